From an optimization exercise on the open Yosys and OpenROAD flow, aimed at small area and a short achievable clock period; shortcuts taken in it are not production practice.
Only simulation tests tie the RTL to the original design; equivalence was not proved.
Runs are listed by start time; runs that overlapped did not see each other's results, and the first one shown may already differ from the original design.
Some runs may be left out. An edit can pass the tests and still lose a function that they never use.
Power figures rest on the tool's default switching activity, not on a simulated workload.

## flow/run.sh

```bash
#!/bin/bash
# synth_recipe.tcl (not shown) runs the flow's synth.tcl, then flattens the netlist and writes it again
# the make line also repeats each setting of config.mk as NAME=value (left out here)
make -C /OpenROAD-flow-scripts/flow DESIGN_CONFIG=/design/flow/config.mk WORK_HOME=/design/flow/orfs CLKGATE_MAP_FILE= SYNTH_SCRIPT=/design/flow/synth_recipe.tcl finish
```

## flow/config.mk

```make
export PLATFORM = sky130hd
export DESIGN_NAME = decodeStage
export DESIGN_NICKNAME = decodeStage
export VERILOG_FILES = /design/flow/design.v
export SDC_FILE = /design/flow/constraint.sdc
export NUM_CORES = 4
export LEC_CHECK = 0
export CAP_MARGIN = 20
export CORE_MARGIN = 2
export CORE_UTILIZATION = 40
export SETUP_SLACK_MARGIN = 1.0
export SLEW_MARGIN = 20
```

## flow/constraint.sdc

```tcl
create_clock -name core_clock -period 8.0 [get_ports {CLK}]
set_input_delay 1.6000 -clock core_clock [delete_from_list [all_inputs] [get_ports {CLK}]]
set_output_delay 1.6000 -clock core_clock [all_outputs]
set_load 0.01 [all_outputs]
```

## flow/design.v

```verilog
`timescale 1ns/1ps
`default_nettype none
package decodePkg;
	typedef logic [31:0] word_t;     
	typedef logic [4:0]  regAddr_t;  
	typedef logic [4:0]  shamt_t;
	typedef logic [31:0] instr_t;
	localparam int       NUM_REGS    = 32;
	localparam regAddr_t LINK_REG    = 5'd31;  
	localparam word_t    LINK_OFFSET = 32'd4;
	localparam logic [5:0] OP_SPECIAL = 6'h00;
	localparam logic [5:0] OP_J       = 6'h02;
	localparam logic [5:0] OP_JAL     = 6'h03;
	localparam logic [5:0] OP_BEQ     = 6'h04;
	localparam logic [5:0] OP_BNE     = 6'h05;
	localparam logic [5:0] OP_BLEZ    = 6'h06;
	localparam logic [5:0] OP_BGTZ    = 6'h07;
	localparam logic [5:0] OP_ADDI    = 6'h08;
	localparam logic [5:0] OP_ADDIU   = 6'h09;
	localparam logic [5:0] OP_SLTI    = 6'h0a;
	localparam logic [5:0] OP_ANDI    = 6'h0c;
	localparam logic [5:0] OP_ORI     = 6'h0d;
	localparam logic [5:0] OP_XORI    = 6'h0e;
	localparam logic [5:0] OP_LUI     = 6'h0f;
	localparam logic [5:0] OP_LW      = 6'h23;
	localparam logic [5:0] OP_SW      = 6'h2b;
	localparam logic [5:0] FN_SLL  = 6'h00;
	localparam logic [5:0] FN_SRL  = 6'h02;
	localparam logic [5:0] FN_SRA  = 6'h03;
	localparam logic [5:0] FN_JR   = 6'h08;
	localparam logic [5:0] FN_ADD  = 6'h20;
	localparam logic [5:0] FN_ADDU = 6'h21;
	localparam logic [5:0] FN_SUB  = 6'h22;
	localparam logic [5:0] FN_SUBU = 6'h23;
	localparam logic [5:0] FN_AND  = 6'h24;
	localparam logic [5:0] FN_OR   = 6'h25;
	localparam logic [5:0] FN_XOR  = 6'h26;
	localparam logic [5:0] FN_NOR  = 6'h27;
	localparam logic [5:0] FN_SLT  = 6'h2a;
	localparam logic [5:0] FN_SLTU = 6'h2b;
	typedef enum logic [3:0] {
		ALU_ADD, ALU_ADDU, ALU_SUB, ALU_SUBU,
		ALU_AND, ALU_OR, ALU_XOR, ALU_NOR,
		ALU_SLT, ALU_SLTU,
		ALU_SLL, ALU_SRL, ALU_SRA,
		ALU_LUI
	} aluOp_t;
	typedef enum logic [2:0] {
		BR_NONE, BR_EQ, BR_NE, BR_LEZ, BR_GTZ
	} branchCond_t;
endpackage
`default_nettype wire
`timescale 1ns/1ps
`default_nettype none
module instrDecoder (
	input wire decodePkg::instr_t       instr,
	output decodePkg::aluOp_t           aluOp,
	output logic                        regWrite,
	output logic                        memRead,
	output logic                        memWrite,
	output logic                        memToReg,    
	output logic                        aluSrc,      
	output logic                        link,
	output logic                        jump,
	output logic                        jumpReg,
	output decodePkg::branchCond_t      branchCond,
	output decodePkg::regAddr_t         writeReg,
	output decodePkg::word_t            imm          
);
	logic [5:0] opcode;
	logic [5:0] funct;
	decodePkg::regAddr_t   rt;
	decodePkg::regAddr_t   rd;
	logic       immOp;     
	logic       zeroExt;
	logic       upperImm;  
	assign opcode = instr[31:26];
	assign funct  = instr[5:0];
	assign rt     = instr[20:16];
	assign rd     = instr[15:11];
	assign writeReg = (opcode == decodePkg::OP_SPECIAL) ? rd :
		((opcode == decodePkg::OP_JAL) ? decodePkg::LINK_REG : rt);
	always_comb begin
		aluOp      = decodePkg::ALU_ADD;
		regWrite   = 1'b0;
		memRead    = 1'b0;
		memWrite   = 1'b0;
		memToReg   = 1'b0;
		aluSrc     = 1'b0;
		link       = 1'b0;
		jump       = 1'b0;
		jumpReg    = 1'b0;
		branchCond = decodePkg::BR_NONE;
		immOp           = 1'b0;
		zeroExt         = 1'b0;
		upperImm        = 1'b0;
		case (opcode)
			decodePkg::OP_SPECIAL: begin
				regWrite = 1'b1;
				case (funct)
					decodePkg::FN_SLL:  aluOp = decodePkg::ALU_SLL;
					decodePkg::FN_SRL:  aluOp = decodePkg::ALU_SRL;
					decodePkg::FN_SRA:  aluOp = decodePkg::ALU_SRA;
					decodePkg::FN_ADD:  aluOp = decodePkg::ALU_ADD;
					decodePkg::FN_ADDU: aluOp = decodePkg::ALU_ADDU;
					decodePkg::FN_SUB:  aluOp = decodePkg::ALU_SUB;
					decodePkg::FN_SUBU: aluOp = decodePkg::ALU_SUBU;
					decodePkg::FN_AND:  aluOp = decodePkg::ALU_AND;
					decodePkg::FN_OR:   aluOp = decodePkg::ALU_OR;
					decodePkg::FN_XOR:  aluOp = decodePkg::ALU_XOR;
					decodePkg::FN_NOR:  aluOp = decodePkg::ALU_NOR;
					decodePkg::FN_SLT:  aluOp = decodePkg::ALU_SLT;
					decodePkg::FN_SLTU: aluOp = decodePkg::ALU_SLTU;
					decodePkg::FN_JR: begin
						regWrite = 1'b0;
						jump     = 1'b1;
						jumpReg  = 1'b1;
					end
					default: regWrite = 1'b0;  
				endcase
			end
			decodePkg::OP_J:    jump = 1'b1;
			decodePkg::OP_JAL: begin
				jump     = 1'b1;
				link     = 1'b1;
				regWrite = 1'b1;
			end
			decodePkg::OP_BEQ:  branchCond = decodePkg::BR_EQ;
			decodePkg::OP_BNE:  branchCond = decodePkg::BR_NE;
			decodePkg::OP_BLEZ: branchCond = decodePkg::BR_LEZ;
			decodePkg::OP_BGTZ: branchCond = decodePkg::BR_GTZ;
			decodePkg::OP_ADDI:  immOp = 1'b1;
			decodePkg::OP_ADDIU: begin
				immOp      = 1'b1;
				aluOp = decodePkg::ALU_ADDU;
			end
			decodePkg::OP_SLTI: begin
				immOp      = 1'b1;
				aluOp = decodePkg::ALU_SLT;
			end
			decodePkg::OP_ANDI: begin
				immOp      = 1'b1;
				zeroExt    = 1'b1;
				aluOp = decodePkg::ALU_AND;
			end
			decodePkg::OP_ORI: begin
				immOp      = 1'b1;
				zeroExt    = 1'b1;
				aluOp = decodePkg::ALU_OR;
			end
			decodePkg::OP_XORI: begin
				immOp      = 1'b1;
				zeroExt    = 1'b1;
				aluOp = decodePkg::ALU_XOR;
			end
			decodePkg::OP_LUI: begin
				immOp      = 1'b1;
				upperImm   = 1'b1;
				aluOp = decodePkg::ALU_LUI;
			end
			decodePkg::OP_LW: begin
				immOp         = 1'b1;
				memRead  = 1'b1;
				memToReg = 1'b1;
			end
			decodePkg::OP_SW: begin
				aluSrc   = 1'b1;
				memWrite = 1'b1;
			end
			default: ;  
		endcase
		if (immOp) begin
			aluSrc   = 1'b1;
			regWrite = 1'b1;
		end
	end
	always_comb begin
		if (upperImm)
			imm = {instr[15:0], 16'h0000};
		else if (zeroExt)
			imm = {16'h0000, instr[15:0]};
		else
			imm = {{16{instr[15]}}, instr[15:0]};
	end
endmodule
`default_nettype wire
`timescale 1ns/1ps
`default_nettype none
module operandFetch (
	input wire logic                 CLK,
	input wire decodePkg::instr_t    instr,
	input wire logic                 exWriteEn,
	input wire decodePkg::regAddr_t  exWriteReg,
	input wire decodePkg::word_t     exResult,
	input wire logic                 memWriteEn,
	input wire decodePkg::regAddr_t  memWriteReg,
	input wire decodePkg::word_t     memData,
	input wire logic                 wbWriteEn,
	input wire decodePkg::regAddr_t  wbWriteReg,
	input wire decodePkg::word_t     wbData,
	output decodePkg::word_t         opA,
	output decodePkg::word_t         rtValue
);
	decodePkg::word_t regFile [decodePkg::NUM_REGS];
	function automatic [31:0] forward(input [4:0] src, input [31:0] fileValue);
		if (exWriteEn && (exWriteReg == src))
			forward = exResult;
		else if (memWriteEn && (memWriteReg == src))
			forward = memData;
		else if (wbWriteEn && (wbWriteReg == src))
			forward = wbData;
		else
			forward = fileValue;
	endfunction
	always_ff @(posedge CLK) begin
		if (wbWriteEn)
			regFile[wbWriteReg] <= wbData;
	end
	always_comb begin
		opA     = forward(instr[25:21], regFile[instr[25:21]]);  
		rtValue = forward(instr[20:16], regFile[instr[20:16]]);  
	end
endmodule
`default_nettype wire
`timescale 1ns/1ps
`default_nettype none
module branchUnit (
	input wire decodePkg::word_t  opA,
	input wire decodePkg::word_t  opB,
	input wire decodePkg::word_t  pca,
	input wire decodePkg::word_t  cia,
	input wire decodePkg::instr_t instr,
	input wire decodePkg::branchCond_t ctrlBranchCond,
	input wire logic              ctrlJump,
	input wire logic              ctrlJumpReg,
	input wire decodePkg::word_t  ctrlImm,
	output logic                  takenBranch,
	output decodePkg::word_t      nextPc
);
	logic condMet;
	always_comb begin
		case (ctrlBranchCond)
			decodePkg::BR_EQ:   condMet = (opA == opB);
			decodePkg::BR_NE:   condMet = (opA != opB);
			decodePkg::BR_LEZ:  condMet = ($signed(opA) <= 0);
			decodePkg::BR_GTZ:  condMet = ($signed(opA) > 0);
			default: condMet = 1'b0;
		endcase
	end
	assign takenBranch = condMet | ctrlJump;
	always_comb begin
		if (ctrlJumpReg)
			nextPc = opA;                                 
		else if (ctrlJump)
			nextPc = {cia[31:28], instr[25:0], 2'b00};    
		else if (condMet)
			nextPc = pca + {ctrlImm[29:0], 2'b00};
		else
			nextPc = pca;
	end
endmodule
`default_nettype wire
`timescale 1ns/1ps
`default_nettype none
module idexRegister (
	input wire logic              CLK,
	input wire logic              RESET,
	input wire logic              freeze,
	input wire decodePkg::word_t  opA,
	input wire decodePkg::word_t  rtValue,
	input wire decodePkg::word_t  pca,
	input wire decodePkg::instr_t instr,
	input wire decodePkg::aluOp_t ctrlAluOp,
	input wire logic              ctrlRegWrite,
	input wire logic              ctrlMemRead,
	input wire logic              ctrlMemWrite,
	input wire logic              ctrlMemToReg,
	input wire logic              ctrlAluSrc,
	input wire logic              ctrlLink,
	input wire decodePkg::regAddr_t ctrlWriteReg,
	input wire decodePkg::word_t  ctrlImm,
	output decodePkg::word_t      aOut,
	output decodePkg::word_t      bOut,
	output decodePkg::word_t      storeData,
	output decodePkg::regAddr_t   writeReg,
	output logic                  writeBack,
	output logic                  memRead,
	output logic                  memWrite,
	output logic                  memToReg,
	output decodePkg::aluOp_t     aluOp,
	output decodePkg::shamt_t     shamt
);
	decodePkg::word_t aNext;
	decodePkg::word_t bNext;
	logic  writeBackNext;
	always_comb begin
		if (ctrlLink) begin
			aNext = pca;
			bNext = decodePkg::LINK_OFFSET;
		end else begin
			aNext = opA;
			bNext = ctrlAluSrc ? ctrlImm : rtValue;
		end
	end
	assign writeBackNext = (ctrlRegWrite && (ctrlWriteReg != '0)) || ctrlMemToReg;
	always_ff @(posedge CLK or negedge RESET) begin
		if (!RESET) begin
			aOut      <= '0;
			bOut      <= '0;
			storeData <= '0;
			writeReg  <= '0;
			writeBack <= 1'b0;
			memRead   <= 1'b0;
			memWrite  <= 1'b0;
			memToReg  <= 1'b0;
			aluOp     <= decodePkg::ALU_ADD;
			shamt     <= '0;
		end else if (!freeze) begin
			aOut      <= aNext;
			bOut      <= bNext;
			storeData <= rtValue;
			writeReg  <= ctrlWriteReg;
			writeBack <= writeBackNext;
			memRead   <= ctrlMemRead;
			memWrite  <= ctrlMemWrite;
			memToReg  <= ctrlMemToReg;
			aluOp     <= ctrlAluOp;
			shamt     <= instr[10:6];
		end
	end
endmodule
`default_nettype wire
`timescale 1ns/1ps
`default_nettype none
module decodeStage (
	input wire logic                CLK,
	input wire logic                RESET,
	input wire logic                freeze,
	input wire decodePkg::instr_t   instr,
	input wire decodePkg::word_t    pca,          
	input wire decodePkg::word_t    cia,          
	input wire decodePkg::word_t    exResult,
	input wire logic                memWriteEn,
	input wire decodePkg::regAddr_t memWriteReg,
	input wire decodePkg::word_t    memData,
	input wire logic                wbWriteEn,
	input wire decodePkg::regAddr_t wbWriteReg,
	input wire decodePkg::word_t    wbData,
	output logic                    takenBranch,
	output decodePkg::word_t        nextPc,
	output decodePkg::word_t        aOut,
	output decodePkg::word_t        bOut,
	output decodePkg::word_t        storeData,
	output decodePkg::regAddr_t     writeReg,
	output logic                    writeBack,
	output logic                    memRead,
	output logic                    memWrite,
	output logic                    memToReg,
	output decodePkg::aluOp_t       aluOp,
	output decodePkg::shamt_t       shamt
);
	decodePkg::word_t opA;
	decodePkg::word_t rtValue;
	decodePkg::aluOp_t      ctrlAluOp;
	logic        ctrlRegWrite;
	logic        ctrlMemRead;
	logic        ctrlMemWrite;
	logic        ctrlMemToReg;
	logic        ctrlAluSrc;
	logic        ctrlLink;
	logic        ctrlJump;
	logic        ctrlJumpReg;
	decodePkg::branchCond_t ctrlBranchCond;
	decodePkg::regAddr_t    ctrlWriteReg;
	decodePkg::word_t       ctrlImm;
	instrDecoder decoder (
		.instr (instr),
		.aluOp      (ctrlAluOp),
		.regWrite   (ctrlRegWrite),
		.memRead    (ctrlMemRead),
		.memWrite   (ctrlMemWrite),
		.memToReg   (ctrlMemToReg),
		.aluSrc     (ctrlAluSrc),
		.link       (ctrlLink),
		.jump       (ctrlJump),
		.jumpReg    (ctrlJumpReg),
		.branchCond (ctrlBranchCond),
		.writeReg   (ctrlWriteReg),
		.imm        (ctrlImm)
	);
	operandFetch fetch (
		.CLK         (CLK),
		.instr       (instr),
		.exWriteEn   (writeBack),
		.exWriteReg  (writeReg),
		.exResult    (exResult),
		.memWriteEn  (memWriteEn),
		.memWriteReg (memWriteReg),
		.memData     (memData),
		.wbWriteEn   (wbWriteEn),
		.wbWriteReg  (wbWriteReg),
		.wbData      (wbData),
		.opA         (opA),
		.rtValue     (rtValue)
	);
	branchUnit branch (
		.opA         (opA),
		.opB         (rtValue),
		.pca         (pca),
		.cia         (cia),
		.instr       (instr),
		.ctrlBranchCond (ctrlBranchCond),
		.ctrlJump    (ctrlJump),
		.ctrlJumpReg (ctrlJumpReg),
		.ctrlImm     (ctrlImm),
		.takenBranch (takenBranch),
		.nextPc      (nextPc)
	);
	idexRegister idex (
		.CLK       (CLK),
		.RESET     (RESET),
		.freeze    (freeze),
		.opA       (opA),
		.rtValue   (rtValue),
		.pca       (pca),
		.instr     (instr),
		.ctrlAluOp    (ctrlAluOp),
		.ctrlRegWrite (ctrlRegWrite),
		.ctrlMemRead  (ctrlMemRead),
		.ctrlMemWrite (ctrlMemWrite),
		.ctrlMemToReg (ctrlMemToReg),
		.ctrlAluSrc   (ctrlAluSrc),
		.ctrlLink     (ctrlLink),
		.ctrlWriteReg (ctrlWriteReg),
		.ctrlImm      (ctrlImm),
		.aOut      (aOut),
		.bOut      (bOut),
		.storeData (storeData),
		.writeReg  (writeReg),
		.writeBack (writeBack),
		.memRead   (memRead),
		.memWrite  (memWrite),
		.memToReg  (memToReg),
		.aluOp     (aluOp),
		.shamt     (shamt)
	);
endmodule
`default_nettype wire
```

==> flow_summary.yaml, run 1 <==
clock_tree:
  cts_root_buffer: "clkbuf_16"
  clock_path_buffers: 3
  cts_max_level: 3
  tritoncts: "done"
  cts_buffers: 121
  clk_pin_slew_ps: 60
  clock-sinks: 1137
  clkLatencyLatePin_ps: 790
sta:
  skew_ps: 50.8
  hold_viol: 0
  fin_crit_ps: 7340
  min_period_over_period_pct: 91.7
  rsz0062_at_grt: "true"
  whs_ps: 485
  tightest_slew_ps: 1180
  maxSlewViolCount: 0
  setup_viol: 0
  max_freq_mhz: 136
  slew_headroom_pct: 21.2
critical_path:
  end_kind: "primary output"
  cpMaxStageDelayCell: "nor4_1"
  required_ps: 6400
  cpPeakStageDelay_ps: 480
  setup.worst_path.start_class: "primary input"
  crit_buf_inv: 9
  critPathKind: "primary input to primary output"
  crit_arrival_ps: 5740
  cp_common_cell: "buf_4"
  critical_path.top_delay_family: "buffers and inverters"
  worst-path-max-fanout: 6
  path_cells: "buf_8 > bufbuf_16 > xnor2_1 > and2_4 > and2_4 > buf_12 > buf_4 > nor4_1 > a2bb2oi_2 > buf_4 > xnor2_2 > nand4_1 > nor4_2 > buf_4 > o221a_4 > nand3_4 > buf_12 > buf_6 > mux2_4 > a221o_1 > buf_2"
floorplan:
  rows: 140
  fp.dieH_um: 386
  die_area_um2: 149000
  start_util_pct: 40.1
  coreArea_um2: 145000
  io_pins: 354
  fp.dieW_um: 386
synthesis:
  synthFlopType: "edfxtp_1"
  synth-seq-cells: 1137
  ys_types: 87
  syn_area_per_cell_um2: 15.7
  ys_seq_area_share_pct: 57.6
  syn-num-nets: 3941
  synth_cells: 3704
  yosysTopAreaCell: "edfxtp_1"
  synth_area_um2: 58300
  yosys-top-cells-count: "edfxtp_1, mux4_2, nand2_1, nor2_1, o21ai_0"
  yosysMostFrequentCell: "edfxtp_1"
  ys_top_cells_by_area: "edfxtp_1, mux4_2, dfrtp_1"
  ys_warn_count: 4
  synth_top_area_share_pct: 52.7
  async_reset_ff_share_pct: 9.94
  synth_edf_count: 1024
power_and_ir_drop:
  peakVddDrop_uv: 194
  power_leakage_nw: 26.4
  power_density_nw_per_um2: 203
global_route:
  grt_max_degree: 85
  grt_pass1_vias: 42900
  grt_pass1_wl_um: 337000
  grt_usage_pct: 32.9
  antenna_found_initial: 13
  grt-ovfl-total: 0
routing:
  wl_um: 250000
  vias: 44300
  vias_per_cell: 6.68
  drc_errors: 0
  wl_per_cell_um: 37.7
  drt-initial-drc-count: 7190
  antenna_left: 0
  dr.pass1.iters: 6
placed_design:
  port_buffers: 325
  hpwl_um: 163000
  place_area_um2: 67400
  place.gp.congestion: 0.976
min_path:
  hold_path_class: "register to register"
final_layout:
  fin_area_um2: 76100
  nets: 4841
  fin_util_pct: 52.4
  drive_gt1_share_pct: 38.6
  syn2layout_area_growth_pct: 30.6
outcome:
  outcome: "complete, no violations"
run:
  cap_violations: 0
## final timing paths
kind,from,to,slack (ps),cells past startpoint
setup / recovery,instr[18],nextPc[6],660,21
min in group asynchronous,RESET,idex.aOut[30],900,1
hold reg to reg,idex.aOut[16],idex.aOut[16],480,2
max in group asynchronous,RESET,idex.bOut[9],5850,2
setup reg to reg,idex.writeReg[0],idex.bOut[11],4630,11
hold / removal,idex.aOut[16],idex.aOut[16],480,2
## flip-flops by register name (all words and copies together) (netlist names)
register,flops
idex.memToReg,1
idex.aOut,32
idex.bOut,32
idex.storeData,32
idex.writeReg,5
idex.aluOp,4
idex.memWrite,1
idex.writeBack,1
fetch.regFile,1024
idex.shamt,5
## layout make-up
cell class	instances	area [µm²]
clock inverter	80	967
inverter	58	220
tap	1917	2400
fill	11900	69100
timing repair buffer	1080	11400
sequential	1137	33600
multi-input combinational	2206	24400
antenna	10	25.0
clock buffer	143	3170
## power by group
part	switching, mW	internal, mW	total (mW)
Sequential	0.103	6.63	6.73
Clock	2.50	3.42	5.92
Combinational	1.49	1.29	2.79
## per-stage QoR
stage	setup WS [ps]	total power, mW	setup TNS [ps]	std cells
after floorplan	1010	7.93	0	3704
after global placement	-537	9.23	-4350	6164
after detailed placement	-594	9.24	-5390	6167
after CTS	819	15.3	0	6553
after global routing	495	15.8	0	6623
final	662	15.4	0	6631
## tightest hold or removal path, cell delays in order, from the launching register on
cell,delay (ps)
dfrtp_1,340
nand2_1,50
o21ai_0,60
## placed cells by master, fill, tap and decap left out, types with 31 or more instances in the layout
cell,count
a22o_1,33
nor2_1,128
buf_4,540
buf_6,67
nor2b_1,45
buf_16,38
buf_2,40
clkbuf_16,130
dfrtp_1,113
edfxtp_1,1024
clkdlybuf4s50_1,261
o22ai_1,86
nor2_4,38
nand3b_1,31
a21oi_1,72
mux2i_1,112
a221oi_1,35
o21ai_0,153
nand2_1,204
buf_12,86
nand3_1,36
xnor2_1,48
inv_1,53
mux4_2,497
nor3_1,50
## per-layer routing
metal / vias to the layer above / global-route usage (%) / wire (µm)
li1: 17200 / - / -
met1: 22600 / 42.9 / 89600
met2: 3693 / 49.0 / 109000
met3: 743 / 12.2 / 37100
met4: 30 / 14.5 / 13700
met5: - / 0 / 235
## cell families (layout without fill, tap and decap cells)
group                      count (synthesis)  count (layout)  synth area share (%)
muxes                                    637             637                  21.7
buffers and inverters                    362            1361                  3.54
xor gates and xnor gates                  87              87                  1.35
adders and majority gates                 30              30                 0.657
and+or+nand+nor                          697             698                  5.90
DFF                                     1137            1137                  57.6
other                                      0              10                     0
AOI/OAI and AO/OA                        754             754                  9.29
## repair_timing
item / CTS / global route
hold buffers: 0 / 0
setup endpoints to repair: 31 / 31
pin swaps: 109 / 98
setup buffers: 138 / 62
gates resized for setup: 471 / 149
cloned: 25 / 5
==> inputs of run 2 (changes only) <==
--- a/flow/design.v
+++ b/flow/design.v
@@ -203,22 +203,77 @@
 );
 	decodePkg::word_t regFile [decodePkg::NUM_REGS];
-	function automatic [31:0] forward(input [4:0] src, input [31:0] fileValue);
-		if (exWriteEn && (exWriteReg == src))
-			forward = exResult;
-		else if (memWriteEn && (memWriteReg == src))
-			forward = memData;
-		else if (wbWriteEn && (wbWriteReg == src))
-			forward = wbData;
-		else
-			forward = fileValue;
+	genvar r;
+	generate
+		for (r = 0; r < decodePkg::NUM_REGS; r++) begin : gRow
+			always_ff @(posedge CLK) begin
+				if (wbWriteEn && (wbWriteReg == 5'(r)))
+					regFile[r] <= wbData;
+			end
+		end
+	endgenerate
+	function automatic [34:0] selects(input [4:0] src);
+		logic exHit, memHit, wbHit, fileHit;
+		logic [34:0] s;
+		exHit   = exWriteEn && (exWriteReg == src);
+		memHit  = !exHit && memWriteEn && (memWriteReg == src);
+		wbHit   = !exHit && !memHit && wbWriteEn && (wbWriteReg == src);
+		fileHit = !exHit && !memHit && !wbHit;
+		for (int i = 0; i < decodePkg::NUM_REGS; i++)
+			s[i] = fileHit && (src == 5'(i));
+		s[32] = exHit;
+		s[33] = memHit;
+		s[34] = wbHit;
+		selects = s;
 	endfunction
-	always_ff @(posedge CLK) begin
-		if (wbWriteEn)
-			regFile[wbWriteReg] <= wbData;
-	end
+	logic [34:0] selA, selB;
+	decodePkg::word_t srcWord [35];
 	always_comb begin
-		opA     = forward(instr[25:21], regFile[instr[25:21]]);  
-		rtValue = forward(instr[20:16], regFile[instr[20:16]]);  
+		selA = selects(instr[25:21]);  
+		selB = selects(instr[20:16]);  
+		for (int i = 0; i < decodePkg::NUM_REGS; i++)
+			srcWord[i] = regFile[i];
+		srcWord[32] = exResult;
+		srcWord[33] = memData;
+		srcWord[34] = wbData;
 	end
+	genvar b, g;
+	generate
+		for (b = 0; b < 32; b++) begin : gBit
+			logic [11:0] aoA, aoB;
+			logic [2:0]  ndA, ndB;
+			for (g = 0; g < 11; g++) begin : gAo
+				aoi222 uA (.a1(selA[3*g]), .a2(srcWord[3*g][b]), .b1(selA[3*g+1]), .b2(srcWord[3*g+1][b]),
+					.c1(selA[3*g+2]), .c2(srcWord[3*g+2][b]), .y(aoA[g]));
+				aoi222 uB (.a1(selB[3*g]), .a2(srcWord[3*g][b]), .b1(selB[3*g+1]), .b2(srcWord[3*g+1][b]),
+					.c1(selB[3*g+2]), .c2(srcWord[3*g+2][b]), .y(aoB[g]));
+			end
+			aoi22 uLastA (.a1(selA[33]), .a2(srcWord[33][b]), .b1(selA[34]), .b2(srcWord[34][b]), .y(aoA[11]));
+			aoi22 uLastB (.a1(selB[33]), .a2(srcWord[33][b]), .b1(selB[34]), .b2(srcWord[34][b]), .y(aoB[11]));
+			for (g = 0; g < 3; g++) begin : gNd
+				nand4 uA (.a(aoA[4*g]), .b(aoA[4*g+1]), .c(aoA[4*g+2]), .d(aoA[4*g+3]), .y(ndA[g]));
+				nand4 uB (.a(aoB[4*g]), .b(aoB[4*g+1]), .c(aoB[4*g+2]), .d(aoB[4*g+3]), .y(ndB[g]));
+			end
+			assign opA[b]     = |ndA;
+			assign rtValue[b] = |ndB;
+		end
+	endgenerate
+endmodule
+module aoi222 (
+	input wire logic a1, a2, b1, b2, c1, c2,
+	output logic     y
+);
+	assign y = !((a1 && a2) || (b1 && b2) || (c1 && c2));
+endmodule
+module aoi22 (
+	input wire logic a1, a2, b1, b2,
+	output logic     y
+);
+	assign y = !((a1 && a2) || (b1 && b2));
+endmodule
+module nand4 (
+	input wire logic a, b, c, d,
+	output logic     y
+);
+	assign y = !(a && b && c && d);
 endmodule
 `default_nettype wire
@@ -239,23 +294,28 @@
 );
 	logic condMet;
+	logic eq, zero;
+	decodePkg::word_t target;
+	decodePkg::word_t fallThrough;
+	assign eq   = (opA == opB);
+	assign zero = (opA == '0);
 	always_comb begin
 		case (ctrlBranchCond)
-			decodePkg::BR_EQ:   condMet = (opA == opB);
-			decodePkg::BR_NE:   condMet = (opA != opB);
-			decodePkg::BR_LEZ:  condMet = ($signed(opA) <= 0);
-			decodePkg::BR_GTZ:  condMet = ($signed(opA) > 0);
+			decodePkg::BR_EQ:   condMet = eq;
+			decodePkg::BR_NE:   condMet = !eq;
+			decodePkg::BR_LEZ:  condMet = opA[31] || zero;
+			decodePkg::BR_GTZ:  condMet = !opA[31] && !zero;
 			default: condMet = 1'b0;
 		endcase
 	end
 	assign takenBranch = condMet | ctrlJump;
+	assign target = pca + {{14{instr[15]}}, instr[15:0], 2'b00};
 	always_comb begin
 		if (ctrlJumpReg)
-			nextPc = opA;                                 
+			fallThrough = opA;                                 
 		else if (ctrlJump)
-			nextPc = {cia[31:28], instr[25:0], 2'b00};    
-		else if (condMet)
-			nextPc = pca + {ctrlImm[29:0], 2'b00};
+			fallThrough = {cia[31:28], instr[25:0], 2'b00};    
 		else
-			nextPc = pca;
+			fallThrough = pca;
+		nextPc = condMet ? target : fallThrough;
 	end
 endmodule
--- a/flow/config.mk
+++ b/flow/config.mk
@@ -11,2 +11,3 @@
 export SETUP_SLACK_MARGIN = 1.0
 export SLEW_MARGIN = 20
+export SYNTH_HIERARCHICAL = 1
==> run 2 against run 1 <==
The layout now fails its checks (negative setup slack). Critical path depth rose by 7. Via count increased by 1.1%. Clock power fell by 1%. Synthesized cell count down 11%. Worst setup slack got worse by 1100 ps.
==> flow_summary.yaml, run 2 <==
synthesis:
  synthFlopType: "edfxtp_1"
  synth_edf_count: 1024
  synth_top_area_share_pct: 60.0
  ys_warn_count: 14
  ys_top_cells_by_area: "edfxtp_1, a222oi_1, dfrtp_1"
  ys_types: 84
  synth_area_um2: 51200
  synth-seq-cells: 1138
  syn_area_per_cell_um2: 15.6
  ys_seq_area_share_pct: 65.6
  async_reset_ff_share_pct: 10.0
  synth_cells: 3291
  yosys-top-cells-count: "edfxtp_1, a222oi_1, nand4_1, nor2_1, dfrtp_1"
  syn-num-nets: 3528
  yosysTopAreaCell: "edfxtp_1"
  yosysMostFrequentCell: "edfxtp_1"
final_layout:
  top_register: "fetch.regFile"
  fin_area_um2: 71500
  nets: 4832
  largest_register_ffs: 1024
  final_cell_mix: "edfxtp_1, buf_4, a222oi_1"
  drive_gt1_share_pct: 34.2
  syn2layout_area_growth_pct: 39.6
  final_common_cell: "edfxtp_1"
min_path:
  whs_endpoint: "idex.aOut[18]"
  hold_path_depth: 2
  hold_path_class: "register to register"
  min_from: "idex.aOut[18]"
global_route:
  antenna_found_initial: 10
  grt_max_degree: 87
  grt_pass1_vias: 42900
  grt_pass1_wl_um: 327000
  grt_usage_pct: 35.4
  grt-ovfl-total: 0
placed_design:
  port_buffers: 325
  hpwl_um: 166000
  place.gp.congestion: 1.05
  place_area_um2: 64000
routing:
  drt-initial-drc-count: 10300
  dr.pass1.iters: 12
  vias: 44800
  antenna_left: 0
  wl_per_cell_um: 37.7
  vias_per_cell: 7.03
  wl_um: 240000
  drc_errors: 0
floorplan:
  die_area_um2: 131000
  io_pins: 354
  fp.dieW_um: 362
  start_util_pct: 40.2
  rows: 131
  coreArea_um2: 127000
  fp.dieH_um: 362
sta:
  max_freq_mhz: 118
  setup_viol: 33
  maxSlewViolCount: 0
  finalWorstSetupSlack_ps: -450
  tns_ps: -11440
  rsz0062_at_grt: "true"
  tightest_slew_ps: 1260
  min_period_over_period_pct: 106
  hold_viol: 0
  fin_crit_ps: 8450
  skew_ps: 67.9
  whs_ps: 484
  slew_headroom_pct: 15.7
run:
  cap_violations: 0
power_and_ir_drop:
  peakVddDrop_uv: 198
  power_leakage_nw: 24.7
  power_density_nw_per_um2: 210
  p_total_mw: 15.0
clock_tree:
  clk_pin_slew_ps: 50
  cts_max_level: 3
  clock_path_buffers: 3
  cts_root_buffer: "clkbuf_16"
  hold_buffers: 0
  clock-sinks: 1138
  tritoncts: "done"
  clkLatencyLatePin_ps: 770
  cts_buffers: 120
critical_path:
  critPathKind: "primary input to primary output"
  crit_arrival_ps: 6850
  rr_endpoint: "idex.aOut[17]"
  r2r_cells: 17
  setup.worst_path.start_class: "primary input"
  worst-path-max-fanout: 10
  r2r-start: "idex.writeReg[2]"
  end_kind: "primary output"
  required_ps: 6400
  rrSetupSlack_ps: 3610
outcome:
  check.faults: "negative setup slack"
  outcome: "complete, but fails checks"
[run 2: cell types whose count changed in the layout (fill, tap and decap cells not counted), moves of 84 or more]
cell and change:
a222oi_1 +704, mux4_2 -497, nand4_1 +191, buf_4 +182, o21ai_0 -106, nand2_1 -105
o22ai_1 -84
[run 2: Yosys stat by module (local to each module, per instance), excerpt]
module        times used  cells
instrDecoder           1    126
nand4                192      1
aoi222               704      1
aoi22                 64      1
branchUnit             1    438
idexRegister           1    389
operandFetch           1   1378
[run 2: power by group]
part           leakage (nW)  switching (mW)  total [mW]  internal [mW]
clock network          1.98            2.49        5.86           3.37
registers              10.6           0.108        6.76           6.65
logic                  12.1            1.36        2.38           1.01
total                  24.7            3.96        15.0           11.0
[run 2: cell type report]
cell class / count / area [µm²]
fillers: 10100 / 55800
multi-input cells: 2028 / 18800
diodes: 7 / 17.5
well taps: 1662 / 2080
clock inverters: 80 / 948
clock buffers: 146 / 3160
repair buffers: 1290 / 12900
inverters: 17 / 63.8
flip-flops and latches: 1138 / 33600
[run 2: worst max-delay path: stages]
cell and delay (ps):
buf_2 110, buf_12 140, xor2_1 170, nor4_2 70, and3_4 240, buf_4 160, buf_6 110, buf_6 120
buf_12 120, nor4b_4 1040, buf_12 210, buf_4 130, a222oi_1 120, nand4_1 220, or3_4 220, xnor2_2 110
nand4_1 130, nor4_2 330, buf_4 190, nand2_4 60, o2111ai_4 260, nand2_4 150, buf_12 160, buf_16 140
buf_6 110, a211oi_2 170, a21oi_2 60, buf_4 160
[run 2: logic make-up after synthesis]
group	Yosys count	synth area share, %
AND/OR/NAND/NOR	731	8.88
AO/OA/AOI/OAI	1026	18.5
XOR/XNOR	91	1.60
flip-flops	1138	65.6
adder cells (fa/ha/maj)	30	0.747
buffers and inverters	128	1.68
multiplexers	147	2.99
[run 2: per-layer routing]
| layer | global-route usage (%) | share of wire, % | vias up |
|---|---|---|---|
| met3 | 13.7 | 16 | 803 |
| li1 | - | - | 17800 |
| met1 | 43.4 | 34 | 22200 |
| met2 | 51.9 | 42 | 3863 |
| met5 | 0.777 | 0.069 | - |
| met4 | 23.0 | 8.3 | 6 |
[run 2: how the worst max path moves through the flow]
stage	to	slack, ps	from	depth (start not counted)
2_1_floorplan	nextPc[13]	710	instr[21]	20
3_3_place_gp	nextPc[31]	-1300	instr[23]	23
3_5_place_dp	nextPc[31]	-1310	instr[16]	24
4_1_cts	nextPc[23]	-240	instr[25]	25
5_1_grt	nextPc[24]	-550	instr[25]	27
6_report	nextPc[23]	-450	instr[20]	28
[run 2: through the flow]
stage          worst slack (ps)  utilization (%)  std cells
3_5_place_dp              -1310             50.2       5916
6_report                   -450             56.2       6368
3_3_place_gp              -1300             50.1       5903
2_1_floorplan               710                -       3291
4_1_cts                    -237             55.5       6300
5_1_grt                    -551             56.2       6362
[run 2: repair_timing]
| action | in CTS | in global routing |
|---|---|---|
| gates resized for setup | 383 | 59 |
| pin swaps | 212 | 93 |
| endpoints found under the setup margin | 33 | 33 |
| setup buffers | 144 | 60 |
| cloned | 14 | 0 |
| endpoints found under the hold margin | 0 | 0 |
==> inputs of run 3 (changes only) <==
--- a/flow/design.v
+++ b/flow/design.v
@@ -212,51 +212,81 @@
 		end
 	endgenerate
-	function automatic [34:0] selects(input [4:0] src);
-		logic exHit, memHit, wbHit, fileHit;
-		logic [34:0] s;
-		exHit   = exWriteEn && (exWriteReg == src);
-		memHit  = !exHit && memWriteEn && (memWriteReg == src);
-		wbHit   = !exHit && !memHit && wbWriteEn && (wbWriteReg == src);
-		fileHit = !exHit && !memHit && !wbHit;
-		for (int i = 0; i < decodePkg::NUM_REGS; i++)
-			s[i] = fileHit && (src == 5'(i));
-		s[32] = exHit;
-		s[33] = memHit;
-		s[34] = wbHit;
-		selects = s;
-	endfunction
-	logic [34:0] selA, selB;
-	decodePkg::word_t srcWord [35];
+	logic [31:0] rowA, rowB;
+	logic [2:0]  fwdA, fwdB;    
+	logic        fileA, fileB;
 	always_comb begin
-		selA = selects(instr[25:21]);  
-		selB = selects(instr[20:16]);  
-		for (int i = 0; i < decodePkg::NUM_REGS; i++)
-			srcWord[i] = regFile[i];
-		srcWord[32] = exResult;
-		srcWord[33] = memData;
-		srcWord[34] = wbData;
+		for (int i = 0; i < decodePkg::NUM_REGS; i++) begin
+			rowA[i] = (instr[25:21] == 5'(i));
+			rowB[i] = (instr[20:16] == 5'(i));
+		end
 	end
-	genvar b, g;
+	fwdSelect hitA (.src(instr[25:21]), .exWriteEn(exWriteEn), .exWriteReg(exWriteReg),
+		.memWriteEn(memWriteEn), .memWriteReg(memWriteReg), .wbWriteEn(wbWriteEn),
+		.wbWriteReg(wbWriteReg), .fwd(fwdA), .file(fileA));
+	fwdSelect hitB (.src(instr[20:16]), .exWriteEn(exWriteEn), .exWriteReg(exWriteReg),
+		.memWriteEn(memWriteEn), .memWriteReg(memWriteReg), .wbWriteEn(wbWriteEn),
+		.wbWriteReg(wbWriteReg), .fwd(fwdB), .file(fileB));
+	genvar b;
 	generate
 		for (b = 0; b < 32; b++) begin : gBit
-			logic [11:0] aoA, aoB;
-			logic [2:0]  ndA, ndB;
-			for (g = 0; g < 11; g++) begin : gAo
-				aoi222 uA (.a1(selA[3*g]), .a2(srcWord[3*g][b]), .b1(selA[3*g+1]), .b2(srcWord[3*g+1][b]),
-					.c1(selA[3*g+2]), .c2(srcWord[3*g+2][b]), .y(aoA[g]));
-				aoi222 uB (.a1(selB[3*g]), .a2(srcWord[3*g][b]), .b1(selB[3*g+1]), .b2(srcWord[3*g+1][b]),
-					.c1(selB[3*g+2]), .c2(srcWord[3*g+2][b]), .y(aoB[g]));
-			end
-			aoi22 uLastA (.a1(selA[33]), .a2(srcWord[33][b]), .b1(selA[34]), .b2(srcWord[34][b]), .y(aoA[11]));
-			aoi22 uLastB (.a1(selB[33]), .a2(srcWord[33][b]), .b1(selB[34]), .b2(srcWord[34][b]), .y(aoB[11]));
-			for (g = 0; g < 3; g++) begin : gNd
-				nand4 uA (.a(aoA[4*g]), .b(aoA[4*g+1]), .c(aoA[4*g+2]), .d(aoA[4*g+3]), .y(ndA[g]));
-				nand4 uB (.a(aoB[4*g]), .b(aoB[4*g+1]), .c(aoB[4*g+2]), .d(aoB[4*g+3]), .y(ndB[g]));
+			logic [31:0] col;
+			for (r = 0; r < decodePkg::NUM_REGS; r++) begin : gCol
+				assign col[r] = regFile[r][b];
 			end
-			assign opA[b]     = |ndA;
-			assign rtValue[b] = |ndB;
+			readBit uA (.row(rowA), .col(col), .fwd(fwdA), .ex(exResult[b]), .mem(memData[b]),
+				.wb(wbData[b]), .file(fileA), .q(opA[b]));
+			readBit uB (.row(rowB), .col(col), .fwd(fwdB), .ex(exResult[b]), .mem(memData[b]),
+				.wb(wbData[b]), .file(fileB), .q(rtValue[b]));
 		end
 	endgenerate
 endmodule
+module fwdSelect (
+	input wire logic [4:0] src,
+	input wire logic       exWriteEn,
+	input wire logic [4:0] exWriteReg,
+	input wire logic       memWriteEn,
+	input wire logic [4:0] memWriteReg,
+	input wire logic       wbWriteEn,
+	input wire logic [4:0] wbWriteReg,
+	output logic [2:0]     fwd,
+	output logic           file
+);
+	logic exHit, memHit, wbHit;
+	assign exHit  = exWriteEn && (exWriteReg == src);
+	assign memHit = memWriteEn && (memWriteReg == src);
+	assign wbHit  = wbWriteEn && (wbWriteReg == src);
+	assign fwd[0] = exHit;
+	assign fwd[1] = memHit && !exHit;
+	assign fwd[2] = wbHit && !exHit && !memHit;
+	assign file   = !(exHit || memHit || wbHit);
+endmodule
+module readBit (
+	input wire logic [31:0] row,
+	input wire logic [31:0] col,
+	input wire logic [2:0]  fwd,
+	input wire logic        ex,
+	input wire logic        mem,
+	input wire logic        wb,
+	input wire logic        file,
+	output logic            q
+);
+	logic [10:0] ao;
+	logic [2:0]  nd;
+	logic        fwdN, fileN;
+	genvar g;
+	generate
+		for (g = 0; g < 10; g++) begin : gAo
+			aoi222 u (.a1(row[3*g]), .a2(col[3*g]), .b1(row[3*g+1]), .b2(col[3*g+1]),
+				.c1(row[3*g+2]), .c2(col[3*g+2]), .y(ao[g]));
+		end
+	endgenerate
+	aoi22  uLast (.a1(row[30]), .a2(col[30]), .b1(row[31]), .b2(col[31]), .y(ao[10]));
+	nand4  uN0 (.a(ao[0]), .b(ao[1]), .c(ao[2]), .d(ao[3]), .y(nd[0]));
+	nand4  uN1 (.a(ao[4]), .b(ao[5]), .c(ao[6]), .d(ao[7]), .y(nd[1]));
+	nand3  uN2 (.a(ao[8]), .b(ao[9]), .c(ao[10]), .y(nd[2]));
+	aoi222 uFwd (.a1(fwd[0]), .a2(ex), .b1(fwd[1]), .b2(mem), .c1(fwd[2]), .c2(wb), .y(fwdN));
+	oai31  uSel (.a1(nd[0]), .a2(nd[1]), .a3(nd[2]), .b1(file), .y(fileN));
+	nand2  uOut (.a(fwdN), .b(fileN), .y(q));
+endmodule
 module aoi222 (
 	input wire logic a1, a2, b1, b2, c1, c2,
@@ -271,4 +301,10 @@
 	assign y = !((a1 && a2) || (b1 && b2));
 endmodule
+module oai31 (
+	input wire logic a1, a2, a3, b1,
+	output logic     y
+);
+	assign y = !((a1 || a2 || a3) && b1);
+endmodule
 module nand4 (
 	input wire logic a, b, c, d,
@@ -277,4 +313,16 @@
 	assign y = !(a && b && c && d);
 endmodule
+module nand3 (
+	input wire logic a, b, c,
+	output logic     y
+);
+	assign y = !(a && b && c);
+endmodule
+module nand2 (
+	input wire logic a, b,
+	output logic     y
+);
+	assign y = !(a && b);
+endmodule
 `default_nettype wire
 `timescale 1ns/1ps
@@ -293,20 +341,8 @@
 	output decodePkg::word_t      nextPc
 );
-	logic condMet;
-	logic eq, zero;
+	logic condMet, condMetN;
 	decodePkg::word_t target;
 	decodePkg::word_t fallThrough;
-	assign eq   = (opA == opB);
-	assign zero = (opA == '0);
-	always_comb begin
-		case (ctrlBranchCond)
-			decodePkg::BR_EQ:   condMet = eq;
-			decodePkg::BR_NE:   condMet = !eq;
-			decodePkg::BR_LEZ:  condMet = opA[31] || zero;
-			decodePkg::BR_GTZ:  condMet = !opA[31] && !zero;
-			default: condMet = 1'b0;
-		endcase
-	end
-	assign takenBranch = condMet | ctrlJump;
+	branchCond cond (.opA(opA), .opB(opB), .branchCond(ctrlBranchCond), .condMet(condMet), .condMetN(condMetN));
 	assign target = pca + {{14{instr[15]}}, instr[15:0], 2'b00};
 	always_comb begin
@@ -317,6 +353,40 @@
 		else
 			fallThrough = pca;
-		nextPc = condMet ? target : fallThrough;
 	end
+	genvar i;
+	generate
+		for (i = 0; i < 32; i++) begin : gPc
+			logic tN, fN;
+			nand2 uT (.a(condMet), .b(target[i]), .y(tN));
+			nand2 uF (.a(condMetN), .b(fallThrough[i]), .y(fN));
+			nand2 uO (.a(tN), .b(fN), .y(nextPc[i]));
+		end
+	endgenerate
+	or2 uTaken (.a(condMet), .b(ctrlJump), .y(takenBranch));
+endmodule
+module branchCond (
+	input wire decodePkg::word_t       opA,
+	input wire decodePkg::word_t       opB,
+	input wire decodePkg::branchCond_t branchCond,
+	output logic                       condMet,
+	output logic                       condMetN
+);
+	logic eq, zero;
+	logic isEq, isNe, isLez, isGtz;
+	assign eq    = (opA == opB);
+	assign zero  = (opA == '0);
+	assign isEq  = (branchCond == decodePkg::BR_EQ);
+	assign isNe  = (branchCond == decodePkg::BR_NE);
+	assign isLez = (branchCond == decodePkg::BR_LEZ);
+	assign isGtz = (branchCond == decodePkg::BR_GTZ);
+	assign condMet = (isEq && eq) || (isNe && !eq) || (isLez && (opA[31] || zero)) ||
+		(isGtz && !opA[31] && !zero);
+	assign condMetN = !condMet;
+endmodule
+module or2 (
+	input wire logic a, b,
+	output logic     y
+);
+	assign y = a || b;
 endmodule
 `default_nettype wire
==> run 3 against run 2 <==
The run now finishes clean. Clock-buffer cell count up 1. Clock power down 7.0%. Sequential power about the same. Final cell count about the same. Maximum frequency up 9.5%. Largest cell class unchanged. Highest routed layer unchanged.
==> flow_summary.yaml, run 3 <==
outcome:
  outcome: "complete, no violations"
synthesis:
  synthFlopType: "edfxtp_1"
  syn-num-nets: 3531
  ys_seq_area_share_pct: 66.6
  ys_warn_count: 11
  synth_cells: 3294
  async_reset_ff_share_pct: 10.0
  synth-seq-cells: 1138
  synth_edf_count: 1024
  yosys-top-cells-count: "edfxtp_1, a222oi_1, nand2_1, nand4_1, nor2_1"
  syn_area_per_cell_um2: 15.3
  ys_types: 73
  synth_top_area_share_pct: 61.0
  yosysTopAreaCell: "edfxtp_1"
  ys_top_cells_by_area: "edfxtp_1, a222oi_1, dfrtp_1"
  synth_area_um2: 50400
  yosysMostFrequentCell: "edfxtp_1"
sta:
  setup_viol: 0
  min_period_over_period_pct: 96.4
  finalWorstSetupSlack_ps: 285
  hold_viol: 0
  tns_ps: 0
  fin_crit_ps: 7720
  rsz0062_at_grt: "true"
  skew_ps: 34.6
  slew_headroom_pct: 31.5
  maxSlewViolCount: 0
  tightest_slew_ps: 1030
  max_freq_mhz: 130
power_and_ir_drop:
  switching_share_pct: 26.5
  peakVddDrop_uv: 181
  pwr-share-comb_pct: 16.2
  p_sw_mw: 3.86
  p_total_mw: 14.6
  p_clk_share_pct: 37.4
  p_int_mw: 10.7
  power_density_nw_per_um2: 207
  seq_power_share_pct: 46.4
  power_leakage_nw: 24.6
clock_tree:
  cts_max_level: 3
  clk_pin_slew_ps: 60
  clock_path_buffers: 3
  cts_buffers: 119
  clock-sinks: 1138
  clkLatencyLatePin_ps: 740
  cts_root_buffer: "clkbuf_16"
  tritoncts: "done"
floorplan:
  io_pins: 354
  fp.dieW_um: 359
  die_area_um2: 129000
  start_util_pct: 40.2
  fp.dieH_um: 359
  coreArea_um2: 125000
  rows: 130
routing:
  wl_met2_um: 102000
  highest_layer: "met5"
  drt-initial-drc-count: 10700
  antenna_left: 0
  vias_per_cell: 7.02
  wl_per_cell_um: 37.3
  met3_length_um: 38100
  wl_met1_um: 80800
  dr.pass1.iters: 17
  drc_errors: 0
  wl_um: 238000
  vias: 44700
critical_path:
  critPathKind: "primary input to primary output"
  worst-path-max-fanout: 8
  crit_arrival_ps: 6120
  setup.worst_path.start_class: "primary input"
  required_ps: 6400
  end_kind: "primary output"
global_route:
  grt_usage_pct: 35.4
  grt_max_degree: 96
  grt-ovfl-total: 0
  antenna_found_initial: 20
  grt_pass1_wl_um: 324000
  grt_pass1_vias: 43000
final_layout:
  nets: 4847
  syn2layout_area_growth_pct: 39.5
  top_register: "fetch.regFile"
  final_cell_mix: "edfxtp_1, a222oi_1, buf_4"
  fillCellCount: 9981
  stdcell_count: 6369
  largest_register_ffs: 1024
  drive_gt1_share_pct: 33.4
  final_common_cell: "edfxtp_1"
placed_design:
  place_inst: 5895
  port_buffers: 325
  hpwl_um: 152000
  place.gp.congestion: 1.01
  dp_slack_ps: -692
min_path:
  hold_path_class: "register to register"
run:
  cap_violations: 0
run 3: cell count changes in the layout (fill, tap and decap cells not counted), sizes merged, moves of 40 or more:
cell | before | now
xor2 | 28 | 69
or3 | 83 | 3
o31ai | 3 | 71
nand2 | 103 | 289
buf | 1008 | 952
nor4b | 49 | 0
xnor2 | 63 | 23
nand4 | 212 | 140
nand3 | 15 | 75
run 3: cell families (layout without fill, tap and decap cells):
logic type,count (synthesis),count (layout),share of synthesized area [%]
adders and majority gates,30,30,0.759
and+or+nand+nor,755,774,7.24
other,0,7,0
AOI/OAI and AO/OA,1055,1055,19.9
buffers and inverters,82,1481,0.942
muxes,142,142,2.94
DFF,1138,1138,66.6
xor gates and xnor gates,92,92,1.60
run 3: routing by layer:
layer  up-vias  track usage, %
met2      3994            53.7
met3       847            13.5
li1      17700               -
met4        10            19.5
met1     22100            43.5
met5         -               0
run 3: metrics by stage:
stage | util [%] | hold WS [ps] | cell area (µm²)
after detailed placement | 50.0 | 473 | 62800
final | 56.1 | 486 | 70400
after global routing | 56.1 | 513 | 70400
after global placement | 50.0 | 466 | 62800
after floorplan | - | 516 | 50600
after CTS | 55.8 | 487 | 70000
run 3: worst paths after layout:
kind                                  start                 end  slack [ps]  depth (start not counted)
max                               instr[25]          nextPc[22]         280                         24
min                            idex.aOut[1]        idex.aOut[1]         490                          2
max reg2reg                idex.writeReg[1]       idex.aOut[15]        4780                         13
min reg2reg                    idex.aOut[1]        idex.aOut[1]         490                          2
max in group asynchronous             RESET  idex.storeData[28]        5760                          2
min in group asynchronous             RESET        idex.aOut[0]        1040                          1
run 3: area by class of cell:
type                    instances  area (µm²)  share of cell area [%]
flip-flops and latches       1138       33600                    47.7
multi-input cells            2093       18000                    25.6
diodes                          7        17.5                  0.0249
clock inverters                76         666                   0.946
clock buffers                 147        3120                    4.44
well taps                    1650        2060                    2.93
inverters                      13        48.8                  0.0693
repair buffers               1245       12800                    18.2
run 3: worst max-delay path: stages:
cell,delay [ps]
buf_12,120
bufbuf_16,270
or3b_4,410
buf_6,140
nor2_4,410
buf_12,220
buf_8,190
a222oi_1,120
nand4_1,170
o31ai_4,110
buf_6,140
nand2_4,80
xor2_2,100
nor4_2,290
buf_4,180
nand4_1,160
or4_4,570
o311ai_4,100
buf_12,170
buf_12,140
buf_16,130
nand2_1,80
nand2_2,80
buf_6,100
run 3: power by group through the flow:
stage | Sequential, mW | Combinational (mW) | Clock (mW)
6_report | 6.76 | 2.36 | 5.45
5_1_grt | 6.77 | 2.41 | 5.70
4_1_cts | 6.75 | 2.26 | 5.46
3_5_place_dp | 6.88 | 2.06 | 0
3_3_place_gp | 6.87 | 2.05 | 0
2_1_floorplan | 6.90 | 0.694 | 0
run 3: timing repair:
item	CTS	global route
pin swaps	256	53
endpoints found under the setup margin	33	33
hold buffers	0	0
setup buffers	192	10
resized for setup	419	61
cloned	40	2
run 3: Yosys stat by module (local to each module, per instance), excerpt:
module / cells inside / flops+latches
aoi222: 1 / 0
branchCond: 62 / 0
fwdSelect: 25 / 0
instrDecoder: 116 / 0
nand2: 1 / 0
oai31: 1 / 0
operandFetch: 1165 / 1024
==> inputs of run 4 (changes only) <==
--- a/flow/design.v
+++ b/flow/design.v
@@ -212,13 +212,9 @@
 		end
 	endgenerate
-	logic [31:0] rowA, rowB;
 	logic [2:0]  fwdA, fwdB;    
 	logic        fileA, fileB;
-	always_comb begin
-		for (int i = 0; i < decodePkg::NUM_REGS; i++) begin
-			rowA[i] = (instr[25:21] == 5'(i));
-			rowB[i] = (instr[20:16] == 5'(i));
-		end
-	end
+	logic [31:0] rowAlo, rowAhi, rowBlo, rowBhi;
+	rowDecode decA (.src(instr[25:21]), .rowLo(rowAlo), .rowHi(rowAhi));
+	rowDecode decB (.src(instr[20:16]), .rowLo(rowBlo), .rowHi(rowBhi));
 	fwdSelect hitA (.src(instr[25:21]), .exWriteEn(exWriteEn), .exWriteReg(exWriteReg),
 		.memWriteEn(memWriteEn), .memWriteReg(memWriteReg), .wbWriteEn(wbWriteEn),
@@ -234,11 +230,49 @@
 				assign col[r] = regFile[r][b];
 			end
-			readBit uA (.row(rowA), .col(col), .fwd(fwdA), .ex(exResult[b]), .mem(memData[b]),
+			readBit uA (.row(b < 16 ? rowAlo : rowAhi), .col(col), .fwd(fwdA), .ex(exResult[b]), .mem(memData[b]),
 				.wb(wbData[b]), .file(fileA), .q(opA[b]));
-			readBit uB (.row(rowB), .col(col), .fwd(fwdB), .ex(exResult[b]), .mem(memData[b]),
+			readBit uB (.row(b < 16 ? rowBlo : rowBhi), .col(col), .fwd(fwdB), .ex(exResult[b]), .mem(memData[b]),
 				.wb(wbData[b]), .file(fileB), .q(rtValue[b]));
 		end
 	endgenerate
 endmodule
+module rowDecode (
+	input wire logic [4:0] src,
+	output logic [31:0]    rowLo,
+	output logic [31:0]    rowHi
+);
+	logic [4:0] srcN;
+	logic [3:0] hiN;
+	logic [7:0] loN;
+	genvar i;
+	generate
+		for (i = 0; i < 5; i++) begin : gInv
+			inv u (.a(src[i]), .y(srcN[i]));
+		end
+		for (i = 0; i < 4; i++) begin : gHi
+			nand2 u (.a(i[1] ? src[4] : srcN[4]), .b(i[0] ? src[3] : srcN[3]), .y(hiN[i]));
+		end
+		for (i = 0; i < 8; i++) begin : gLo
+			nand3 u (.a(i[2] ? src[2] : srcN[2]), .b(i[1] ? src[1] : srcN[1]), .c(i[0] ? src[0] : srcN[0]),
+				.y(loN[i]));
+		end
+		for (i = 0; i < 32; i++) begin : gRow
+			nor2 uLo (.a(hiN[i/8]), .b(loN[i%8]), .y(rowLo[i]));
+			nor2 uHi (.a(hiN[i/8]), .b(loN[i%8]), .y(rowHi[i]));
+		end
+	endgenerate
+endmodule
+module inv (
+	input wire logic a,
+	output logic     y
+);
+	assign y = !a;
+endmodule
+module nor2 (
+	input wire logic a, b,
+	output logic     y
+);
+	assign y = !(a || b);
+endmodule
 module fwdSelect (
 	input wire logic [4:0] src,
@@ -341,27 +375,29 @@
 	output decodePkg::word_t      nextPc
 );
-	logic condMet, condMetN;
+	logic [7:0] condMet;
 	decodePkg::word_t target;
-	decodePkg::word_t fallThrough;
-	branchCond cond (.opA(opA), .opB(opB), .branchCond(ctrlBranchCond), .condMet(condMet), .condMetN(condMetN));
+	branchCond cond (.opA(opA), .opB(opB), .branchCond(ctrlBranchCond), .condMet(condMet));
 	assign target = pca + {{14{instr[15]}}, instr[15:0], 2'b00};
-	always_comb begin
-		if (ctrlJumpReg)
-			fallThrough = opA;                                 
-		else if (ctrlJump)
-			fallThrough = {cia[31:28], instr[25:0], 2'b00};    
-		else
-			fallThrough = pca;
-	end
+	logic selJr, selJ, selSeq;
+	decodePkg::word_t jumpTarget;
+	assign selJr      = ctrlJumpReg;
+	assign selJ       = ctrlJump && !ctrlJumpReg;
+	assign selSeq     = !ctrlJump;
+	assign jumpTarget = {cia[31:28], instr[25:0], 2'b00};    
 	genvar i;
 	generate
 		for (i = 0; i < 32; i++) begin : gPc
-			logic tN, fN;
-			nand2 uT (.a(condMet), .b(target[i]), .y(tN));
-			nand2 uF (.a(condMetN), .b(fallThrough[i]), .y(fN));
-			nand2 uO (.a(tN), .b(fN), .y(nextPc[i]));
+			logic fallN, tN;
+			if (i < 2) begin : gLow
+				aoi22 uF (.a1(selJr), .a2(opA[i]), .b1(selSeq), .b2(pca[i]), .y(fallN));
+			end else begin : gHigh
+				aoi222 uF (.a1(selJr), .a2(opA[i]), .b1(selJ), .b2(jumpTarget[i]), .c1(selSeq), .c2(pca[i]),
+					.y(fallN));
+			end
+			nand2 uT (.a(condMet[i/4]), .b(target[i]), .y(tN));
+			oai21 uO (.a1(condMet[i/4]), .a2(fallN), .b1(tN), .y(nextPc[i]));
 		end
 	endgenerate
-	or2 uTaken (.a(condMet), .b(ctrlJump), .y(takenBranch));
+	or2 uTaken (.a(condMet[0]), .b(ctrlJump), .y(takenBranch));
 endmodule
 module branchCond (
@@ -369,18 +405,68 @@
 	input wire decodePkg::word_t       opB,
 	input wire decodePkg::branchCond_t branchCond,
-	output logic                       condMet,
-	output logic                       condMetN
+	output logic [7:0]                 condMet
 );
-	logic eq, zero;
+	logic [31:0] same;
+	logic [7:0]  grpDiff, grpZero;
+	logic [3:0]  octSame;
+	logic [1:0]  halfDiff, halfNonZero;
 	logic isEq, isNe, isLez, isGtz;
-	assign eq    = (opA == opB);
-	assign zero  = (opA == '0);
+	genvar i;
+	generate
+		for (i = 0; i < 32; i++) begin : gSame
+			xnor2 u (.a(opA[i]), .b(opB[i]), .y(same[i]));
+		end
+		for (i = 0; i < 8; i++) begin : gGrp
+			nand4 uD (.a(same[4*i]), .b(same[4*i+1]), .c(same[4*i+2]), .d(same[4*i+3]), .y(grpDiff[i]));
+			nor4  uZ (.a(opA[4*i]), .b(opA[4*i+1]), .c(opA[4*i+2]), .d(opA[4*i+3]), .y(grpZero[i]));
+		end
+		for (i = 0; i < 4; i++) begin : gOct
+			nor2 u (.a(grpDiff[2*i]), .b(grpDiff[2*i+1]), .y(octSame[i]));
+		end
+		for (i = 0; i < 2; i++) begin : gHalf
+			nand2 uD (.a(octSame[2*i]), .b(octSame[2*i+1]), .y(halfDiff[i]));
+			nand4 uZ (.a(grpZero[4*i]), .b(grpZero[4*i+1]), .c(grpZero[4*i+2]), .d(grpZero[4*i+3]),
+				.y(halfNonZero[i]));
+		end
+		for (i = 0; i < 8; i++) begin : gFinal
+			condFinal u (.isEq(isEq), .isNe(isNe), .isLez(isLez), .isGtz(isGtz), .sign(opA[31]),
+				.halfDiff(halfDiff), .halfNonZero(halfNonZero), .condMet(condMet[i]));
+		end
+	endgenerate
 	assign isEq  = (branchCond == decodePkg::BR_EQ);
 	assign isNe  = (branchCond == decodePkg::BR_NE);
 	assign isLez = (branchCond == decodePkg::BR_LEZ);
 	assign isGtz = (branchCond == decodePkg::BR_GTZ);
-	assign condMet = (isEq && eq) || (isNe && !eq) || (isLez && (opA[31] || zero)) ||
-		(isGtz && !opA[31] && !zero);
-	assign condMetN = !condMet;
+endmodule
+module condFinal (
+	input wire logic       isEq, isNe, isLez, isGtz, sign,
+	input wire logic [1:0] halfDiff,
+	input wire logic [1:0] halfNonZero,
+	output logic           condMet
+);
+	logic diff, nonZero;
+	assign diff     = halfDiff[0] || halfDiff[1];
+	assign nonZero  = halfNonZero[0] || halfNonZero[1];
+	logic other;
+	assign other    = (isLez && (sign || !nonZero)) || (isGtz && !sign && nonZero);
+	assign condMet  = diff ? (isNe || other) : (isEq || other);
+endmodule
+module xnor2 (
+	input wire logic a, b,
+	output logic     y
+);
+	assign y = !(a ^ b);
+endmodule
+module nor4 (
+	input wire logic a, b, c, d,
+	output logic     y
+);
+	assign y = !(a || b || c || d);
+endmodule
+module oai21 (
+	input wire logic a1, a2, b1,
+	output logic     y
+);
+	assign y = !((a1 || a2) && b1);
 endmodule
 module or2 (
==> flow/flow/run.sh (new file) <==
#!/bin/bash
# Standard layout, except that the port buffers are the smallest plain buffer
# (the resizer still upsizes any that need more drive).
set -euo pipefail
bash standard.sh synth > flow_synth.log 2>&1
bash standard.sh "BUFFER_PORTS_ARGS=-buffer_cell sky130_fd_sc_hd__buf_1" finish > flow_layout.log 2>&1
==> flow/standard.sh (new file) <==
#!/bin/bash
# synth_recipe.tcl (not shown) runs the flow's synth.tcl, then flattens the netlist and writes it again
# the make line also repeats each setting of config.mk as NAME=value (left out here)
make -C /OpenROAD-flow-scripts/flow DESIGN_CONFIG=/design/flow/config.mk WORK_HOME=/design/flow/orfs CLKGATE_MAP_FILE= SYNTH_SCRIPT=/design/flow/synth_recipe.tcl "${@:-finish}"
--- a/flow/config.mk
+++ b/flow/config.mk
@@ -8,5 +8,7 @@
 export CAP_MARGIN = 20
 export CORE_MARGIN = 2
-export CORE_UTILIZATION = 40
+export CORE_UTILIZATION = 50
+export CTS_BUF_LIST = sky130_fd_sc_hd__clkbuf_8
+export GPL_TIMING_DRIVEN = 0
 export SETUP_SLACK_MARGIN = 1.0
 export SLEW_MARGIN = 20
removed: flow/run.sh
==> run 4 against run 3 <==
Now fails the layout checks on max-capacitance violations, max-slew violations. Critical path depth fell by 7. Routed wire length fell by 12%. Global-route usage rose by 3.4 points. Sequential share of layout area rose by 4.7 points. Via count fell by 5.0%. Critical endpoint is now nextPc[3]. Largest cell class unchanged. Largest power group unchanged.
==> flow_summary.yaml, run 4 <==
final_layout:
  fillCellCount: 7308
  largest_register_ffs: 1024
  fin_area_um2: 64000
  syn2layout_area_growth_pct: 25.9
  drive_gt1_share_pct: 29.6
  top_register: "fetch.regFile"
  final_cell_mix: "edfxtp_1, a222oi_1, buf_1"
  fin_util_pct: 63.8
  nets: 4417
  final_common_cell: "edfxtp_1"
critical_path:
  required_ps: 6400
  crit_arrival_ps: 5890
  rrSetupSlack_ps: 4700
  setup.worst_path.start_class: "primary input"
  end_kind: "primary output"
  r2r_cells: 10
  rr_endpoint: "idex.bOut[2]"
  worst-path-max-fanout: 16
  r2r-start: "idex.writeReg[2]"
  critPathKind: "primary input to primary output"
outcome:
  check.faults: "max-capacitance violations, max-slew violations"
  outcome: "complete, but fails checks"
routing:
  drt-initial-drc-count: 9707
  dr.pass1.iters: 14
  antenna_left: 0
  vias_per_cell: 7.46
  vias: 42500
  drc_errors: 0
  wl_per_cell_um: 36.5
  wl_um: 208000
global_route:
  grt_pass1_wl_um: 289000
  busiest_layer: "met2"
  grtUsageMet1_pct: 47.5
  grt_use_met3_pct: 14.2
  grt_pass1_vias: 41300
  antenna_found_initial: 10
  grt_util_met2_pct: 61.8
  grt_max_degree: 35
  grt_usage_pct: 38.7
  grt-ovfl-total: 0
floorplan:
  start_util_pct: 50.6
  fp.dieW_um: 323
  rows: 116
  coreArea_um2: 100000
  die_area_um2: 104000
  fp.dieH_um: 323
  io_pins: 354
synthesis:
  ys_types: 85
  ys_warn_count: 10
  synth_edf_count: 1024
  yosysMostFrequentCell: "edfxtp_1"
  async_reset_ff_share_pct: 10.0
  synth_top_area_share_pct: 60.5
  synth_area_um2: 50800
  synthFlopType: "edfxtp_1"
  syn-num-nets: 3561
  yosys-top-cells-count: "edfxtp_1, a222oi_1, nand2_1, nor2_1, nand4_1"
  synth_cells: 3324
  ys_seq_area_share_pct: 66.1
  syn_area_per_cell_um2: 15.3
  yosysTopAreaCell: "edfxtp_1"
  synth-seq-cells: 1138
  ys_top_cells_by_area: "edfxtp_1, a222oi_1, dfrtp_1"
power_and_ir_drop:
  p_total_mw: 13.5
  power_density_nw_per_um2: 211
  peakVddDrop_uv: 173
  power_leakage_nw: 21.1
min_path:
  hold_path_class: "register to register"
  hold_path_depth: 2
  min_from: "idex.aOut[12]"
  whs_endpoint: "idex.aOut[12]"
clock_tree:
  clk_pin_slew_ps: 50
  clock_path_buffers: 3
  clock-sinks: 1138
  clkLatencyLatePin_ps: 910
  cts_max_level: 4
  tritoncts: "done"
  cts_root_buffer: "clkbuf_8"
  cts_buffers: 187
  hold_buffers: 0
sta:
  skew_ps: 55.7
  rsz0062_at_grt: "true"
  min_period_over_period_pct: 93.7
  setup_viol: 0
  tns_ps: 0
  fin_crit_ps: 7490
  max_freq_mhz: 133
  hold_viol: 0
  maxSlewViolCount: 9
  slew_headroom_pct: -8.36
  tightest_slew_ps: 1620
  whs_ps: 483
placed_design:
  place_area_um2: 57300
  hpwl_um: 145000
  place.gp.congestion: 0.952
  port_buffers: 325
run:
  cap_violations: 1
run 4: cell types whose count changed after synthesis, moves of 22 or more:
| cell | change |
|---|---|
| mux2i_1 | -22 |
| nand3_1 | +25 |
| nor2_1 | +66 |
| xnor2_1 | +37 |
| xor2_1 | -37 |
| nand2_1 | -86 |
| o21ai_1 | +34 |
| o21ai_0 | -24 |
| a222oi_1 | +30 |
run 4: what timing repair did:
item                                    CTS  global route
resized for setup                       324           151
pin swaps                               187           160
gates cloned                              7             1
endpoints found under the setup margin   33            33
setup buffers                           108            46
run 4: worst max path at each step:
stage | to | slack [ps] | start
global placement | nextPc[3] | -2840 | instr[20]
finish | nextPc[3] | 510 | instr[23]
detailed placement | nextPc[3] | -1670 | instr[22]
CTS | nextPc[23] | 780 | instr[22]
global route | nextPc[10] | 500 | instr[20]
floorplan | takenBranch | 1060 | instr[18]
run 4: modules after synthesis, one instance, submodules excluded, excerpt:
module / cells inside / flops+latches
aoi222: 1 / 0
idexRegister: 389 / 114
nand4: 1 / 0
oai31: 1 / 0
aoi22: 1 / 0
fwdSelect: 25 / 0
nor4: 1 / 0
nor2: 1 / 0
branchCond: 4 / 0
or2: 1 / 0
oai21: 1 / 0
branchUnit: 237 / 0
nand2: 1 / 0
run 4: kinds of logic after synthesis:
family | count (synthesis) | synth area share (%)
DFF | 1138 | 66.1
AOI/OAI and AO/OA | 1110 | 20.8
and+or+nand+nor | 750 | 7.29
muxes | 120 | 2.48
xor gates and xnor gates | 92 | 1.58
buffers and inverters | 84 | 0.969
adders and majority gates | 30 | 0.753
run 4: area by class of cell:
class                      count  area [µm²]  share of cell area [%]
sequential                  1138       33600                    52.5
multi-input combinational   2108       18900                    29.6
timing repair buffer         661        5800                    9.06
clock buffer                 194        2670                    4.17
tap                         1357        1700                    2.65
clock inverter               149         803                    1.25
buffer                        57         392                   0.612
inverter                      27         139                   0.217
antenna                        5        12.5                  0.0195
run 4: where the power goes:
part | total [mW] | internal [mW] | switching (mW)
registers | 6.77 | 6.66 | 0.112
logic | 1.88 | 0.665 | 1.21
clock network | 4.84 | 2.40 | 2.44
run 4: critical path, cell delays in order:
cell and delay (ps):
buf_16 160, clkinvlp_4 240, nand3_4 250, buf_4 190
nor2_2 170, a222oi_1 470, nand4_1 420, o31ai_2 360
nand2_2 200, nor4_4 320, nand4_1 150, buf_6 170
o21bai_4 170, mux2i_4 330, nand3_4 210, o21ai_1 250
buf_2 190
run 4: stage by stage:
step | cells | worst slack (ps)
2_1_floorplan | 3324 | 1060
3_3_place_gp | 5006 | -2840
3_5_place_dp | 5186 | -1670
4_1_cts | 5644 | 781
5_1_grt | 5692 | 497
6_report | 5696 | 505
run 4: layer usage:
metal / vias up / wire, µm / part of all wire, %
met5: - / 216 / 0.10
met2: 3717 / 94800 / 46
met1: 21000 / 71200 / 34
li1: 17100 / - / -
met3: 701 / 30900 / 15
met4: 22 / 10700 / 5.2
==> inputs of run 5 (changes only) <==
--- a/flow/config.mk
+++ b/flow/config.mk
@@ -10,5 +10,5 @@
 export CORE_UTILIZATION = 50
 export CTS_BUF_LIST = sky130_fd_sc_hd__clkbuf_8
-export GPL_TIMING_DRIVEN = 0
+export GPL_TIMING_DRIVEN = 1
 export SETUP_SLACK_MARGIN = 1.0
 export SLEW_MARGIN = 20
==> run 5 against run 4 <==
Now clean on timing, DRC and antenna. Utilization fell by 2.1 points. Via count fell by 1.2%. Routed wire length fell by 2.5%. Global-route usage fell by 1.1 points. Worst hold slack got worse by 0.93 ps. Area after synthesis did not move. Combinational power fell by 3%. Final cell count barely moved. Register-to-register slack improved by 190 ps. Synthesized cell count did not move. Critical path depth rose by 6. Sequential share of layout area rose by 1.8 points.
==> flow_summary.yaml, run 5 <==
sta:
  slew_headroom_pct: 23.7
  maxSlewViolCount: 0
  skew_ps: 25.9
  whs_ps: 482
  rsz0062_at_grt: "true"
  setup_viol: 0
  max_freq_mhz: 134
  fin_crit_ps: 7450
  hold_viol: 0
  tightest_slew_ps: 1140
  min_period_over_period_pct: 93.1
  finalWorstSetupSlack_ps: 549
synthesis:
  synthFlopType: "edfxtp_1"
  synth-seq-cells: 1138
  ys_warn_count: 10
  synth_cells: 3324
  async_reset_ff_share_pct: 10.0
  synth_comb_area_leader: "compound AO/OA/AOI/OAI gates"
  yosys-top-cells-count: "edfxtp_1, a222oi_1, nand2_1, nor2_1, nand4_1"
  yosysMostFrequentCell: "edfxtp_1"
  ys_top_cells_by_area: "edfxtp_1, a222oi_1, dfrtp_1"
  synth_mux_area_share_pct: 2.48
  syn-num-nets: 3561
  synth_compound_area_share_pct: 20.8
  ys_types: 85
  ys_seq_area_share_pct: 66.1
  synth_xor_area_share_pct: 1.58
  synth_top_area_share_pct: 60.5
  synth_area_um2: 50800
  yosysTopAreaCell: "edfxtp_1"
  synth_edf_count: 1024
  synthAdderAreaFrac_pct: 0.753
  syn_area_per_cell_um2: 15.3
  yosys.area_share.simple_pct: 7.29
critical_path:
  worst-path-max-fanout: 9
  r2r_cells: 13
  critPathKind: "primary input to primary output"
  end_kind: "primary output"
  rrSetupSlack_ps: 4890
  crit_arrival_ps: 5850
  r2r-start: "idex.writeReg[3]"
  setup.worst_path.start_class: "primary input"
  required_ps: 6400
  rr_endpoint: "idex.storeData[28]"
clock_tree:
  clock_path_buffers: 3
  clock-sinks: 1138
  clkLatencyLatePin_ps: 870
  hold_buffers: 0
  cts_buffers: 183
  cts_root_buffer: "clkbuf_8"
  cts_max_level: 4
  clk_pin_slew_ps: 60
  tritoncts: "done"
placed_design:
  place.gp.congestion: 0.976
  place_area_um2: 56300
  hpwl_um: 135000
  port_buffers: 325
  dp_slack_ps: -199
  place_inst: 5271
final_layout:
  stdcell_count: 5698
  final_common_cell: "edfxtp_1"
  nets: 4437
  final_cell_mix: "edfxtp_1, a222oi_1, buf_4"
  syn2layout_area_growth_pct: 21.9
  fin_area_um2: 62000
  largest_register_ffs: 1024
  top_register: "fetch.regFile"
  fillCellCount: 7696
  drive_gt1_share_pct: 26.7
power_and_ir_drop:
  seq_power_share_pct: 50.9
  switching_share_pct: 27.1
  p_sw_mw: 3.59
  p_int_mw: 9.66
  power_leakage_nw: 20.7
  power_density_nw_per_um2: 214
  pwr-share-comb_pct: 13.8
  peakVddDrop_uv: 128
  p_clk_share_pct: 35.3
routing:
  vias: 42000
  vias_per_cell: 7.36
  wl_per_cell_um: 35.6
  wl_um: 203000
  dr.pass1.iters: 14
  drc_errors: 0
  drt-initial-drc-count: 10100
  antenna_left: 0
floorplan:
  rows: 116
  start_util_pct: 50.6
  coreArea_um2: 100000
  die_area_um2: 104000
  fp.dieH_um: 323
  io_pins: 354
  fp.dieW_um: 323
global_route:
  grt-ovfl-total: 0
  grt_usage_pct: 37.7
  antenna_found_initial: 8
  grt_pass1_wl_um: 281000
  grt_pass1_vias: 40500
  grt_max_degree: 68
min_path:
  hold_path_depth: 2
  min_from: "idex.aOut[29]"
  whs_endpoint: "idex.aOut[29]"
  hold_path_class: "register to register"
outcome:
  outcome: "complete, no violations"
run:
  cap_violations: 0
[run 5: changes by cell type in the layout (fill, tap and decap cells not counted), moves of 17 or more]
cell,change
nand2_2,-19
buf_4,+193
clkbuf_1,-17
buf_8,-68
nor2_1,+71
buf_2,-38
buf_16,-36
buf_6,-27
nor2_2,-40
nor2_4,-31
nand2_1,+27
buf_1,+32
[run 5: cell type report]
cell class / count / area [µm²] / share of cell area (%)
Clock buffer: 193 / 2660 / 4.29
Inverter: 27 / 109 / 0.176
Clock inverter: 130 / 658 / 1.06
Tap cell: 1357 / 1700 / 2.74
Multi-Input combinational cell: 2102 / 18200 / 29.4
Sequential cell: 1138 / 33600 / 54.2
Timing Repair Buffer: 748 / 5040 / 8.14
Antenna cell: 3 / 7.51 / 0.0121
[run 5: how the worst max path moves through the flow]
stage | startpoint | end | slack [ps] | cells past startpoint
after global placement | instr[21] | nextPc[25] | -250 | 18
after floorplan | instr[18] | takenBranch | 1060 | 13
final | instr[17] | takenBranch | 550 | 23
after CTS | instr[22] | nextPc[25] | 850 | 18
after global routing | instr[17] | takenBranch | 530 | 23
after detailed placement | instr[21] | nextPc[25] | -200 | 18
[run 5: worst max-delay path, stage by stage]
cell and delay [ps]:
buf_1 100, buf_6 170, buf_4 150, buf_8 140, xor2_1 160, nor4_1 350, and3_4 300, nor3_4 50
buf_6 150, buf_6 120, a222oi_1 680, nand2_1 140, buf_6 160, xnor2_2 110, nand4_1 100, nor2_1 120
nand2_2 130, clkbuf_16 200, o21ai_0 240, nand3_2 140, buf_12 170, or2_1 220, buf_1 140
[run 5: repair_timing]
| item | in CTS | in global routing |
|---|---|---|
| cloned | 7 | 2 |
| resized for setup | 292 | 112 |
| setup buffers | 57 | 35 |
| pin swaps | 179 | 61 |
| setup endpoints to repair | 33 | 33 |
[run 5: through the flow]
stage / total power, mW / setup TNS, ps / util, %
6_report: 13.3 / 0 / 61.7
5_1_grt: 13.6 / 0 / 61.7
4_1_cts: 13.2 / 0 / 61.0
3_5_place_dp: 8.44 / -3160 / 56.1
3_3_place_gp: 8.41 / -3670 / 56.1
2_1_floorplan: 7.65 / 0 / -
[run 5: kinds of logic after synthesis]
logic type	count (synthesis)
mux	120
buf+inv	84
fa+ha+maj	30
simple gates	750
flops	1138
xor+xnor	92
compound gates	1110
[run 5: metal layers]
| layer | vias up | routed length, µm | global-route usage [%] |
|---|---|---|---|
| li1 | 17000 | - | - |
| met1 | 20800 | 72700 | 49.3 |
| met2 | 3557 | 89900 | 58.0 |
| met3 | 584 | 31000 | 12.4 |
| met4 | 10 | 8900 | 15.2 |
| met5 | - | 59 | 0 |
[run 5: power by group through the flow]
stage,Sequential [mW],Clock [mW],Combinational [mW]
floorplan,6.90,0,0.744
global placement,6.86,0,1.55
detailed placement,6.87,0,1.57
CTS,6.75,4.71,1.72
global route,6.76,4.97,1.91
finish,6.75,4.67,1.83
[run 5: modules after synthesis, one instance, submodules excluded, a selection]
module | cell area [µm²] | times used
aoi22 | 12.5 | 66
aoi222 | 10.0 | 734
branchCond | 32.5 | 1
branchUnit | 1760 | 1
fwdSelect | 196 | 2
idexRegister | 4870 | 1
instrDecoder | 785 | 1
inv | 3.75 | 10
nand2 | 3.75 | 106
nand3 | 5.00 | 80
nand4 | 6.26 | 138
oai21 | 5.00 | 32
oai31 | 12.5 | 64
operandFetch | 31000 | 1
or2 | 6.26 | 1
xnor2 | 8.76 | 32
==> inputs of run 6 (changes only) <==
--- a/flow/config.mk
+++ b/flow/config.mk
@@ -6,5 +6,5 @@
 export NUM_CORES = 4
 export LEC_CHECK = 0
-export CAP_MARGIN = 20
+export CAP_MARGIN = 40
 export CORE_MARGIN = 2
 export CORE_UTILIZATION = 50
@@ -12,4 +12,4 @@
 export GPL_TIMING_DRIVEN = 1
 export SETUP_SLACK_MARGIN = 1.0
-export SLEW_MARGIN = 20
+export SLEW_MARGIN = 40
 export SYNTH_HIERARCHICAL = 1
==> run 6 against run 5 <==
Global-route usage rose by 0.18 points. Cell area rose by 0.72%. Worst setup slack improved by 160 ps. Clock-buffer cell count fell by 6. Area after synthesis did not move. Clock skew rose by 20 ps. Sequential power barely moved. Largest cell class unchanged.
==> flow_summary.yaml, run 6 <==
outcome:
  outcome: "complete, no violations"
routing:
  antenna_left: 0
  drc_errors: 0
  vias_per_cell: 7.36
  dr.pass1.iters: 14
  drt-initial-drc-count: 9633
  wl_um: 204000
  wl_per_cell_um: 35.7
  vias: 42000
clock_tree:
  tritoncts: "done"
  clock_path_buffers: 3
  cts_max_level: 4
  cts_root_buffer: "clkbuf_8"
  clock-sinks: 1138
  clk_pin_slew_ps: 50
  hold_buffers: 0
  clkLatencyLatePin_ps: 880
  cts_buffers: 184
global_route:
  grt_usage_pct: 37.9
  grt-ovfl-total: 0
  grt_max_degree: 68
  antenna_found_initial: 10
  grt_pass1_vias: 40800
  grt_pass1_wl_um: 282000
final_layout:
  fin_util_pct: 62.1
  largest_register_ffs: 1024
  fillCellCount: 7693
  fin_area_um2: 62400
  final_common_cell: "edfxtp_1"
  syn2layout_area_growth_pct: 22.8
  regArea_um2: 33600
  final_cell_mix: "edfxtp_1, a222oi_1, buf_4"
  multi_input_area_um2: 18400
  top_register: "fetch.regFile"
  nets: 4432
  drive_gt1_share_pct: 27.6
sta:
  setup_viol: 0
  fin_crit_ps: 7300
  skew_ps: 45.8
  tightest_slew_ps: 900
  slew_headroom_pct: 39.9
  min_period_over_period_pct: 91.2
  rsz0062_at_grt: "true"
  max_freq_mhz: 137
  finalWorstSetupSlack_ps: 705
  hold_viol: 0
  tns_ps: 0
  maxSlewViolCount: 0
critical_path:
  r2r-start: "idex.writeReg[2]"
  crit_arrival_ps: 5700
  r2r_cells: 11
  endpoint: "nextPc[27]"
  setup.worst_path.start_class: "primary input"
  rr_endpoint: "idex.storeData[22]"
  required_ps: 6400
  critPathKind: "primary input to primary output"
  worst-path-max-fanout: 16
  end_kind: "primary output"
  rrSetupSlack_ps: 4810
  startpoint: "instr[17]"
synthesis:
  syn-num-nets: 3561
  ys_warn_count: 10
  syn_area_per_cell_um2: 15.3
  ys_top_cells_by_area: "edfxtp_1, a222oi_1, dfrtp_1"
  synthFlopType: "edfxtp_1"
  synth_top_area_share_pct: 60.5
  yosys-top-cells-count: "edfxtp_1, a222oi_1, nand2_1, nor2_1, nand4_1"
  yosysTopAreaCell: "edfxtp_1"
  synth_area_um2: 50800
  synth-seq-cells: 1138
  synth_edf_count: 1024
  async_reset_ff_share_pct: 10.0
  synth_cells: 3324
  ys_types: 85
  ys_seq_area_share_pct: 66.1
  yosysMostFrequentCell: "edfxtp_1"
power_and_ir_drop:
  power_density_nw_per_um2: 213
  power_leakage_nw: 20.8
  peakVddDrop_uv: 142
min_path:
  min_from: "idex.aOut[12]"
  hold_path_class: "register to register"
floorplan:
  coreArea_um2: 100000
  start_util_pct: 50.6
  fp.dieW_um: 323
  rows: 116
  fp.dieH_um: 323
  die_area_um2: 104000
  io_pins: 354
placed_design:
  dp_slack_ps: -106
  place_area_um2: 56500
  hpwl_um: 136000
  place.gp.congestion: 0.976
  port_buffers: 325
run:
  cap_violations: 0
## run 6: cell counts after synthesis
No cell type changed its count.
## run 6: power by group
group / internal, mW / leakage [nW] / switching [mW]
sequential: 6.65 / 10.6 / 0.0971
combinational: 0.664 / 8.26 / 1.19
clock: 2.33 / 1.95 / 2.39
total: 9.65 / 20.8 / 3.67
## run 6: cells by family after synthesis
family          share of synthesized area, %
flops                                   66.1
compound gates                          20.8
simple gates                            7.29
mux                                     2.48
xor+xnor                                1.58
buf+inv                                0.969
fa+ha+maj                              0.753
## run 6: worst min-delay path by stage
stage                               end  slack (ps)  cells past startpoint
after global placement    idex.aOut[30]         470                      2
after global routing      idex.aOut[19]         500                      2
after floorplan            idex.aOut[0]         520                      2
after CTS                  idex.aOut[5]         490                      2
after detailed placement   idex.aOut[5]         470                      2
final                     idex.aOut[12]         480                      2
## run 6: area by class of cell
class	count	share of cell area, %
Sequential cell	1138	53.8
Multi-Input combinational cell	2102	29.5
Timing Repair Buffer	742	8.27
Clock buffer	187	4.12
Tap cell	1357	2.72
Clock inverter	153	1.33
Inverter	27	0.190
Antenna cell	5	0.0200
## run 6: critical path, cell delays in order
cell and delay (ps):
buf_2 110, buf_12 150, clkinvlp_4 190, nand3_2 120
buf_6 170, nor2_1 80, buf_6 170, a222oi_1 350
nand4_1 510, o31ai_4 440, nand2_2 170, xnor2_2 190
nand4_1 160, nor2_4 210, nand2_4 90, buf_8 160
nor2_2 100, nand2_2 80, nand3_4 160, buf_12 170
nand2_4 60, o21ai_4 90, buf_6 120
## run 6: metal layers
| metal | up-vias | track usage [%] | routed length (µm) |
|---|---|---|---|
| met5 | - | 0 | 79 |
| met4 | 12 | 15.1 | 8410 |
| met3 | 544 | 12.8 | 30900 |
| met2 | 3489 | 59.0 | 92200 |
| met1 | 20900 | 48.8 | 72100 |
| li1 | 17100 | - | - |
## run 6: repair_timing
action	4_1_cts	5_1_grt
pin swaps	160	101
gates resized for setup	301	142
setup buffers	54	27
endpoints found under the setup margin	33	33
cloned	8	2
## run 6: Yosys stat by module (local to each module, per instance), excerpt
module,flops+latches,times used
fwdSelect,0,2
nand4,0,138
instrDecoder,0,1
nand3,0,80
branchUnit,0,1
oai21,0,32
nor2,0,132
inv,0,10
## run 6: stage by stage
step / instances / power, mW / hold slack (ps)
floorplan: 3324 / 7.65 / 516
global placement: 5271 / 8.41 / 466
detailed placement: 5275 / 8.45 / 473
CTS: 5677 / 13.3 / 487
global route: 5707 / 13.7 / 504
finish: 5711 / 13.3 / 483
==> inputs of run 7 (changes only) <==
--- a/flow/config.mk
+++ b/flow/config.mk
@@ -11,5 +11,5 @@
 export CTS_BUF_LIST = sky130_fd_sc_hd__clkbuf_8
 export GPL_TIMING_DRIVEN = 1
-export SETUP_SLACK_MARGIN = 1.0
+export SETUP_SLACK_MARGIN = 2.0
 export SLEW_MARGIN = 40
 export SYNTH_HIERARCHICAL = 1
==> run 7 against run 6 <==
Area after synthesis unchanged. Utilization rose by 1.1 points. Worst hold slack better by 1.4 ps. Final cell count is 1.3% higher. Combinational power is 4% higher. Clock-buffer cell count up 3. Global-route usage about the same. Maximum frequency about the same. Die area did not move. Largest power group unchanged.
==> flow_summary.yaml, run 7 <==
placed_design:
  port_buffers: 325
  place.gp.congestion: 0.998
  dp_slack_ps: 74.6
  place_inst: 5329
  hpwl_um: 136000
power_and_ir_drop:
  power_leakage_nw: 21.5
  peakVddDrop_uv: 144
  power_density_nw_per_um2: 213
routing:
  wl_per_cell_um: 35.3
  drc_errors: 0
  vias: 42700
  antenna_left: 0
  vias_per_cell: 7.38
  wl_um: 204000
  dr.pass1.iters: 13
  drt-initial-drc-count: 9728
sta:
  min_period_over_period_pct: 91.2
  finalWorstSetupSlack_ps: 701
  skew_ps: 48.3
  slew_headroom_pct: 38.8
  fin_crit_ps: 7300
  tightest_slew_ps: 916
  maxSlewViolCount: 0
  hold_viol: 0
  setup_viol: 0
  whs_ps: 484
  rsz0062_at_grt: "true"
  max_freq_mhz: 137
  tns_ps: 0
floorplan:
  fp.dieH_um: 323
  die_area_um2: 104000
  rows: 116
  start_util_pct: 50.6
  io_pins: 354
  fp.dieW_um: 323
  coreArea_um2: 100000
global_route:
  grt_pass1_wl_um: 283000
  grt_usage_pct: 37.8
  grt_pass1_vias: 41400
  grt-ovfl-total: 0
  antenna_found_initial: 17
  grt_max_degree: 79
min_path:
  hold_path_depth: 2
  whs_endpoint: "idex.aOut[5]"
  min_from: "idex.aOut[5]"
  hold_path_class: "register to register"
final_layout:
  nets: 4518
  final_cell_mix: "edfxtp_1, a222oi_1, buf_4"
  final_common_cell: "edfxtp_1"
  top_register: "fetch.regFile"
  syn2layout_area_growth_pct: 24.9
  stdcell_count: 5784
  drive_gt1_share_pct: 29.5
  largest_register_ffs: 1024
synthesis:
  synthFlopType: "edfxtp_1"
  ys_top_cells_by_area: "edfxtp_1, a222oi_1, dfrtp_1"
  synth_edf_count: 1024
  yosysTopAreaCell: "edfxtp_1"
  synth_top_area_share_pct: 60.5
  synth-seq-cells: 1138
  ys_warn_count: 10
  ys_seq_area_share_pct: 66.1
  synth_cells: 3324
  synth_area_um2: 50800
  ys_types: 85
  yosysMostFrequentCell: "edfxtp_1"
  async_reset_ff_share_pct: 10.0
  yosys-top-cells-count: "edfxtp_1, a222oi_1, nand2_1, nor2_1, nand4_1"
  syn-num-nets: 3561
  syn_area_per_cell_um2: 15.3
critical_path:
  crit_arrival_ps: 5700
  r2r-start: "idex.writeReg[2]"
  end_kind: "primary output"
  required_ps: 6400
  rrSetupSlack_ps: 4850
  r2r_cells: 12
  setup.worst_path.start_class: "primary input"
  rr_endpoint: "idex.bOut[2]"
  critPathKind: "primary input to primary output"
  worst-path-max-fanout: 16
clock_tree:
  tritoncts: "done"
  clock_path_buffers: 3
  clk_pin_slew_ps: 70
  cts_root_buffer: "clkbuf_8"
  cts_buffers: 184
  cts_max_level: 4
  clkLatencyLatePin_ps: 910
  clock-sinks: 1138
run:
  cap_violations: 0
outcome:
  outcome: "complete, no violations"
==> run 7: worst max-delay path by stage <==
stage | cells past startpoint | to | start | slack (ps)
5_1_grt | 20 | nextPc[4] | instr[22] | 720
4_1_cts | 20 | nextPc[3] | instr[17] | 960
3_3_place_gp | 18 | nextPc[4] | instr[18] | 180
3_5_place_dp | 18 | nextPc[3] | instr[23] | 70
2_1_floorplan | 13 | takenBranch | instr[23] | 1740
6_report | 19 | takenBranch | instr[16] | 700
==> run 7: per-module statistics from Yosys (local to each module, per instance), a selection <==
module        cells inside  flip-flops and latches  times used
aoi222                   1                       0         734
branchCond               4                       0           1
condFinal                6                       0           8
instrDecoder           119                       0           1
inv                      1                       0          10
nand2                    1                       0         106
nand3                    1                       0          80
nand4                    1                       0         138
oai31                    1                       0          64
operandFetch          1074                    1024           1
==> run 7: layout make-up <==
cell class | count | area, µm²
Inverter | 27 | 123
Clock buffer | 190 | 2620
Antenna cell | 8 | 20.0
Tap cell | 1357 | 1700
Fill cell | 7570 | 36900
Multi-Input combinational cell | 2104 | 18500
Sequential cell | 1138 | 33600
Timing Repair Buffer | 826 | 6100
Clock inverter | 134 | 835
==> run 7: power breakdown <==
| part | switching (mW) | leakage (nW) | internal [mW] |
|---|---|---|---|
| Combinational | 1.20 | 8.87 | 0.724 |
| Sequential | 0.108 | 10.6 | 6.66 |
| Clock | 2.35 | 1.96 | 2.47 |
| Total | 3.66 | 21.5 | 9.85 |
==> run 7: through the flow <==
stage	utilization [%]	cell area (µm²)	total power, mW
after floorplan	-	51100	7.66
after global placement	56.8	57100	8.47
after detailed placement	57.0	57300	8.51
after CTS	62.4	62700	13.4
after global routing	63.2	63500	13.9
final	63.2	63500	13.5
==> run 7: critical path, stage by stage <==
cell and delay [ps]:
buf_6 110, clkinvlp_4 190, nand3_2 210, buf_12 170
nor2_1 80, buf_12 150, a222oi_1 680, nand4_1 370
o31ai_2 360, nand2_2 160, xnor2_2 200, nand4_1 100
nor2_1 120, buf_4 180, nand2_4 130, o21ai_4 250
nand3_4 180, or2_1 270, buf_2 140
==> run 7: timing repair <==
action | 4_1_cts | 5_1_grt
gates resized for setup | 330 | 91
hold buffers | 0 | 0
setup buffers | 60 | 46
endpoints found under the setup margin | 33 | 33
pin swaps | 191 | 104
hold endpoints to repair | 0 | 0
cloned | 12 | 4
==> run 7: per-layer routing <==
| layer | part of all wire (%) | global-route usage (%) |
|---|---|---|
| met1 | 35 | 48.3 |
| met2 | 45 | 58.5 |
| met3 | 15 | 13.6 |
| met4 | 4.6 | 16.0 |
| met5 | 0.056 | 0 |
==> run 7: cells by family (layout without fill, tap and decap cells) <==
family / after synthesis / after routing / share of synthesized area (%)
AO/OA/AOI/OAI: 1110 / 1110 / 20.8
XOR/XNOR: 92 / 92 / 1.58
adder cells (fa/ha/maj): 30 / 30 / 0.753
buffers and inverters: 84 / 1177 / 0.969
flip-flops: 1138 / 1138 / 66.1
multiplexers: 120 / 120 / 2.48
other: 0 / 8 / 0
AND/OR/NAND/NOR: 750 / 752 / 7.29
==> inputs of run 8 (changes only) <==
--- a/flow/config.mk
+++ b/flow/config.mk
@@ -11,5 +11,5 @@
 export CTS_BUF_LIST = sky130_fd_sc_hd__clkbuf_8
 export GPL_TIMING_DRIVEN = 1
-export SETUP_SLACK_MARGIN = 2.0
+export SETUP_SLACK_MARGIN = 0.5
 export SLEW_MARGIN = 40
 export SYNTH_HIERARCHICAL = 1
==> run 8 against run 7 <==
Still clean. Routed wire length down 1.7%. Clock skew down 1.5 ps. Non-clock buffer count down 174. Worst setup slack worse by 190 ps. Highest routed layer unchanged.
==> flow_summary.yaml, run 8 <==
final_layout:
  top_register: "fetch.regFile"
  stdcell_count: 5617
  syn2layout_area_growth_pct: 19.4
  nets: 4346
  fin_area_um2: 60700
  fin_util_pct: 60.4
  final_common_cell: "edfxtp_1"
  final_cell_mix: "edfxtp_1, a222oi_1, buf_4"
  largest_register_ffs: 1024
  drive_gt1_share_pct: 23.3
min_path:
  hold_path_class: "register to register"
sta:
  skew_ps: 46.8
  maxSlewViolCount: 0
  hold_viol: 0
  slew_headroom_pct: 39.6
  rsz0062_at_grt: "true"
  tns_ps: 0
  tightest_slew_ps: 903
  setup_viol: 0
  fin_crit_ps: 7490
  max_freq_mhz: 133
  min_period_over_period_pct: 93.6
synthesis:
  synth_edf_count: 1024
  ys_types: 85
  async_reset_ff_share_pct: 10.0
  yosysTopAreaCell: "edfxtp_1"
  ys_seq_area_share_pct: 66.1
  syn-num-nets: 3561
  ys_warn_count: 10
  synthFlopType: "edfxtp_1"
  synth_cells: 3324
  yosys-top-cells-count: "edfxtp_1, a222oi_1, nand2_1, nor2_1, nand4_1"
  yosysMostFrequentCell: "edfxtp_1"
  synth_top_area_share_pct: 60.5
  synth_area_um2: 50800
  ys_top_cells_by_area: "edfxtp_1, a222oi_1, dfrtp_1"
  synth-seq-cells: 1138
  syn_area_per_cell_um2: 15.3
global_route:
  grt_usage_pct: 37.4
  grt_pass1_wl_um: 278000
  grt_max_degree: 71
  antenna_found_initial: 13
  grt_pass1_vias: 39900
  grt-ovfl-total: 0
power_and_ir_drop:
  power_density_nw_per_um2: 220
  p_int_mw: 9.72
  p_sw_mw: 3.62
  pwr-share-comb_pct: 12.7
  p_clk_share_pct: 36.6
  seq_power_share_pct: 50.7
  switching_share_pct: 27.1
  p_total_mw: 13.3
  peakVddDrop_uv: 144
  power_leakage_nw: 20.1
critical_path:
  setup.worst_path.start_class: "primary input"
  required_ps: 6400
  crit_arrival_ps: 5890
  critPathKind: "primary input to primary output"
  end_kind: "primary output"
  rrSetupSlack_ps: 4930
  worst-path-max-fanout: 8
routing:
  vias_per_cell: 7.40
  dr.pass1.iters: 14
  wl_um: 201000
  wl_per_cell_um: 35.8
  vias: 41600
  drc_errors: 0
  drt-initial-drc-count: 9734
  antenna_left: 0
floorplan:
  io_pins: 354
  coreArea_um2: 100000
  fp.dieW_um: 323
  fp.dieH_um: 323
  die_area_um2: 104000
  start_util_pct: 50.6
  rows: 116
clock_tree:
  clock-sinks: 1138
  hold_buffers: 0
  cts_max_level: 4
  clk_pin_slew_ps: 50
  cts_buffers: 188
  cts_root_buffer: "clkbuf_8"
  clock_path_buffers: 3
  clkLatencyLatePin_ps: 880
  tritoncts: "done"
outcome:
  outcome: "complete, no violations"
placed_design:
  place_area_um2: 56300
  place.gp.congestion: 0.957
  hpwl_um: 134000
  place_inst: 5248
  port_buffers: 325
run:
  cap_violations: 0
run 8: cell types whose count changed in the layout (fill, tap and decap cells not counted), sizes merged, moves of 3 or more:
cell,before,now
buf,816,628
clkbuf,200,219
inv,87,99
clkinvlp,14,5
clkinv,52,57
diode,8,5
run 8: Yosys stat by module (local to each module, per instance), a selection:
module | cells inside | times used
or2 | 1 | 1
nand3 | 1 | 80
idexRegister | 389 | 1
instrDecoder | 119 | 1
operandFetch | 1074 | 1
nor4 | 1 | 8
oai21 | 1 | 32
nor2 | 1 | 132
xnor2 | 1 | 32
aoi222 | 1 | 734
oai31 | 1 | 64
branchUnit | 237 | 1
run 8: path summary, 6_finish.rpt:
kind,to,startpoint,cells past startpoint
worst min-delay path,idex.aOut[0],idex.aOut[0],2
worst min register to register,idex.aOut[0],idex.aOut[0],2
min in group asynchronous,idex.bOut[23],RESET,1
max in group asynchronous,idex.storeData[8],RESET,2
worst max register to register,idex.bOut[2],idex.writeReg[2],11
worst max-delay path,nextPc[4],instr[21],20
run 8: metrics by stage:
step                setup WS, ps  hold slack [ps]
finish                       509              481
global route                 438              509
CTS                          500              486
detailed placement          -134              473
global placement            -116              466
floorplan                    828              516
run 8: repair_timing:
action                     4_1_cts  5_1_grt
gates cloned                     0        1
setup buffers                    2       24
pin swaps                       30       75
gates resized for setup         62      106
setup endpoints to repair       33       33
run 8: cell families after synthesis:
family,count (synthesis),synth area share (%)
buffers and inverters,84,0.969
AOI/OAI and AO/OA,1110,20.8
and+or+nand+nor,750,7.29
muxes,120,2.48
DFF,1138,66.1
xor gates and xnor gates,92,1.58
adders and majority gates,30,0.753
run 8: area by class of cell:
class / instances / area [µm²]
sequential: 1138 / 33600
multi-input combinational: 2102 / 17700
clock buffer: 195 / 2680
antenna: 5 / 12.5
timing repair buffer: 652 / 4070
tap: 1357 / 1700
inverter: 27 / 101
clock inverter: 141 / 841
fill: 7934 / 39700
run 8: power by group through the flow:
stage          Clock, mW  Sequential, mW  Combinational [mW]
2_1_floorplan          0            6.90               0.743
3_3_place_gp           0            6.86                1.54
3_5_place_dp           0            6.87                1.57
4_1_cts             4.93            6.75                1.60
5_1_grt             5.19            6.77                1.78
6_report            4.88            6.75                1.70
run 8: critical path: stages:
cell      delay [ps]
buf_2            160
buf_6            180
nand3_1          120
buf_6            180
nor2_2           140
buf_4            180
a222oi_1         330
nand4_1          490
o31ai_2          470
nand2_1          170
nor4_4           370
nand4_1          160
buf_6            180
o21bai_1         180
mux2i_1          290
nand3_2          160
buf_4            200
nand2_1           90
o21ai_2           70
clkbuf_2         150
run 8: per-layer routing:
metal  share of wire [%]  GRT usage, %
met1                  35          48.1
met2                  45          58.1
met3                  16          13.6
met4                 4.0          13.9
met5               0.067             0

separate check: timing with driven ports:
Ports are ideal in the flow. The routed layouts listed here were re-timed in OpenROAD. Step 1 (the two cells are an assumption about what drives the block):
set clk [get_ports {CLK}]
set_driving_cell -lib_cell sky130_fd_sc_hd__clkbuf_16 $clk
set_driving_cell -lib_cell sky130_fd_sc_hd__buf_2 [delete_from_list [all_inputs] $clk]
Step 2 also shifts input and output timing later by t, the mid clock arrival at the registers, as if the neighbouring blocks saw the same clock. a / b / c = no drivers / after step 1 / after step 2; a / b = the first two.
run	t (ns)	slack for setup (ns)	worst setup path after step 2	latest minus earliest clock arrival (ns)
run 1	0.846	0.662 / 0.444 / 0.444	input to output	0.054 / 0.054
run 2	0.812	-0.450 / -0.481 / -0.481	input to output	0.069 / 0.068
run 3	0.799	0.285 / 0.226 / 0.226	input to output	0.034 / 0.035
run 4	0.949	0.505 / 0.419 / 0.419	input to output	0.059 / 0.059
run 5	0.925	0.549 / 0.525 / 0.525	input to output	0.030 / 0.029
run 6	0.918	0.705 / 0.679 / 0.679	input to output	0.054 / 0.054
run 7	0.955	0.701 / 0.648 / 0.648	input to output	0.053 / 0.052
run 8	0.922	0.509 / 0.483 / 0.483	input to output	0.047 / 0.047
The setup slack of run 1, which loses most, moves by -0.218 ns with the drivers and by -0.218 ns with both steps.
